This is an optimization exercise on Yosys and OpenROAD, whose aim is small area, a short achievable clock period and few clock cycles, not a production implementation.
At most, simulation tests tie the RTL to the original design; equivalence was not proved.
Runs are listed by start time; runs that overlapped did not see each other's results, and the first one shown may already differ from the original design.
Some runs may be left out. An edit can pass the tests and still lose a function that they never use.
Only the layout flow was run in run 2; the RTL was not checked for function there.
No activity file was given, so power comes from the tool's default toggle rates.

<file path="flow/run.sh">
#!/bin/bash
# synth_recipe.tcl (not shown) runs the flow's synth.tcl, then flattens the netlist and writes it again
# the make line also repeats each setting of config.mk as NAME=value (left out here)
make -C /OpenROAD-flow-scripts/flow DESIGN_CONFIG=/design/flow/config.mk WORK_HOME=/design/flow/orfs CLKGATE_MAP_FILE= SYNTH_SCRIPT=/design/flow/synth_recipe.tcl finish
</file>
<file path="flow/design.v">
`timescale 1ns/1ns
`default_nettype none
module vector_list_ram #(
    parameter int ADR_WIDTH  = 8,
    parameter int WORD_WIDTH = 18
) (
    input  wire                   clk,
    input  wire                   we,
    input  wire [ADR_WIDTH-1:0]   wr_adr,
    input  wire [WORD_WIDTH-1:0]  wr_data,
    input  wire [ADR_WIDTH-1:0]   rd_adr,
    output logic [WORD_WIDTH-1:0] rd_data
);
    logic [WORD_WIDTH-1:0] mem [2**ADR_WIDTH];
    always_ff @(posedge clk) begin
        if (we) begin
            mem[wr_adr] <= wr_data;
        end
    end
    always_ff @(posedge clk) begin
        rd_data <= mem[rd_adr];   
    end
endmodule
`default_nettype wire
`timescale 1ns/1ns
`default_nettype none
module vector_manage #(
    parameter int COORD_WIDTH = 8,
    parameter int ADR_WIDTH   = 8,
    parameter int WORD_WIDTH  = 2 * COORD_WIDTH + 2,
    parameter int BRES_WIDTH  = COORD_WIDTH + 1
) (
    input  wire                          clk,
    input  wire                          rst,
    input  wire                          run,
    output logic [ADR_WIDTH-1:0]         adr,
    input  wire  [WORD_WIDTH-1:0]        entry,
    output logic                         seg_go,     
    output logic signed [BRES_WIDTH-1:0] seg_stax,
    output logic signed [BRES_WIDTH-1:0] seg_stay,
    output logic signed [BRES_WIDTH-1:0] seg_endx,
    output logic signed [BRES_WIDTH-1:0] seg_endy,
    input  wire                          seg_done,   
    output logic                         pass_done
);
    localparam int X_MSB    = WORD_WIDTH - 1;
    localparam int X_LSB    = X_MSB - COORD_WIDTH + 1;
    localparam int Y_MSB    = X_LSB - 1;
    localparam int Y_LSB    = Y_MSB - COORD_WIDTH + 1;
    localparam int LINE_BIT = 1;
    localparam int POS_BIT  = 0;    
    localparam logic [2:0] SEQ_IDLE  = 3'd0;   
    localparam logic [2:0] SEQ_FETCH = 3'd1;   
    localparam logic [2:0] SEQ_LOAD  = 3'd2;
    localparam logic [2:0] SEQ_SEND  = 3'd3;
    localparam logic [2:0] SEQ_WAIT  = 3'd4;   
    localparam logic [2:0] SEQ_NEXT  = 3'd5;
    logic [2:0]                   state;
    logic [2:0]                   state_nxt;
    logic signed [BRES_WIDTH-1:0] pen_x;      
    logic signed [BRES_WIDTH-1:0] pen_y;
    logic signed [BRES_WIDTH-1:0] new_x;
    logic signed [BRES_WIDTH-1:0] new_y;
    logic                         is_pos;
    logic                         is_line;
    logic                         is_term;
    logic                         pen_move;
    assign new_x    = {1'b0, entry[X_MSB:X_LSB]};   
    assign new_y    = {1'b0, entry[Y_MSB:Y_LSB]};
    assign is_pos   = entry[POS_BIT];
    assign is_line  = entry[LINE_BIT];
    assign is_term  = is_pos && is_line;
    assign pen_move = is_pos ^ is_line;   
    assign pass_done = (state == SEQ_LOAD) && is_term;
    assign seg_go    = (state == SEQ_SEND);
    always_comb begin
        state_nxt = state;
        case (state)
            SEQ_IDLE:  state_nxt = run ? SEQ_FETCH : SEQ_IDLE;
            SEQ_FETCH: state_nxt = SEQ_LOAD;
            SEQ_LOAD:  state_nxt = is_term ? SEQ_IDLE : SEQ_SEND;
            SEQ_SEND:  state_nxt = SEQ_WAIT;
            SEQ_WAIT:  state_nxt = seg_done ? SEQ_NEXT : SEQ_WAIT;
            SEQ_NEXT:  state_nxt = SEQ_FETCH;
            default:   state_nxt = SEQ_IDLE;
        endcase
    end
    always_ff @(posedge clk) begin
        if (rst) begin
            state <= SEQ_IDLE;
            adr   <= '0;
            pen_x <= '0;
            pen_y <= '0;
        end else begin
            state <= state_nxt;
            case (state)
                SEQ_IDLE: begin
                    adr   <= '0;   
                    pen_x <= '0;
                    pen_y <= '0;
                end
                SEQ_LOAD: begin
                    if (pen_move) begin
                        pen_x <= new_x;
                        pen_y <= new_y;
                    end
                end
                SEQ_NEXT: adr <= adr + 1'b1;
                default: ;
            endcase
        end
    end
    always_ff @(posedge clk) begin
        if (rst) begin
            seg_stax <= '0;   
            seg_stay <= '0;
            seg_endx <= '0;
            seg_endy <= '0;
        end else if (state == SEQ_LOAD) begin
            if (is_pos && !is_line) begin   
                seg_stax <= new_x;
                seg_stay <= new_y;
                seg_endx <= new_x;
                seg_endy <= new_y;
            end else if (is_line && !is_pos) begin
                seg_stax <= pen_x;   
                seg_stay <= pen_y;
                seg_endx <= new_x;
                seg_endy <= new_y;
            end
        end
    end
endmodule
`default_nettype wire
`timescale 1ns/1ns
`default_nettype none
module bresenham #(
    parameter int COORD_WIDTH = 8,
    parameter int BRES_WIDTH  = COORD_WIDTH + 1,   
    parameter int ERR_WIDTH   = BRES_WIDTH + 2     
) (
    input  wire                         clk,
    input  wire                         rst,
    input  wire                         seg_go,
    input  wire signed [BRES_WIDTH-1:0] seg_stax,
    input  wire signed [BRES_WIDTH-1:0] seg_stay,
    input  wire signed [BRES_WIDTH-1:0] seg_endx,
    input  wire signed [BRES_WIDTH-1:0] seg_endy,
    output logic                        seg_done,
    output logic                        pix_valid,
    output logic [COORD_WIDTH-1:0]      pix_x,
    output logic [COORD_WIDTH-1:0]      pix_y
);
    localparam logic LINE_IDLE = 1'b0;
    localparam logic LINE_STEP = 1'b1;
    logic                         state;
    logic signed [BRES_WIDTH-1:0] cur_x;
    logic signed [BRES_WIDTH-1:0] cur_y;
    logic signed [BRES_WIDTH-1:0] end_x;
    logic signed [BRES_WIDTH-1:0] end_y;
    logic signed [BRES_WIDTH-1:0] diff_x;
    logic signed [BRES_WIDTH-1:0] diff_y;
    logic signed [ERR_WIDTH-1:0]  go_dx;     
    logic signed [ERR_WIDTH-1:0]  go_dy;     
    logic signed [ERR_WIDTH-1:0]  dx;
    logic signed [ERR_WIDTH-1:0]  dy;
    logic signed [ERR_WIDTH-1:0]  err;
    logic signed [ERR_WIDTH-1:0]  e2;
    logic signed [ERR_WIDTH-1:0]  err_nxt;
    logic                         neg_x;     
    logic                         neg_y;
    logic                         step_x;
    logic                         step_y;
    logic                         at_end;
    assign diff_x = seg_endx - seg_stax;
    assign diff_y = seg_endy - seg_stay;
    assign go_dx  = ERR_WIDTH'((diff_x < 0) ? -diff_x : diff_x);
    assign go_dy  = ERR_WIDTH'((diff_y < 0) ? diff_y : -diff_y);
    assign e2      = err <<< 1;
    assign step_x  = (e2 >= dy);
    assign step_y  = (e2 <= dx);
    assign err_nxt = err + (step_x ? dy : '0) + (step_y ? dx : '0);
    assign at_end  = (cur_x == end_x) && (cur_y == end_y);
    assign pix_valid = (state == LINE_STEP);   
    assign pix_x     = COORD_WIDTH'(cur_x);
    assign pix_y     = COORD_WIDTH'(cur_y);
    always_ff @(posedge clk) begin
        if (rst) begin
            state    <= LINE_IDLE;
            seg_done <= 1'b0;
        end else begin
            seg_done <= 1'b0;
            case (state)
                LINE_IDLE: begin
                    if (seg_go) begin
                        state <= LINE_STEP;
                    end
                end
                LINE_STEP: begin
                    if (at_end) begin
                        state    <= LINE_IDLE;
                        seg_done <= 1'b1;   
                    end
                end
                default: state <= LINE_IDLE;
            endcase
        end
    end
    always_ff @(posedge clk) begin
        if (state == LINE_IDLE && seg_go) begin
            cur_x <= seg_stax;
            cur_y <= seg_stay;
            end_x <= seg_endx;
            end_y <= seg_endy;
            dx    <= go_dx;
            dy    <= go_dy;
            err   <= go_dx + go_dy;
            neg_x <= (diff_x < 0);
            neg_y <= (diff_y < 0);
        end else if (state == LINE_STEP && !at_end) begin
            err <= err_nxt;
            if (step_x) begin
                cur_x <= neg_x ? cur_x - 1'b1 : cur_x + 1'b1;
            end
            if (step_y) begin
                cur_y <= neg_y ? cur_y - 1'b1 : cur_y + 1'b1;
            end
        end
    end
endmodule
`default_nettype wire
`timescale 1ns/1ns
`default_nettype none
module pixel_writer #(
    parameter int COORD_WIDTH  = 8,
    parameter int FRAME_W      = 256,   
    parameter int FB_ADR_WIDTH = 16
) (
    input  wire                     clk,
    input  wire                     rst,
    input  wire                     pix_valid,
    input  wire [COORD_WIDTH-1:0]   pix_x,
    input  wire [COORD_WIDTH-1:0]   pix_y,
    output logic                    pixel_we,
    output logic [FB_ADR_WIDTH-1:0] pixel_adr
);
    logic [COORD_WIDTH-1:0] last_x;       
    logic [COORD_WIDTH-1:0] last_y;
    logic                   have_last;
    logic                   repeat_pix;
    logic                   accept;
    assign repeat_pix = have_last && (pix_x == last_x) && (pix_y == last_y);
    assign accept     = pix_valid && !repeat_pix;
    always_ff @(posedge clk) begin
        if (rst) begin
            have_last <= 1'b0;
            pixel_we  <= 1'b0;
        end else begin
            pixel_we <= accept;
            if (accept) begin
                have_last <= 1'b1;
            end
        end
    end
    always_ff @(posedge clk) begin
        if (accept) begin
            last_x    <= pix_x;
            last_y    <= pix_y;
            pixel_adr <= FB_ADR_WIDTH'(pix_y * FRAME_W + pix_x);   
        end
    end
endmodule
`default_nettype wire
`timescale 1ns/1ns
`default_nettype none
module vector_display (
    input  wire         clk,
    input  wire         rst,
    input  wire         run,
    input  wire         load_we,
    input  wire  [7:0]  load_adr,
    input  wire  [7:0]  load_x,
    input  wire  [7:0]  load_y,
    input  wire         load_line,
    input  wire         load_pos,
    output logic        pixel_we,
    output logic [15:0] pixel_adr,
    output logic        pass_done
);
    localparam int COORD_WIDTH = 8;
    localparam int ADR_WIDTH   = 8;                     
    localparam int WORD_WIDTH  = 2 * COORD_WIDTH + 2;   
    localparam int BRES_WIDTH  = COORD_WIDTH + 1;
    logic [WORD_WIDTH-1:0]        load_word;
    logic [WORD_WIDTH-1:0]        entry;
    logic [ADR_WIDTH-1:0]         rd_adr;
    logic                         pix_valid;
    logic [COORD_WIDTH-1:0]       pix_x;
    logic [COORD_WIDTH-1:0]       pix_y;
    logic                         seg_go;
    logic signed [BRES_WIDTH-1:0] seg_stax;
    logic signed [BRES_WIDTH-1:0] seg_stay;
    logic signed [BRES_WIDTH-1:0] seg_endx;
    logic signed [BRES_WIDTH-1:0] seg_endy;
    logic                         seg_done;
    assign load_word = {load_x, load_y, load_line, load_pos};   
    vector_list_ram #(
        .ADR_WIDTH  (ADR_WIDTH),
        .WORD_WIDTH (WORD_WIDTH)
    ) u_ram (
        .clk     (clk),
        .we      (load_we),
        .wr_adr  (load_adr),
        .wr_data (load_word),
        .rd_adr  (rd_adr),
        .rd_data (entry)
    );
    vector_manage #(
        .COORD_WIDTH (COORD_WIDTH),
        .ADR_WIDTH   (ADR_WIDTH)
    ) u_manage (
        .clk       (clk),
        .rst       (rst),
        .run       (run),
        .adr       (rd_adr),
        .entry     (entry),
        .seg_go    (seg_go),
        .seg_stax  (seg_stax),
        .seg_stay  (seg_stay),
        .seg_endx  (seg_endx),
        .seg_endy  (seg_endy),
        .seg_done  (seg_done),
        .pass_done (pass_done)
    );
    bresenham #(
        .COORD_WIDTH (COORD_WIDTH)
    ) u_line (
        .clk       (clk),
        .rst       (rst),
        .seg_go    (seg_go),
        .seg_stax  (seg_stax),
        .seg_stay  (seg_stay),
        .seg_endx  (seg_endx),
        .seg_endy  (seg_endy),
        .seg_done  (seg_done),
        .pix_valid (pix_valid),
        .pix_x     (pix_x),
        .pix_y     (pix_y)
    );
    pixel_writer #(
        .COORD_WIDTH (COORD_WIDTH)
    ) u_writer (
        .clk       (clk),
        .rst       (rst),
        .pix_valid (pix_valid),
        .pix_x     (pix_x),
        .pix_y     (pix_y),
        .pixel_we  (pixel_we),
        .pixel_adr (pixel_adr)
    );
endmodule
`default_nettype wire
</file>
<file path="flow/constraint.sdc">
create_clock -name core_clock -period 6.0 [get_ports {clk}]
set_input_delay 1.2000 -clock core_clock [delete_from_list [all_inputs] [get_ports {clk}]]
set_output_delay 1.2000 -clock core_clock [all_outputs]
set_load 0.01 [all_outputs]
</file>
<file path="flow/config.mk">
export PLATFORM = sky130hd
export DESIGN_NAME = vector_display
export DESIGN_NICKNAME = vector_display
export VERILOG_FILES = /design/flow/design.v
export SDC_FILE = /design/flow/constraint.sdc
export NUM_CORES = 4
export LEC_CHECK = 0
export CAP_MARGIN = 20
export CORE_MARGIN = 2
export CORE_UTILIZATION = 40
export SLEW_MARGIN = 20
export SYNTH_MEMORY_MAX_BITS = 8192
</file>
==> reports/metrics.csv, run 1 <==
metric;value;unit
nFillCells;37900;
layout-drive-gt1-share;28.6;%
cts_tree;built;
routedWlPerCell;31.0;um
design_area;211000;sq um
die_w;685;um
postCtsSetupBuffers;0;
cp-start-kind;register;
p_leak;62.6;nW
finalHoldViolCount;0;
htreeDepth;5;
final_common_cell;edfxtp_1;
netlist_top_cells_area;edfxtp_1 76%, mux4_2 16%, mux2i_1 1.9%;
critPathKind;register to register;
cp_cell_sequence;ha_1, a21o_1, a211oi_1, a21oi_1, o311ai_0, a21oi_1, and2_1, fa_1, ha_1, fa_1, a21o_1, a21oi_1, nor2b_1, o21a_1, o41ai_1, xnor3_1, xor2_1, a21oi_1;
start_util;40.1;%
hpwl;287;mm
postSynthAreaPerCell;22.5;sq um
setup_viol_count_final;0;
placed_area;196000;sq um
crit_top_cell;a21oi_1;
setup_tns;0;ps
yosysUniqueCellTypes;59;
cts_num_sinks;4773;
multi_input_area;41000;sq um
synth_top_cell_by_area;edfxtp_1;
drv_cap;0;
finalWirelength;475;mm
routed.top_layer;met5;
cts_root_buffer;clkbuf_16;
cp.required;6700;ps
syn-cell-area;185000;sq um
ys_seq_area_share;76.8;%
fmax;191;MHz
firstDrtPassIters;6;
nets;8854;
rsz0062_at_grt;false;
slowest_delay;480;ps
drc_errors;0;
syn_to_final_growth;13.8;%
numCtsBuffers;463;
crit_start;u_line.err[2];
outcome;timing/DRC/antenna clean;
crit_path_end_kind;register;
grt_pass1_wl;674;mm
seqCellArea;143000;sq um
routed-wl-met3;33.8;mm
vias;87900;
grt_start_max_net_pins;157;
synth-main-ff-cell;edfxtp_1;
ant_nets;0;
port_buffers;47;
cp_top_family;compound AO/OA/AOI/OAI gates;
finish.utilization;45.6;%
tightestPinTransition;1280;ps
final-max-slew-violation-count;0;
grt_pass1_vias;88600;
maxSlewHeadroom;14.4;%
gr-total-overflow;0;
routabilityCongestion;0.823;
final_cell_mix;4692 x edfxtp_1, 1278 x mux4_2, 466 x clkbuf_16;
ir_drop;0.000260;V
cp_num_buf_inv;0;
synth_seq_cells;4773;
die_y;685;um
holdPathStages;2;
powerDensity;320;nW/um^2
layout_min_cycle_time;5240;ps
ys_async_sr_fraction;0;%
viasPerCell;5.74;
hold-worst-slack;452;ps
hold_path_class;register to register;
grtUsageTotal;19.9;%
netlist.area_leader.share;76.0;%
crit_path_max_fanout;3;
core_area;463000;sq um
clkLatencyLatePin;1020;ps
cp.depth;18;
fin_skew;60.4;ps
met2_length;232;mm
hold_buffers;0;
die_area;469000;sq um
finalCritPeriodShare;87.4;%
hold_start;u_manage.pen_x[3];
reg2reg_depth;18;
synthCells;8237;
antenna_found_initial;30;
slowest_stage;fa_1;
cts_resized;0;
rows;250;
drt_iter0_markers;10500;
final_cells;15300;
io_pins;48;
cp.arrival;5950;ps
place_inst;14400;
wl_met1;194;mm
synth-edff-count;4692;
clk_path_buf_depth;4;
reg2reg_from;u_line.err[2];
ys_warn_count;4;
path_clk_slew;60;ps
-- cells in the mapped netlist, types with 6 or more instances --
library cell and instances:
nand2_1 119, ha_1 72, buf_1 40, o21ai_0 48
a21o_1 10, o31a_1 15, a22oi_1 137, or3_1 6
nor3_1 23, xnor2_1 52, nor2_1 374, clkbuf_1 175
a211oi_1 22, a21oi_1 89, buf_6 42, buf_2 117
mux4_2 1278, buf_4 61, o21a_1 9, nor2b_1 15
fa_1 15, nand4_1 53, dfxtp_1 81, xor2_1 24
inv_1 91, and3_1 7, nand2b_1 31, a32oi_1 8
o22ai_1 50, o31ai_1 6, or2_2 12, o211ai_1 6
nand3_1 32, mux2i_1 359, nor4_1 21, edfxtp_1 4692
-- path summary, 6_finish.rpt --
check	slack, ps	endpoint
setup / recovery	760	u_line.err[9]
hold / removal	450	u_manage.pen_x[3]
setup reg to reg	760	u_line.err[9]
hold reg to reg	450	u_manage.pen_x[3]
-- per-stage QoR --
step	setup slack [ps]	power, mW
2_1_floorplan	1230	38.3
3_3_place_gp	555	39.2
3_5_place_dp	711	39.3
4_1_cts	647	68.1
5_1_grt	388	69.5
6_report	755	67.6
-- tightest hold or removal path: cells and delay by family, from the launching register on --
kind            cells  cell delay, ps
compound gates      1              50
flops               1             310
simple gates        1              50
-- area by class of cell --
| type | count | share of cell area, % |
|---|---|---|
| sequential | 4773 | 67.5 |
| multi-input combinational | 2937 | 19.4 |
| clock buffer | 567 | 5.72 |
| tap | 6174 | 3.66 |
| timing repair buffer | 471 | 2.06 |
| clock inverter | 290 | 1.42 |
| inverter | 91 | 0.162 |
| antenna | 11 | 0.0130 |
-- cell families after synthesis --
group / share of synthesized area, %
mux: 17.5
compound gates: 1.54
buf+inv: 1.45
fa+ha+maj: 0.648
other cells: 0.00202
flops: 76.8
simple gates: 1.69
xor+xnor: 0.371
-- per-layer routing --
| layer | up-vias | GRT usage, % |
|---|---|---|
| li1 | 35800 | - |
| met1 | 48000 | 27.9 |
| met2 | 3382 | 32.4 |
| met3 | 656 | 3.18 |
| met4 | 20 | 5.97 |
| met5 | - | 0 |
-- where the power goes --
part | total [mW] | switching [mW] | internal [mW]
Combinational | 1.82 | 1.33 | 0.486
Sequential | 36.8 | 0.0489 | 36.7
Clock | 29.0 | 12.5 | 16.5
Total | 67.6 | 13.9 | 53.7
-- flip-flops by register name, summed over array words and instances, names as in the netlist, 3 cells and up --
signal	count
u_line.cur_x	9
u_line.cur_y	9
u_line.dx	11
u_line.dy	11
u_line.end_x	8
u_line.end_y	8
u_line.err	10
u_manage.adr	8
u_manage.pen_x	8
u_manage.pen_y	8
u_manage.seg_endx	8
u_manage.seg_endy	8
u_manage.seg_stax	8
u_manage.seg_stay	8
u_manage.state	3
u_ram.mem	4608
u_ram.rd_data	18
u_writer.last_x	7
u_writer.last_y	8
Testbench counts, summed over its fixed seeds: cycles 314,917.
==> run 2: changes to the inputs <==
==> flow/design.v (replaced) <==
`timescale 1ns/1ns
`default_nettype none
module vector_list_ram #(
    parameter int WORD_WIDTH = 18
) (
    input  wire                   clk,
    input  wire                   we,
    input  wire  [7:0]            wr_adr,
    input  wire  [WORD_WIDTH-1:0] wr_data,
    output logic                  w_pend0,    
    input  wire  [15:0]           rd_hi,      
    input  wire  [15:0]           rd_lo,      
    input  wire                   rd_en,      
    output logic [WORD_WIDTH-1:0] rd_data,    
    output logic                  rd_term     
);
    logic                  w_v;
    logic [7:0]            w_a;
    logic [WORD_WIDTH-1:0] w_d;
    logic [WORD_WIDTH-1:0] mem [256];
    always_ff @(posedge clk) begin
        w_v <= we;
        w_a <= wr_adr;
        w_d <= wr_data;
    end
    assign w_pend0 = w_v && (w_a == 8'd0);
    always_ff @(posedge clk) begin
        for (int i = 0; i < 256; i++) begin
            if (w_v && (w_a == 8'(i))) mem[i] <= w_d;
        end
    end
    logic [WORD_WIDTH-1:0] q_rd [4];
    logic [WORD_WIDTH-1:0] q_r  [4];
    logic [3:0]            q_sel;
    always_comb begin
        for (int k = 0; k < 4; k++) begin
            q_rd[k] = '0;
            for (int i = 64 * k; i < 64 * k + 64; i++) begin
                q_rd[k] = q_rd[k] | (mem[i] & {WORD_WIDTH{rd_hi[i/16] & rd_lo[i%16]}});
            end
        end
    end
    always_ff @(posedge clk) begin
        if (rd_en) begin
            for (int k = 0; k < 4; k++) begin
                q_r[k]   <= q_rd[k];
                q_sel[k] <= |rd_hi[4*k +: 4];
            end
        end
    end
    always_comb begin
        rd_data = '0;
        for (int k = 0; k < 4; k++) begin
            rd_data = rd_data | (q_r[k] & {WORD_WIDTH{q_sel[k]}});
        end
    end
    assign rd_term = rd_data[1] && rd_data[0];
endmodule
`default_nettype wire
`timescale 1ns/1ns
`default_nettype none
module vector_manage (
    input  wire               clk,
    input  wire               rst,
    input  wire               run,
    input  wire               w_pend0,
    output logic [15:0]       rd_hi,
    output logic [15:0]       rd_lo,
    output logic              rd_en,
    input  wire  [17:0]       rd_data,
    input  wire               rd_term,
    output logic              d_v,
    output logic              d_term,
    output logic              d_skip,
    output logic [7:0]        d_x0,
    output logic [7:0]        d_y0,
    output logic signed [8:0] d_dx,
    output logic signed [8:0] d_dy,
    input  wire               d_ready,
    input  wire               pass_end    
);
    localparam logic [1:0] ST_IDLE = 2'd0;
    localparam logic [1:0] ST_RUN  = 2'd1;
    localparam logic [1:0] ST_DONE = 2'd2;
    logic [1:0]  state;
    logic        fetching;
    logic        f_go;
    logic        r_v;
    logic        r_ready;
    logic        f_v;
    logic [17:0] f_e;
    logic        f_ready;
    logic        take;
    logic [7:0]  pen_x, pen_y;
    logic [7:0]  ls_sx, ls_sy, ls_ex, ls_ey;
    logic        ls_pt;       
    logic        pen_eq;      
    logic        have_last;   
    logic [7:0]  ex, ey;
    logic        is_pos, is_line;
    logic        eq_last, eq_pen;
    logic [7:0]  sx0, sy0, sx1, sy1;
    logic        skip, drop, term;
    assign f_ready = !f_v || take;
    assign r_ready = !r_v || f_ready;
    assign rd_en   = r_ready;
    assign f_go    = r_ready && (((state == ST_RUN) && fetching && !(r_v && rd_term)) ||
                                 ((state == ST_IDLE) && run && !w_pend0));
    always_ff @(posedge clk) begin
        if (rst) begin
            state    <= ST_IDLE;
            fetching <= 1'b0;
            f_v      <= 1'b0;
            r_v      <= 1'b0;
            rd_hi    <= 16'd1;
            rd_lo    <= 16'd1;
        end else begin
            case (state)
                ST_IDLE: begin
                    if (run) begin
                        state    <= ST_RUN;
                        fetching <= 1'b1;
                    end
                end
                ST_RUN: begin
                    if (pass_end) state <= ST_DONE;
                end
                default: begin
                    state <= ST_IDLE;
                    rd_hi <= 16'd1;
                    rd_lo <= 16'd1;
                end
            endcase
            if (r_v && f_ready && rd_term) fetching <= 1'b0;
            if (f_go) begin
                rd_lo <= {rd_lo[14:0], rd_lo[15]};
                if (rd_lo[15]) rd_hi <= {rd_hi[14:0], rd_hi[15]};
            end
            if (r_ready) r_v <= f_go;
            if (f_ready) f_v <= r_v;
        end
    end
    always_ff @(posedge clk) begin
        if (r_v && f_ready) f_e <= rd_data;
    end
    assign ex      = f_e[17:10];
    assign ey      = f_e[9:2];
    assign is_line = f_e[1];
    assign is_pos  = f_e[0];
    assign eq_last = ({ex, ey} == {ls_ex, ls_ey});
    assign eq_pen  = ({ex, ey} == {pen_x, pen_y});
    assign term    = is_pos && is_line;
    always_comb begin
        sx0 = ls_sx; sy0 = ls_sy; sx1 = ls_ex; sy1 = ls_ey;
        skip = have_last && ls_pt;
        drop = skip;
        if (is_pos && !is_line) begin
            sx0 = ex; sy0 = ey; sx1 = ex; sy1 = ey;
            skip = have_last && eq_last;
            drop = skip;
        end else if (is_line && !is_pos) begin
            sx0 = pen_x; sy0 = pen_y; sx1 = ex; sy1 = ey;
            skip = have_last && pen_eq;
            drop = skip && eq_pen;
        end
    end
    assign take = f_v && (!d_v || d_ready);
    always_ff @(posedge clk) begin
        if (rst) begin
            d_v       <= 1'b0;
            pen_x     <= '0;
            pen_y     <= '0;
            ls_sx     <= '0;
            ls_sy     <= '0;
            ls_ex     <= '0;
            ls_ey     <= '0;
            ls_pt     <= 1'b1;
            pen_eq    <= 1'b0;
            have_last <= 1'b0;
        end else begin
            if (state == ST_IDLE) begin
                pen_x  <= '0;
                pen_y  <= '0;
                pen_eq <= (ls_ex == 8'd0) && (ls_ey == 8'd0);
            end
            if (!d_v || d_ready) d_v <= take && (term || !drop);
            if (take && !term) begin
                have_last <= 1'b1;
                if (is_pos || is_line) begin
                    pen_x  <= ex;
                    pen_y  <= ey;
                    pen_eq <= 1'b1;
                    ls_sx  <= sx0;
                    ls_sy  <= sy0;
                    ls_ex  <= ex;
                    ls_ey  <= ey;
                    ls_pt  <= is_pos || eq_pen;
                end
            end
        end
    end
    always_ff @(posedge clk) begin
        if (take) begin
            d_term <= term;
            d_skip <= skip;
            d_x0   <= sx0;
            d_y0   <= sy0;
            d_dx   <= $signed({1'b0, sx1}) - $signed({1'b0, sx0});
            d_dy   <= $signed({1'b0, sy1}) - $signed({1'b0, sy0});
        end
    end
endmodule
`default_nettype wire
`timescale 1ns/1ns
`default_nettype none
module bresenham (
    input  wire               clk,
    input  wire               rst,
    input  wire               d_v,
    input  wire               d_term,
    input  wire               d_skip,    
    input  wire  [7:0]        d_x0,
    input  wire  [7:0]        d_y0,
    input  wire  signed [8:0] d_dx,
    input  wire  signed [8:0] d_dy,
    output logic              d_ready,
    output logic              p_v,
    output logic [7:0]        p_x,
    output logic [7:0]        p_y,
    output logic              pass_end
);
    logic              a_v, a_term, a_skip, a_sx, a_sy;
    logic [7:0]        a_x, a_y, a_adx, a_ady, a_cnt;
    logic signed [8:0] a_dm;
    logic signed [10:0] a_u, a_v0;
    logic              a_ready;
    logic [7:0]        adx, ady;
    assign adx = d_dx[8] ? 8'(-d_dx) : d_dx[7:0];
    assign ady = d_dy[8] ? 8'(-d_dy) : d_dy[7:0];
    assign d_ready = !a_v || a_ready;
    always_ff @(posedge clk) begin
        if (rst) a_v <= 1'b0;
        else if (d_ready) a_v <= d_v;
    end
    always_ff @(posedge clk) begin
        if (d_ready && d_v) begin
            a_term <= d_term;
            a_skip <= d_skip;
            a_x    <= d_x0;
            a_y    <= d_y0;
            a_sx   <= !d_dx[8];
            a_sy   <= !d_dy[8];
            a_adx  <= adx;
            a_ady  <= ady;
            a_cnt  <= (adx > ady) ? adx : ady;
            a_dm   <= $signed({1'b0, adx}) - $signed({1'b0, ady});
            a_u    <= $signed({2'b0, adx, 1'b0}) - $signed({3'b0, ady});
            a_v0   <= $signed({2'b0, ady, 1'b0}) - $signed({3'b0, adx});
        end
    end
    logic              n_v, n_term, n_sx, n_sy, n_last;
    logic [7:0]        n_x, n_y, n_adx, n_ady, n_cnt;
    logic signed [8:0] n_dm;
    logic signed [10:0] n_u, n_v0;
    logic              n_ready;
    logic              k_stx, k_sty;
    logic signed [10:0] k_d;
    logic [7:0]        k_x, k_y, k_cnt;
    logic signed [10:0] k_u, k_v;
    always_comb begin
        k_stx = !a_u[10];
        k_sty = !a_v0[10];
        if (k_stx && k_sty)  k_d = 11'(a_dm) <<< 1;
        else if (k_stx)      k_d = -($signed({3'b0, a_ady}) <<< 1);
        else                 k_d = $signed({3'b0, a_adx}) <<< 1;
        k_x   = a_x;
        k_y   = a_y;
        k_u   = a_u;
        k_v   = a_v0;
        k_cnt = a_cnt;
        if (a_skip) begin
            if (k_stx) k_x = a_sx ? a_x + 8'd1 : a_x - 8'd1;
            if (k_sty) k_y = a_sy ? a_y + 8'd1 : a_y - 8'd1;
            k_u   = a_u + k_d;
            k_v   = a_v0 - k_d;
            k_cnt = a_cnt - 8'd1;
        end
    end
    assign a_ready = !n_v || n_ready;
    always_ff @(posedge clk) begin
        if (rst) n_v <= 1'b0;
        else if (a_ready) n_v <= a_v;
    end
    always_ff @(posedge clk) begin
        if (a_ready && a_v) begin
            n_term <= a_term;
            n_sx   <= a_sx;
            n_sy   <= a_sy;
            n_x    <= k_x;
            n_y    <= k_y;
            n_adx  <= a_adx;
            n_ady  <= a_ady;
            n_dm   <= a_dm;
            n_cnt  <= k_cnt;
            n_last <= (k_cnt == 8'd0);
            n_u    <= k_u;
            n_v0   <= k_v;
        end
    end
    logic              e_act, e_last, e_sx, e_sy;
    logic [7:0]        e_x, e_y, e_adx, e_ady, e_cnt;
    logic signed [8:0] e_dm;
    logic signed [10:0] e_u, e_v;
    logic              e_free, e_take;
    logic              stx, sty;
    logic signed [10:0] u_c, u_a, u_b, v_c, v_a, v_b;
    assign e_free  = !e_act || e_last;
    assign e_take  = e_free && n_v;
    assign n_ready = e_free;
    assign stx = !e_u[10];
    assign sty = !e_v[10];
    assign u_c = e_u + (11'(e_dm) <<< 1);
    assign u_a = e_u - ($signed({3'b0, e_ady}) <<< 1);
    assign u_b = e_u + ($signed({3'b0, e_adx}) <<< 1);
    assign v_c = e_v - (11'(e_dm) <<< 1);
    assign v_a = e_v + ($signed({3'b0, e_ady}) <<< 1);
    assign v_b = e_v - ($signed({3'b0, e_adx}) <<< 1);
    always_ff @(posedge clk) begin
        if (rst) begin
            e_act <= 1'b0;
        end else if (e_free) begin
            e_act <= n_v && !n_term;
        end
    end
    always_ff @(posedge clk) begin
        if (e_take) begin
            e_sx   <= n_sx;
            e_sy   <= n_sy;
            e_x    <= n_x;
            e_y    <= n_y;
            e_adx  <= n_adx;
            e_ady  <= n_ady;
            e_dm   <= n_dm;
            e_cnt  <= n_cnt;
            e_last <= n_last;
            e_u    <= n_u;
            e_v    <= n_v0;
        end else if (e_act && !e_last) begin
            if (stx) e_x <= e_sx ? e_x + 8'd1 : e_x - 8'd1;
            if (sty) e_y <= e_sy ? e_y + 8'd1 : e_y - 8'd1;
            e_u    <= (stx && sty) ? u_c : (stx ? u_a : u_b);
            e_v    <= (stx && sty) ? v_c : (stx ? v_a : v_b);
            e_cnt  <= e_cnt - 8'd1;
            e_last <= (e_cnt == 8'd1);
        end
    end
    assign pass_end = e_take && n_term;   
    assign p_v = e_act;
    assign p_x = e_x;
    assign p_y = e_y;
endmodule
`default_nettype wire
`timescale 1ns/1ns
`default_nettype none
module pixel_writer (
    input  wire         clk,
    input  wire         rst,
    input  wire         p_v,
    input  wire  [7:0]  p_x,
    input  wire  [7:0]  p_y,
    input  wire         pass_end,
    output logic        pixel_we,
    output logic [15:0] pixel_adr,
    output logic        pass_done
);
    always_ff @(posedge clk) begin
        if (rst) begin
            pixel_we  <= 1'b0;
            pass_done <= 1'b0;
        end else begin
            pixel_we  <= p_v;
            pass_done <= pass_end;
        end
    end
    always_ff @(posedge clk) begin
        pixel_adr <= {p_y, p_x};   
    end
endmodule
`default_nettype wire
`timescale 1ns/1ns
`default_nettype none
module vector_display (
    input  wire         clk,
    input  wire         rst,
    input  wire         run,
    input  wire         load_we,
    input  wire  [7:0]  load_adr,
    input  wire  [7:0]  load_x,
    input  wire  [7:0]  load_y,
    input  wire         load_line,
    input  wire         load_pos,
    output logic        pixel_we,
    output logic [15:0] pixel_adr,
    output logic        pass_done
);
    logic [17:0]       rd_data;
    logic [15:0]       rd_hi, rd_lo;
    logic              w_pend0, rd_en, rd_term;
    logic              d_v, d_term, d_skip, d_ready;
    logic [7:0]        d_x0, d_y0;
    logic signed [8:0] d_dx, d_dy;
    logic              p_v, pass_end;
    logic [7:0]        p_x, p_y;
    vector_list_ram u_ram (
        .clk     (clk),
        .we      (load_we),
        .wr_adr  (load_adr),
        .wr_data ({load_x, load_y, load_line, load_pos}),
        .w_pend0 (w_pend0),
        .rd_hi   (rd_hi),
        .rd_lo   (rd_lo),
        .rd_en   (rd_en),
        .rd_data (rd_data),
        .rd_term (rd_term)
    );
    vector_manage u_manage (
        .clk      (clk),
        .rst      (rst),
        .run      (run),
        .w_pend0  (w_pend0),
        .rd_hi    (rd_hi),
        .rd_lo    (rd_lo),
        .rd_en    (rd_en),
        .rd_data  (rd_data),
        .rd_term  (rd_term),
        .d_v      (d_v),
        .d_term   (d_term),
        .d_skip   (d_skip),
        .d_x0     (d_x0),
        .d_y0     (d_y0),
        .d_dx     (d_dx),
        .d_dy     (d_dy),
        .d_ready  (d_ready),
        .pass_end (pass_end)
    );
    bresenham u_line (
        .clk      (clk),
        .rst      (rst),
        .d_v      (d_v),
        .d_term   (d_term),
        .d_skip   (d_skip),
        .d_x0     (d_x0),
        .d_y0     (d_y0),
        .d_dx     (d_dx),
        .d_dy     (d_dy),
        .d_ready  (d_ready),
        .p_v      (p_v),
        .p_x      (p_x),
        .p_y      (p_y),
        .pass_end (pass_end)
    );
    pixel_writer u_writer (
        .clk       (clk),
        .rst       (rst),
        .p_v       (p_v),
        .p_x       (p_x),
        .p_y       (p_y),
        .pass_end  (pass_end),
        .pixel_we  (pixel_we),
        .pixel_adr (pixel_adr),
        .pass_done (pass_done)
    );
endmodule
`default_nettype wire
--- a/flow/config.mk
+++ b/flow/config.mk
@@ -9,4 +9,5 @@
 export CORE_MARGIN = 2
 export CORE_UTILIZATION = 40
+export SETUP_SLACK_MARGIN = 2.5
 export SLEW_MARGIN = 20
 export SYNTH_MEMORY_MAX_BITS = 8192
==> run 2 against run 1 <==
- largest cell class unchanged
- still clean on timing, DRC and antenna
- first-iteration DRC count rose by 110%
- clock skew rose by 29 ps
- wire length rose by 42%
- critical path depth fell by 12
- clock power rose by 9.3%
- global-route usage rose by 7.2 points
==> reports/metrics.csv, run 2 <==
metric;value;unit
outcome;timing/DRC/antenna clean;
cp-start-kind;register;
synth-main-ff-cell;edfxtp_1;
grt_use_met2;40.8;%
vias;120000;
largest-register;u_ram.mem;
cts_num_sinks;5091;
p_seq_share;53.7;%
placed_area;201000;sq um
grt_start_max_net_pins;176;
finalWorstSetupSlack;2350;ps
reg.largest.list;u_ram.mem: 4608 flops, u_ram.q_r: 72 flops;
swShare;21.5;%
cts_tree;built;
grtUsageTotal;27.1;%
die_w;693;um
setup_viol_count_final;0;
drt_iter0_markers;22500;
hpwl;378;mm
maxSlewHeadroom;13.9;%
die_area;481000;sq um
hold_buffers;0;
final-max-slew-violation-count;0;
routabilityCongestion;0.943;
core_area;474000;sq um
final_cell_mix;4954 x edfxtp_1, 1524 x a22oi_1, 531 x clkbuf_16;
tightestPinTransition;1290;ps
finalWirelength;677;mm
met1_usage;35.8;%
synth_top_cell_by_area;edfxtp_1;
pwr-share-clk;43.2;%
rsz0062_at_grt;true;
final_common_cell;edfxtp_1;
p_sw;15.8;mW
combinationalPowerShare;3.1;%
drc_errors;0;
ys_seq_area_share;79.7;%
gr-total-overflow;0;
firstDrtPassIters;7;
rows;253;
viasPerCell;6.60;
grt_pass1_vias;113000;
io_pins;48;
clk_path_buf_depth;4;
yosysUniqueCellTypes;79;
place_inst;17100;
start_util;40.1;%
critPathKind;register to register;
path_clk_slew;70;ps
clkLatencyLatePin;1090;ps
p_leak;66.8;nW
synthCells;11100;
cts_root_buffer;clkbuf_16;
layout_min_cycle_time;3650;ps
powerDensity;337;nW/um^2
crit_path_max_fanout;70;
p_int;57.6;mW
p_total;73.4;mW
finalCritPeriodShare;60.9;%
ant_nets;0;
grtUsageMet3;7.93;%
ys_warn_count;7;
dpl_worst_slack;2270;ps
numCtsBuffers;520;
grt_pass1_wl;919;mm
setup_tns;0;ps
antenna_found_initial;38;
synth_seq_cells;5091;
postSynthAreaPerCell;17.1;sq um
ir_drop;0.000374;V
port_buffers;47;
netlist.area_leader.share;78.3;%
netlist_top_cells_area;edfxtp_1 78%, a22oi_1 6.0%, a22o_1 1.6%;
cp.required;6700;ps
final_cells;18100;
cp.arrival;4360;ps
largest_reg_flops;4608;
crit_path_end_kind;register;
syn_to_final_growth;14.6;%
syn-cell-area;190000;sq um
fmax;274;MHz
ys_async_sr_fraction;0;%
die_y;693;um
synth_common_cells;4954 x edfxtp_1, 1524 x a22oi_1, 484 x clkbuf_1;
htreeDepth;6;
routedWlPerCell;37.3;um
drv_cap;0;
finalHoldViolCount;0;
design_area;218000;sq um
yosysMostFrequentCell;edfxtp_1;
nets;11600;
layout-drive-gt1-share;13.3;%
fin_skew;89.3;ps
hold_path_class;register to register;
top_usage_layer;met2;
synth-edff-count;4954;
==> run 2: cell types whose count changed after synthesis, sizes merged, moves of 261 or more <==
cell    change
a22o      +341
nand2     +261
nand3     +343
edfxtp    +262
clkbuf    +310
mux4     -1278
mux2i     -331
a22oi    +1387
==> run 2: what timing repair did <==
item | 4_1_cts | 5_1_grt
gates resized for setup | 7 | 20
setup buffers | 0 | 16
setup endpoints to repair | 13 | 32
pin swaps | 0 | 3
==> run 2: layout make-up <==
cell class / instances / area (sq um)
multi-input cells: 5154 / 36300
well taps: 6247 / 7820
repair buffers: 529 / 4950
inverters: 136 / 518
fillers: 39700 / 256000
clock inverters: 269 / 2580
flip-flops and latches: 5091 / 152000
clock buffers: 655 / 13800
diodes: 39 / 97.6
==> run 2: cell families (layout without fill, tap and decap cells) <==
family                   after synthesis  in the layout  synth area share (%)
buffers and inverters                875           1589                  1.74
AO/OA/AOI/OAI                       3139           3139                  12.5
other                                  0             39                     0
XOR/XNOR                             147            147                 0.678
flip-flops                          5091           5091                  79.7
adder cells (fa/ha/maj)              118            118                 0.824
AND/OR/NAND/NOR                     1706           1706                  4.30
multiplexers                          44             44                 0.242
==> run 2: stage by stage <==
| step | hold slack, ps | util [%] |
|---|---|---|
| 2_1_floorplan | 355 | - |
| 3_3_place_gp | 387 | 42.4 |
| 3_5_place_dp | 385 | 42.4 |
| 4_1_cts | 398 | 45.9 |
| 5_1_grt | 415 | 45.9 |
| 6_report | 393 | 45.9 |
==> run 2: worst paths after layout <==
check	startpoint	cells past startpoint	end	slack (ps)
min reg2reg	u_line.e_y[6]	0	u_writer.pixel_adr[14]	390
min	u_line.e_y[6]	0	u_writer.pixel_adr[14]	390
max reg2reg	u_manage.rd_lo[15]	6	u_ram.q_r[2][15]	2350
max	u_manage.rd_lo[15]	6	u_ram.q_r[2][15]	2350
==> run 2: critical path: stages (launching register included) <==
cell	delay, ps
dfxtp_4	610
buf_12	310
a22o_1	390
a22oi_1	140
o221ai_1	270
nor3_1	1020
nand3_1	240
==> run 2: power by group through the flow <==
stage	Sequential (mW)	Combinational (mW)	Clock (mW)
2_1_floorplan	40.3	0.987	0
3_3_place_gp	40.2	2.19	0
3_5_place_dp	40.2	2.23	0
4_1_cts	39.4	2.24	31.8
5_1_grt	39.4	2.40	33.2
6_report	39.5	2.29	31.7
==> run 2: routing by layer <==
layer,vias up,part of all wire [%]
met1,61000,36
met4,20,6.0
li1,46600,-
met2,10100,44
met5,-,0.051
met3,1787,14
==> run 3: changes to the inputs <==
==> flow/design.v (replaced) <==
`timescale 1ns/1ns
`default_nettype none
module vector_list_ram #(
    parameter int WORD_WIDTH = 18
) (
    input  wire                   clk,
    input  wire                   we,
    input  wire  [7:0]            wr_adr,
    input  wire  [WORD_WIDTH-1:0] wr_data,
    input  wire  [7:0]            rd_rh,      
    input  wire  [7:0]            rd_rl,      
    output logic [WORD_WIDTH-1:0] tap,        
    output logic [1:0]            ph,         
    output logic                  w_top       
);
    logic [7:0]            w_rh;    
    logic [7:0]            w_rl;    
    logic [3:0]            w_row;   
    logic [WORD_WIDTH-1:0] w_d;
    logic [63:0][WORD_WIDTH-1:0] r0, r1, r2, r3;
    always_ff @(posedge clk) begin
        ph <= ph + 2'd1;
    end
    always_ff @(posedge clk) begin
        for (int j = 0; j < 8; j++) begin
            w_rh[j] <= we && (wr_adr[7:5] == 3'(j));
            w_rl[j] <= (wr_adr[4:2] == 3'(j));
        end
        for (int j = 0; j < 4; j++) begin
            w_row[j] <= ((wr_adr[1:0] - ph - 2'd2) == 2'(j));
        end
        w_d <= wr_data;
    end
    assign w_top = w_rh[0] && (w_rl[0] || w_rl[1]);
    always_ff @(posedge clk) begin
        for (int r = 0; r < 64; r++) begin
            r0[r] <=  ((w_rh[r/8] && w_rl[r%8] && w_row[0]) ? w_d : ~r1[r]);
            r1[r] <= ~((w_rh[r/8] && w_rl[r%8] && w_row[1]) ? w_d :  r2[r]);
            r2[r] <=  ((w_rh[r/8] && w_rl[r%8] && w_row[2]) ? w_d : ~r3[r]);
            r3[r] <= ~((w_rh[r/8] && w_rl[r%8] && w_row[3]) ? w_d :  r0[r]);
        end
    end
    always_comb begin
        tap = '0;
        for (int r = 0; r < 64; r++) begin
            tap = tap | (r0[r] & {WORD_WIDTH{rd_rh[r/8] & rd_rl[r%8]}});
        end
    end
endmodule
`default_nettype wire
`timescale 1ns/1ns
`default_nettype none
module vector_manage (
    input  wire               clk,
    input  wire               rst,
    input  wire               run,
    output logic [7:0]        rd_rh,      
    output logic [7:0]        rd_rl,
    input  wire  [17:0]       tap,
    input  wire  [1:0]        ph,
    input  wire               w_top,
    output logic              d_v,
    output logic              d_term,
    output logic              d_skip,
    output logic [7:0]        d_x0,
    output logic [7:0]        d_y0,
    output logic [7:0]        d_adx,     
    output logic [7:0]        d_ady,     
    output logic              d_sx,      
    output logic              d_sy,      
    input  wire               d_ready,
    input  wire               pass_end    
);
    localparam logic [1:0] ST_IDLE = 2'd0;
    localparam logic [1:0] ST_RUN  = 2'd1;
    localparam logic [1:0] ST_DONE = 2'd2;
    logic [1:0]  state;
    logic        fetching;
    logic        f_v;
    logic [17:0] f_e;
    logic        f_ready;
    logic        take;
    logic [17:0] lb [2][4];
    logic [1:0]  lv;          
    logic        fl_act;      
    logic [1:0]  fl_n;        
    logic        fl_b;        
    logic        fl_start;
    logic        fl_nb;
    logic        fl_end;
    logic        cb;          
    logic [1:0]  ck;          
    logic [17:0] c_e;
    logic        c_go;
    logic [7:0]  pen_x, pen_y;
    logic [7:0]  ls_sx, ls_sy, ls_ex, ls_ey;   
    logic [7:0]  ls_adx, ls_ady;               
    logic        ls_dx, ls_dy;
    logic        ls_pt;       
    logic        pen_eq;      
    logic        have_last;   
    logic [7:0]  ex, ey;
    logic        is_pos, is_line, is_point, is_seg, is_redraw;
    logic        eq_last, eq_pen;
    logic        skip, drop, term;
    logic [8:0]  px, nx, py, ny;
    logic [7:0]  l_adx, l_ady;    
    logic        l_sx, l_sy;
    assign fl_end   = fl_act && (fl_n == 2'd3);
    assign fl_nb    = fl_act ? !fl_b : fl_b;   
    assign fl_start = (!fl_act || fl_end) && !lv[fl_nb];
    assign c_e      = lb[cb][ck];
    assign f_ready  = !f_v || take;
    assign c_go     = (((state == ST_RUN) && fetching) ||
                       ((state == ST_IDLE) && run && !w_top)) && lv[cb] && f_ready;
    always_ff @(posedge clk) begin
        if (rst) begin
            state    <= ST_IDLE;
            fetching <= 1'b0;
            f_v      <= 1'b0;
            lv       <= '0;
            fl_act   <= 1'b0;
            fl_n     <= '0;
            fl_b     <= 1'b0;
            cb       <= 1'b0;
            ck       <= '0;
            rd_rh    <= 8'd1;
            rd_rl    <= 8'd1;
        end else begin
            case (state)
                ST_IDLE: begin
                    if (run) begin
                        state    <= ST_RUN;
                        fetching <= 1'b1;
                    end
                end
                ST_RUN: begin
                    if (pass_end) state <= ST_DONE;
                end
                default: state <= ST_IDLE;
            endcase
            if (fl_act) begin
                fl_n <= fl_n + 2'd1;
                if (fl_end) begin
                    lv[fl_b] <= 1'b1;
                    rd_rl    <= {rd_rl[6:0], rd_rl[7]};
                    if (rd_rl[7]) rd_rh <= {rd_rh[6:0], rd_rh[7]};
                end
            end
            if (fl_start) begin
                fl_act <= 1'b1;
                fl_n   <= '0;
                fl_b   <= fl_nb;
            end else if (fl_end) begin
                fl_act <= 1'b0;
                fl_b   <= !fl_b;
            end
            if (c_go) begin
                ck <= ck + 2'd1;
                if (ck == 2'd3) begin
                    lv[cb] <= 1'b0;
                    cb     <= !cb;
                end
                if (c_e[1] && c_e[0]) fetching <= 1'b0;
            end
            if (f_ready) f_v <= c_go;
            if ((c_go && c_e[1] && c_e[0]) || w_top) begin
                lv     <= '0;
                fl_act <= 1'b0;
                fl_n   <= '0;
                fl_b   <= 1'b0;
                cb     <= 1'b0;
                ck     <= '0;
                rd_rh  <= 8'd1;
                rd_rl  <= 8'd1;
            end
        end
    end
    always_ff @(posedge clk) begin
        if (fl_act) lb[fl_b][ph] <= tap;
        if (c_go) f_e <= c_e;
    end
    assign ex      = f_e[17:10];
    assign ey      = f_e[9:2];
    assign is_line = f_e[1];
    assign is_pos  = f_e[0];
    assign eq_last = ({ex, ey} == {ls_ex, ls_ey});
    assign eq_pen  = ({ex, ey} == {pen_x, pen_y});
    assign term      = is_pos && is_line;
    assign is_point  = is_pos && !is_line;
    assign is_seg    = is_line && !is_pos;
    assign is_redraw = !is_pos && !is_line;
    always_comb begin
        skip = have_last && ls_pt;   
        drop = skip;
        if (is_point) begin
            skip = have_last && eq_last;
            drop = skip;
        end else if (is_seg) begin
            skip = have_last && pen_eq;
            drop = skip && eq_pen;
        end
    end
    assign take = f_v && (!d_v || d_ready);
    assign px    = {1'b0, ex} - {1'b0, pen_x};
    assign nx    = {1'b0, pen_x} - {1'b0, ex};
    assign py    = {1'b0, ey} - {1'b0, pen_y};
    assign ny    = {1'b0, pen_y} - {1'b0, ey};
    assign l_adx = px[8] ? nx[7:0] : px[7:0];
    assign l_ady = py[8] ? ny[7:0] : py[7:0];
    assign l_sx  = !px[8];
    assign l_sy  = !py[8];
    always_ff @(posedge clk) begin
        if (rst) begin
            d_v       <= 1'b0;
            pen_x     <= '0;
            pen_y     <= '0;
            ls_sx     <= '0;
            ls_sy     <= '0;
            ls_ex     <= '0;
            ls_ey     <= '0;
            ls_adx    <= '0;
            ls_ady    <= '0;
            ls_dx     <= 1'b1;
            ls_dy     <= 1'b1;
            ls_pt     <= 1'b1;
            pen_eq    <= 1'b0;
            have_last <= 1'b0;
        end else begin
            if (state == ST_IDLE) begin
                pen_x  <= '0;
                pen_y  <= '0;
                pen_eq <= (ls_ex == 8'd0) && (ls_ey == 8'd0);
            end
            if (!d_v || d_ready) d_v <= take && (term || !drop);
            if (take && !term) begin
                have_last <= 1'b1;
                if (is_point) begin
                    pen_x  <= ex;
                    pen_y  <= ey;
                    pen_eq <= 1'b1;
                    ls_sx  <= ex;
                    ls_sy  <= ey;
                    ls_ex  <= ex;
                    ls_ey  <= ey;
                    ls_adx <= '0;
                    ls_ady <= '0;
                    ls_dx  <= 1'b1;
                    ls_dy  <= 1'b1;
                    ls_pt  <= 1'b1;
                end
                if (is_seg) begin
                    pen_x  <= ex;
                    pen_y  <= ey;
                    pen_eq <= 1'b1;
                    ls_sx  <= pen_x;
                    ls_sy  <= pen_y;
                    ls_ex  <= ex;
                    ls_ey  <= ey;
                    ls_adx <= l_adx;
                    ls_ady <= l_ady;
                    ls_dx  <= l_sx;
                    ls_dy  <= l_sy;
                    ls_pt  <= eq_pen;
                end
            end
        end
    end
    always_ff @(posedge clk) begin
        if (take) begin
            d_term <= term;
            d_skip <= skip;
            if (is_point) begin
                d_x0  <= ex;
                d_y0  <= ey;
                d_adx <= '0;
                d_ady <= '0;
                d_sx  <= 1'b1;
                d_sy  <= 1'b1;
            end else if (is_seg) begin
                d_x0  <= pen_x;
                d_y0  <= pen_y;
                d_adx <= l_adx;
                d_ady <= l_ady;
                d_sx  <= l_sx;
                d_sy  <= l_sy;
            end else begin
                d_x0  <= ls_sx;
                d_y0  <= ls_sy;
                d_adx <= ls_adx;
                d_ady <= ls_ady;
                d_sx  <= ls_dx;
                d_sy  <= ls_dy;
            end
        end
    end
endmodule
`default_nettype wire
`timescale 1ns/1ns
`default_nettype none
module bresenham (
    input  wire               clk,
    input  wire               rst,
    input  wire               d_v,
    input  wire               d_term,
    input  wire               d_skip,    
    input  wire  [7:0]        d_x0,
    input  wire  [7:0]        d_y0,
    input  wire  [7:0]        d_adx,
    input  wire  [7:0]        d_ady,
    input  wire               d_sx,
    input  wire               d_sy,
    output logic              d_ready,
    output logic              p_v,
    output logic [7:0]        p_x,
    output logic [7:0]        p_y,
    output logic              pass_end
);
    logic               n_v, n_term, n_skip, n_sx, n_sy, n_last0, n_last1;
    logic [7:0]         n_x, n_y, n_adx, n_ady, n_cnt;
    logic signed [8:0]  n_dm;
    logic signed [10:0] n_u, n_v0;
    logic               n_ready;
    logic signed [8:0]  k_dm;
    logic [7:0]         k_cnt;
    assign k_dm    = {1'b0, d_adx} - {1'b0, d_ady};
    assign k_cnt   = k_dm[8] ? d_ady : d_adx;   
    assign d_ready = !n_v || n_ready;
    always_ff @(posedge clk) begin
        if (rst) n_v <= 1'b0;
        else if (d_ready) n_v <= d_v;
    end
    always_ff @(posedge clk) begin
        if (d_ready && d_v) begin
            n_term  <= d_term;
            n_skip  <= d_skip;
            n_sx    <= d_sx;
            n_sy    <= d_sy;
            n_x     <= d_x0;
            n_y     <= d_y0;
            n_adx   <= d_adx;
            n_ady   <= d_ady;
            n_dm    <= k_dm;
            n_cnt   <= k_cnt;
            n_last0 <= k_dm[8] ? (d_ady == 8'd0) : (d_adx == 8'd0);
            n_last1 <= k_dm[8] ? (d_ady == 8'd1) : (d_adx == 8'd1);
            n_u     <= {2'b0, d_adx, 1'b0} - {3'b0, d_ady};
            n_v0    <= {2'b0, d_ady, 1'b0} - {3'b0, d_adx};
        end
    end
    logic               e_act, e_last, e_sx, e_sy;
    logic [7:0]         e_x, e_y, e_adx, e_ady, e_cnt;
    logic signed [8:0]  e_dm;
    logic signed [10:0] e_u, e_v;
    logic               e_free, e_take;
    logic               stx, sty;
    logic [7:0]         s_x, s_y;
    logic signed [10:0] s_u, s_v;
    logic               ntx, nty;
    logic [7:0]         t_x, t_y;
    logic signed [10:0] t_u, t_v;
    assign e_free  = !e_act || e_last;
    assign e_take  = e_free && n_v;
    assign n_ready = e_free;
    always_comb begin
        stx = !e_u[10];
        sty = !e_v[10];
        s_x = stx ? (e_sx ? e_x + 8'd1 : e_x - 8'd1) : e_x;
        s_y = sty ? (e_sy ? e_y + 8'd1 : e_y - 8'd1) : e_y;
        if (stx && sty) begin
            s_u = e_u + (11'(e_dm) <<< 1);
            s_v = e_v - (11'(e_dm) <<< 1);
        end else if (stx) begin
            s_u = e_u - {2'b0, e_ady, 1'b0};
            s_v = e_v + {2'b0, e_ady, 1'b0};
        end else begin
            s_u = e_u + {2'b0, e_adx, 1'b0};
            s_v = e_v - {2'b0, e_adx, 1'b0};
        end
    end
    always_comb begin
        ntx = !n_u[10];
        nty = !n_v0[10];
        t_x = ntx ? (n_sx ? n_x + 8'd1 : n_x - 8'd1) : n_x;
        t_y = nty ? (n_sy ? n_y + 8'd1 : n_y - 8'd1) : n_y;
        if (ntx && nty) begin
            t_u = n_u + (11'(n_dm) <<< 1);
            t_v = n_v0 - (11'(n_dm) <<< 1);
        end else if (ntx) begin
            t_u = n_u - {2'b0, n_ady, 1'b0};
            t_v = n_v0 + {2'b0, n_ady, 1'b0};
        end else begin
            t_u = n_u + {2'b0, n_adx, 1'b0};
            t_v = n_v0 - {2'b0, n_adx, 1'b0};
        end
    end
    always_ff @(posedge clk) begin
        if (rst) begin
            e_act <= 1'b0;
        end else if (e_free) begin
            e_act <= n_v && !n_term;
        end
    end
    always_ff @(posedge clk) begin
        if (e_take) begin
            e_sx   <= n_sx;
            e_sy   <= n_sy;
            e_adx  <= n_adx;
            e_ady  <= n_ady;
            e_dm   <= n_dm;
            if (n_skip) begin
                e_x    <= t_x;
                e_y    <= t_y;
                e_u    <= t_u;
                e_v    <= t_v;
                e_cnt  <= n_cnt - 8'd1;
                e_last <= n_last1;
            end else begin
                e_x    <= n_x;
                e_y    <= n_y;
                e_u    <= n_u;
                e_v    <= n_v0;
                e_cnt  <= n_cnt;
                e_last <= n_last0;
            end
        end else begin
            e_x    <= s_x;
            e_y    <= s_y;
            e_u    <= s_u;
            e_v    <= s_v;
            e_cnt  <= e_cnt - 8'd1;
            e_last <= (e_cnt == 8'd1);
        end
    end
    assign pass_end = e_take && n_term;   
    assign p_v = e_act;
    assign p_x = e_x;
    assign p_y = e_y;
endmodule
`default_nettype wire
`timescale 1ns/1ns
`default_nettype none
module pixel_writer (
    input  wire         clk,
    input  wire         rst,
    input  wire         p_v,
    input  wire  [7:0]  p_x,
    input  wire  [7:0]  p_y,
    input  wire         pass_end,
    output logic        pixel_we,
    output logic [15:0] pixel_adr,
    output logic        pass_done
);
    always_ff @(posedge clk) begin
        if (rst) begin
            pixel_we  <= 1'b0;
            pass_done <= 1'b0;
        end else begin
            pixel_we  <= p_v;
            pass_done <= pass_end;
        end
    end
    always_ff @(posedge clk) begin
        pixel_adr <= {p_y, p_x};   
    end
endmodule
`default_nettype wire
`timescale 1ns/1ns
`default_nettype none
module vector_display (
    input  wire         clk,
    input  wire         rst,
    input  wire         run,
    input  wire         load_we,
    input  wire  [7:0]  load_adr,
    input  wire  [7:0]  load_x,
    input  wire  [7:0]  load_y,
    input  wire         load_line,
    input  wire         load_pos,
    output logic        pixel_we,
    output logic [15:0] pixel_adr,
    output logic        pass_done
);
    logic [17:0]       rd_data;
    logic [7:0]        rd_rh, rd_rl;
    logic [1:0]        ph;
    logic              w_top;
    logic              d_v, d_term, d_skip, d_ready;
    logic [7:0]        d_x0, d_y0;
    logic [7:0]        d_adx, d_ady;
    logic              d_sx, d_sy;
    logic              p_v, pass_end;
    logic [7:0]        p_x, p_y;
    vector_list_ram u_ram (
        .clk     (clk),
        .we      (load_we),
        .wr_adr  (load_adr),
        .wr_data ({load_x, load_y, load_line, load_pos}),
        .rd_rh   (rd_rh),
        .rd_rl   (rd_rl),
        .tap     (rd_data),
        .ph      (ph),
        .w_top   (w_top)
    );
    vector_manage u_manage (
        .clk      (clk),
        .rst      (rst),
        .run      (run),
        .rd_rh    (rd_rh),
        .rd_rl    (rd_rl),
        .tap      (rd_data),
        .ph       (ph),
        .w_top    (w_top),
        .d_v      (d_v),
        .d_term   (d_term),
        .d_skip   (d_skip),
        .d_x0     (d_x0),
        .d_y0     (d_y0),
        .d_adx    (d_adx),
        .d_ady    (d_ady),
        .d_sx     (d_sx),
        .d_sy     (d_sy),
        .d_ready  (d_ready),
        .pass_end (pass_end)
    );
    bresenham u_line (
        .clk      (clk),
        .rst      (rst),
        .d_v      (d_v),
        .d_term   (d_term),
        .d_skip   (d_skip),
        .d_x0     (d_x0),
        .d_y0     (d_y0),
        .d_adx    (d_adx),
        .d_ady    (d_ady),
        .d_sx     (d_sx),
        .d_sy     (d_sy),
        .d_ready  (d_ready),
        .p_v      (p_v),
        .p_x      (p_x),
        .p_y      (p_y),
        .pass_end (pass_end)
    );
    pixel_writer u_writer (
        .clk       (clk),
        .rst       (rst),
        .p_v       (p_v),
        .p_x       (p_x),
        .p_y       (p_y),
        .pass_end  (pass_end),
        .pixel_we  (pixel_we),
        .pixel_adr (pixel_adr),
        .pass_done (pass_done)
    );
endmodule
`default_nettype wire
--- a/flow/config.mk
+++ b/flow/config.mk
@@ -8,6 +8,9 @@
 export CAP_MARGIN = 20
 export CORE_MARGIN = 2
-export CORE_UTILIZATION = 40
-export SETUP_SLACK_MARGIN = 2.5
+export CORE_UTILIZATION = 55
+export CTS_CLUSTER_DIAMETER = 80
+export CTS_CLUSTER_SIZE = 30
+export PLACE_DENSITY = 0.65
+export SETUP_SLACK_MARGIN = 3.1
 export SLEW_MARGIN = 20
 export SYNTH_MEMORY_MAX_BITS = 8192
==> run 3 against run 2 <==
- combinational power grew 69%
- still clean
- non-clock buffer count grew 40
- via count grew 1.5%
- clock-buffer cell count shrank 410
- power shrank 19%
- global-route usage grew 13 points
- sequential share of layout area shrank 13 points
==> reports/metrics.csv, run 3 <==
metric;value;unit
numCtsBuffers;205;
grt_start_max_net_pins;137;
yosys.area_share.xor_xnor;0.692;%
synthMuxAreaShare;14.3;%
syn_to_final_growth;7.64;%
start_util;55.1;%
cp-start-kind;register;
synth_top_cell_by_area;dfxtp_1;
grtUsageTotal;40.2;%
synth_compound_area_share;11.6;%
r2r-end;u_manage.lb[5][8];
finalWirelength;661;mm
viasPerCell;6.08;
p_seq_share;63.9;%
powerDensity;319;nW/um^2
yosysUniqueCellTypes;87;
combinationalPowerShare;6.5;%
finalCritPeriodShare;52.2;%
slowest_delay;980;ps
grt_pass1_wl;884;mm
r2r_setup_slack;2870;ps
netlist.area_leader.share;55.4;%
cp_cell_sequence;buf_4, a222oi_1, nor2_2, nor3_4, nand4_1, nor3_2, nand4_1, buf_4;
outcome;timing/DRC/antenna clean;
yosysMostFrequentCell;dfxtp_1;
final_cell_mix;4756 x dfxtp_1, 2513 x nor2_1, 2509 x a21oi_1;
crit_start;u_manage.rd_rl[2];
clkLatencyLatePin;970;ps
finalWorstSetupSlack;2870;ps
ys_async_sr_fraction;0;%
routabilityCongestion;1.10;
synth_fa_ha_area_share;1.36;%
rows;206;
path_clk_slew;110;ps
ant_nets;0;
rsz0062_at_grt;true;
cp_top_family;simple AND/OR/NAND/NOR gates;
cp.arrival;3860;ps
dpl_worst_slack;1780;ps
setup_viol_count_final;0;
core_area;314000;sq um
layout-drive-gt1-share;7.63;%
ys_warn_count;4;
port_buffers;47;
critPathKind;register to register;
p_leak;92.2;nW
drt_iter0_markers;15700;
die_w;565;um
p_sw;14.7;mW
gr-total-overflow;0;
clk_path_buf_depth;4;
final-max-slew-violation-count;0;
drv_cap;0;
cts_root_buffer;clkbuf_16;
vias;121000;
cp.required;6720;ps
reg2reg_depth;8;
design_area;187000;sq um
swShare;24.7;%
ys_seq_area_share;60.9;%
nets;15900;
synth_common_cells;4796 x dfxtp_1, 2532 x nor2_1, 2523 x a21oi_1;
pwr-share-clk;29.6;%
hold_path_class;register to register;
slowest_stage;a222oi_1;
cts_tree;built;
hpwl;461;mm
cp.depth;8;
p_total;59.5;mW
reg2reg_from;u_manage.rd_rl[2];
endpoint;u_manage.lb[5][8];
die_y;565;um
placed_area;177000;sq um
p_int;44.8;mW
syn-cell-area;173000;sq um
synth_comb_area_leader;multiplexers;
drc_errors;0;
cts_num_sinks;5110;
fmax;319;MHz
synth-edff-count;314;
grt_pass1_vias;105000;
htreeDepth;4;
synth-simple-area-share;7.85;%
crit_path_max_fanout;8;
fin_skew;70.8;ps
setup_tns;0;ps
postSynthAreaPerCell;10.7;sq um
netlist_top_cells_area;dfxtp_1 55%, mux2i_1 14%, a21oi_1 7.3%;
final_cells;19900;
ir_drop;0.000298;V
cp_num_buf_inv;2;
crit_path_end_kind;register;
place_inst;19500;
synth_seq_cells;5110;
synthCells;16200;
hold_buffers;0;
tightestPinTransition;1410;ps
routedWlPerCell;33.1;um
die_area;320000;sq um
layout_min_cycle_time;3130;ps
firstDrtPassIters;7;
maxSlewHeadroom;5.91;%
final_common_cell;dfxtp_1;
synth-main-ff-cell;dfxtp_1;
io_pins;48;
finalHoldViolCount;0;
antenna_found_initial;56;
-- run 3: cell count changes in the layout (fill, tap and decap cells not counted), sizes merged, moves of 296 or more --
cell,before,now
dfxtp,137,4796
edfxtp,4954,314
mux2i,28,2362
a21oi,312,2541
nor2,449,2543
a22oi,1524,270
clkbuf,659,245
nand3,375,79
-- run 3: area by class of cell --
class	count	area, sq um
Timing Repair Buffer	569	5400
Tap cell	4160	5200
Sequential cell	5110	106000
Antenna cell	28	70.1
Multi-Input combinational cell	9625	63500
Fill cell	26500	128000
Clock inverter	43	681
Clock buffer	245	5470
Inverter	162	657
-- run 3: power groups by stage --
stage	sequential (mW)	combinational (mW)	clock, mW
global route	38.1	4.28	18.9
detailed placement	38.7	3.77	0
global placement	38.6	3.69	0
floorplan	37.6	2.80	0
finish	38.0	3.88	17.6
CTS	37.9	3.81	17.8
-- run 3: timing repair --
action | in CTS | in global routing
gates cloned | 5 | 1
setup buffers | 103 | 34
setup endpoints to repair | 626 | 283
pin swaps | 67 | 45
resized for setup | 284 | 93
-- run 3: cell families after synthesis --
logic type	Yosys count
simple gates	3391
mux	2421
buf+inv	1483
xor+xnor	137
flops	5110
fa+ha+maj	177
compound gates	3497
-- run 3: worst min path at each step --
stage	startpoint	slack, ps	cells past startpoint	to
floorplan	u_line.e_y[2]	350	0	u_writer.pixel_adr[10]
global placement	u_line.e_x[4]	370	0	u_writer.pixel_adr[4]
detailed placement	u_line.e_y[4]	370	0	u_writer.pixel_adr[12]
CTS	u_ram.r1[342]	370	1	u_ram.r0[342]
global route	u_ram.r1[342]	390	1	u_ram.r0[342]
finish	u_ram.r1[342]	370	1	u_ram.r0[342]
-- run 3: stage by stage --
step	util (%)	hold slack, ps
5_1_grt	59.3	387
3_3_place_gp	56.3	370
2_1_floorplan	-	355
3_5_place_dp	56.4	371
6_report	59.4	366
4_1_cts	59.1	371
-- run 3: metal layers --
| metal | wire (um) | vias to the layer above | global-route usage [%] |
|---|---|---|---|
| met1 | 272000 | 59700 | 54.8 |
| met3 | 72200 | 1302 | 11.2 |
| met2 | 263000 | 5830 | 55.4 |
| met4 | 54000 | 22 | 26.7 |
| met5 | 315 | - | 0.357 |
| li1 | - | 54500 | - |
Testbench counts for the RTL of run 3, summed over its fixed seeds: cycles 234,150.
==> run 4: changes to the inputs <==
--- a/flow/design.v
+++ b/flow/design.v
@@ -32,5 +32,5 @@
         w_d <= wr_data;
     end
-    assign w_top = w_rh[0] && (w_rl[0] || w_rl[1]);
+    assign w_top = w_rh[0] && w_rl[0];
     always_ff @(posedge clk) begin
         for (int r = 0; r < 64; r++) begin
@@ -65,8 +65,10 @@
     output logic [7:0]        d_x0,
     output logic [7:0]        d_y0,
-    output logic [7:0]        d_adx,     
-    output logic [7:0]        d_ady,     
-    output logic              d_sx,      
-    output logic              d_sy,      
+    output logic [7:0]        d_px,      
+    output logic [7:0]        d_nx,      
+    output logic              d_negx,    
+    output logic [7:0]        d_py,
+    output logic [7:0]        d_ny,
+    output logic              d_negy,
     input  wire               d_ready,
     input  wire               pass_end    
@@ -81,20 +83,21 @@
     logic        f_ready;
     logic        take;
-    logic [17:0] lb [2][4];
-    logic [1:0]  lv;          
+    logic [17:0] lb [4];
+    logic        lv;          
     logic        fl_act;      
     logic [1:0]  fl_n;        
-    logic        fl_b;        
     logic        fl_start;
-    logic        fl_nb;
     logic        fl_end;
-    logic        cb;          
+    logic [17:0] tap_r;       
+    logic        fl_cap;      
+    logic        lv_set;      
     logic [1:0]  ck;          
     logic [17:0] c_e;
     logic        c_go;
+    logic        c_term;
     logic [7:0]  pen_x, pen_y;
     logic [7:0]  ls_sx, ls_sy, ls_ex, ls_ey;   
-    logic [7:0]  ls_adx, ls_ady;               
-    logic        ls_dx, ls_dy;
+    logic [7:0]  ls_px, ls_nx, ls_py, ls_ny;   
+    logic        ls_negx, ls_negy;
     logic        ls_pt;       
     logic        pen_eq;      
@@ -105,13 +108,11 @@
     logic        skip, drop, term;
     logic [8:0]  px, nx, py, ny;
-    logic [7:0]  l_adx, l_ady;    
-    logic        l_sx, l_sy;
     assign fl_end   = fl_act && (fl_n == 2'd3);
-    assign fl_nb    = fl_act ? !fl_b : fl_b;   
-    assign fl_start = (!fl_act || fl_end) && !lv[fl_nb];
-    assign c_e      = lb[cb][ck];
+    assign fl_start = !fl_act && !lv && !lv_set;
+    assign c_e      = lb[ck];
+    assign c_term   = c_e[1] && c_e[0];
     assign f_ready  = !f_v || take;
     assign c_go     = (((state == ST_RUN) && fetching) ||
-                       ((state == ST_IDLE) && run && !w_top)) && lv[cb] && f_ready;
+                       ((state == ST_IDLE) && run && !w_top)) && lv && f_ready;
     always_ff @(posedge clk) begin
         if (rst) begin
@@ -119,9 +120,9 @@
             fetching <= 1'b0;
             f_v      <= 1'b0;
-            lv       <= '0;
+            lv       <= 1'b0;
+            lv_set   <= 1'b0;
+            fl_cap   <= 1'b0;
             fl_act   <= 1'b0;
             fl_n     <= '0;
-            fl_b     <= 1'b0;
-            cb       <= 1'b0;
             ck       <= '0;
             rd_rh    <= 8'd1;
@@ -140,35 +141,30 @@
                 default: state <= ST_IDLE;
             endcase
-            if (fl_act) begin
+            fl_cap <= fl_act;
+            lv_set <= fl_end;
+            if (lv_set) lv <= 1'b1;
+            if (fl_start) begin
+                fl_act <= 1'b1;
+                fl_n   <= '0;
+            end else if (fl_act) begin
                 fl_n <= fl_n + 2'd1;
                 if (fl_end) begin
-                    lv[fl_b] <= 1'b1;
-                    rd_rl    <= {rd_rl[6:0], rd_rl[7]};
+                    fl_act <= 1'b0;
+                    rd_rl  <= {rd_rl[6:0], rd_rl[7]};
                     if (rd_rl[7]) rd_rh <= {rd_rh[6:0], rd_rh[7]};
                 end
             end
-            if (fl_start) begin
-                fl_act <= 1'b1;
-                fl_n   <= '0;
-                fl_b   <= fl_nb;
-            end else if (fl_end) begin
-                fl_act <= 1'b0;
-                fl_b   <= !fl_b;
-            end
             if (c_go) begin
                 ck <= ck + 2'd1;
-                if (ck == 2'd3) begin
-                    lv[cb] <= 1'b0;
-                    cb     <= !cb;
-                end
-                if (c_e[1] && c_e[0]) fetching <= 1'b0;
+                if (ck == 2'd3) lv <= 1'b0;
+                if (c_term) fetching <= 1'b0;
             end
             if (f_ready) f_v <= c_go;
-            if ((c_go && c_e[1] && c_e[0]) || w_top) begin
-                lv     <= '0;
+            if ((c_go && c_term) || w_top) begin
+                lv     <= 1'b0;
+                lv_set <= 1'b0;
+                fl_cap <= 1'b0;
                 fl_act <= 1'b0;
                 fl_n   <= '0;
-                fl_b   <= 1'b0;
-                cb     <= 1'b0;
                 ck     <= '0;
                 rd_rh  <= 8'd1;
@@ -178,7 +174,44 @@
     end
     always_ff @(posedge clk) begin
-        if (fl_act) lb[fl_b][ph] <= tap;
+        tap_r <= tap;
+        if (fl_cap) lb[ph - 2'd1] <= tap_r;
         if (c_go) f_e <= c_e;
     end
+    function automatic logic [10:0] add11(input logic [10:0] a, input logic [10:0] b,
+                                          input logic cin);
+        logic [10:0] g, p, cg, cp;
+        g  = a & b;
+        p  = a ^ b;
+        cg = g;
+        cp = p;
+        cg[0] = g[0] | (p[0] & cin);
+        for (int d = 1; d < 11; d = d * 2) begin
+            for (int i = 10; i >= d; i--) begin
+                cg[i] = cg[i] | (cp[i] & cg[i-d]);
+                cp[i] = cp[i] & cp[i-d];
+            end
+        end
+        add11 = p ^ {cg[9:0], cin};
+    endfunction
+    function automatic logic [7:0] inc8(input logic [7:0] a);
+        logic [7:0] r;
+        logic       c;
+        c = 1'b1;
+        for (int i = 0; i < 8; i++) begin
+            r[i] = a[i] ^ c;
+            c    = c & a[i];
+        end
+        inc8 = r;
+    endfunction
+    function automatic logic [7:0] dec8(input logic [7:0] a);
+        logic [7:0] r;
+        logic       c;
+        c = 1'b1;
+        for (int i = 0; i < 8; i++) begin
+            r[i] = a[i] ^ c;
+            c    = c & ~a[i];
+        end
+        dec8 = r;
+    endfunction
     assign ex      = f_e[17:10];
     assign ey      = f_e[9:2];
@@ -203,12 +236,13 @@
     end
     assign take = f_v && (!d_v || d_ready);
-    assign px    = {1'b0, ex} - {1'b0, pen_x};
-    assign nx    = {1'b0, pen_x} - {1'b0, ex};
-    assign py    = {1'b0, ey} - {1'b0, pen_y};
-    assign ny    = {1'b0, pen_y} - {1'b0, ey};
-    assign l_adx = px[8] ? nx[7:0] : px[7:0];
-    assign l_ady = py[8] ? ny[7:0] : py[7:0];
-    assign l_sx  = !px[8];
-    assign l_sy  = !py[8];
+    logic [10:0] px11, nx11, py11, ny11;
+    assign px11  = add11({3'b0, ex}, ~{3'b0, pen_x}, 1'b1);
+    assign nx11  = add11({3'b0, pen_x}, ~{3'b0, ex}, 1'b1);
+    assign py11  = add11({3'b0, ey}, ~{3'b0, pen_y}, 1'b1);
+    assign ny11  = add11({3'b0, pen_y}, ~{3'b0, ey}, 1'b1);
+    assign px    = px11[8:0];
+    assign nx    = nx11[8:0];
+    assign py    = py11[8:0];
+    assign ny    = ny11[8:0];
     always_ff @(posedge clk) begin
         if (rst) begin
@@ -220,8 +254,10 @@
             ls_ex     <= '0;
             ls_ey     <= '0;
-            ls_adx    <= '0;
-            ls_ady    <= '0;
-            ls_dx     <= 1'b1;
-            ls_dy     <= 1'b1;
+            ls_px     <= '0;
+            ls_nx     <= '0;
+            ls_py     <= '0;
+            ls_ny     <= '0;
+            ls_negx   <= 1'b0;
+            ls_negy   <= 1'b0;
             ls_pt     <= 1'b1;
             pen_eq    <= 1'b0;
@@ -244,8 +280,10 @@
                     ls_ex  <= ex;
                     ls_ey  <= ey;
-                    ls_adx <= '0;
-                    ls_ady <= '0;
-                    ls_dx  <= 1'b1;
-                    ls_dy  <= 1'b1;
+                    ls_px   <= '0;
+                    ls_nx   <= '0;
+                    ls_py   <= '0;
+                    ls_ny   <= '0;
+                    ls_negx <= 1'b0;
+                    ls_negy <= 1'b0;
                     ls_pt  <= 1'b1;
                 end
@@ -258,8 +296,10 @@
                     ls_ex  <= ex;
                     ls_ey  <= ey;
-                    ls_adx <= l_adx;
-                    ls_ady <= l_ady;
-                    ls_dx  <= l_sx;
-                    ls_dy  <= l_sy;
+                    ls_px   <= px[7:0];
+                    ls_nx   <= nx[7:0];
+                    ls_py   <= py[7:0];
+                    ls_ny   <= ny[7:0];
+                    ls_negx <= px[8];
+                    ls_negy <= py[8];
                     ls_pt  <= eq_pen;
                 end
@@ -274,22 +314,28 @@
                 d_x0  <= ex;
                 d_y0  <= ey;
-                d_adx <= '0;
-                d_ady <= '0;
-                d_sx  <= 1'b1;
-                d_sy  <= 1'b1;
+                d_px   <= '0;
+                d_nx   <= '0;
+                d_py   <= '0;
+                d_ny   <= '0;
+                d_negx <= 1'b0;
+                d_negy <= 1'b0;
             end else if (is_seg) begin
                 d_x0  <= pen_x;
                 d_y0  <= pen_y;
-                d_adx <= l_adx;
-                d_ady <= l_ady;
-                d_sx  <= l_sx;
-                d_sy  <= l_sy;
+                d_px   <= px[7:0];
+                d_nx   <= nx[7:0];
+                d_py   <= py[7:0];
+                d_ny   <= ny[7:0];
+                d_negx <= px[8];
+                d_negy <= py[8];
             end else begin
                 d_x0  <= ls_sx;
                 d_y0  <= ls_sy;
-                d_adx <= ls_adx;
-                d_ady <= ls_ady;
-                d_sx  <= ls_dx;
-                d_sy  <= ls_dy;
+                d_px   <= ls_px;
+                d_nx   <= ls_nx;
+                d_py   <= ls_py;
+                d_ny   <= ls_ny;
+                d_negx <= ls_negx;
+                d_negy <= ls_negy;
             end
         end
@@ -307,8 +353,10 @@
     input  wire  [7:0]        d_x0,
     input  wire  [7:0]        d_y0,
-    input  wire  [7:0]        d_adx,
-    input  wire  [7:0]        d_ady,
-    input  wire               d_sx,
-    input  wire               d_sy,
+    input  wire  [7:0]        d_px,      
+    input  wire  [7:0]        d_nx,      
+    input  wire               d_negx,    
+    input  wire  [7:0]        d_py,
+    input  wire  [7:0]        d_ny,
+    input  wire               d_negy,
     output logic              d_ready,
     output logic              p_v,
@@ -317,13 +365,56 @@
     output logic              pass_end
 );
-    logic               n_v, n_term, n_skip, n_sx, n_sy, n_last0, n_last1;
-    logic [7:0]         n_x, n_y, n_adx, n_ady, n_cnt;
+    function automatic logic [10:0] add11(input logic [10:0] a, input logic [10:0] b,
+                                          input logic cin);
+        logic [10:0] g, p, cg, cp;
+        g  = a & b;
+        p  = a ^ b;
+        cg = g;
+        cp = p;
+        cg[0] = g[0] | (p[0] & cin);
+        for (int d = 1; d < 11; d = d * 2) begin
+            for (int i = 10; i >= d; i--) begin
+                cg[i] = cg[i] | (cp[i] & cg[i-d]);
+                cp[i] = cp[i] & cp[i-d];
+            end
+        end
+        add11 = p ^ {cg[9:0], cin};
+    endfunction
+    function automatic logic [7:0] inc8(input logic [7:0] a);
+        logic [7:0] r;
+        logic       c;
+        c = 1'b1;
+        for (int i = 0; i < 8; i++) begin
+            r[i] = a[i] ^ c;
+            c    = c & a[i];
+        end
+        inc8 = r;
+    endfunction
+    function automatic logic [7:0] dec8(input logic [7:0] a);
+        logic [7:0] r;
+        logic       c;
+        c = 1'b1;
+        for (int i = 0; i < 8; i++) begin
+            r[i] = a[i] ^ c;
+            c    = c & ~a[i];
+        end
+        dec8 = r;
+    endfunction
+    logic               n_v, n_term, n_skip, n_sx, n_sy;
+    logic               n_ax0, n_ax1, n_ay0, n_ay1;   
+    logic [7:0]         n_x, n_y, n_adx, n_ady;
     logic signed [8:0]  n_dm;
     logic signed [10:0] n_u, n_v0;
     logic               n_ready;
     logic signed [8:0]  k_dm;
-    logic [7:0]         k_cnt;
-    assign k_dm    = {1'b0, d_adx} - {1'b0, d_ady};
-    assign k_cnt   = k_dm[8] ? d_ady : d_adx;   
+    logic [7:0]  d_adx, d_ady;
+    logic        d_sx, d_sy;
+    logic [10:0] k_dm11;
+    assign d_adx   = d_negx ? d_nx : d_px;   
+    assign d_ady   = d_negy ? d_ny : d_py;
+    assign d_sx    = !d_negx;
+    assign d_sy    = !d_negy;
+    assign k_dm11  = add11({3'b0, d_adx}, ~{3'b0, d_ady}, 1'b1);
+    assign k_dm    = k_dm11[8:0];
     assign d_ready = !n_v || n_ready;
     always_ff @(posedge clk) begin
@@ -342,13 +433,15 @@
             n_ady   <= d_ady;
             n_dm    <= k_dm;
-            n_cnt   <= k_cnt;
-            n_last0 <= k_dm[8] ? (d_ady == 8'd0) : (d_adx == 8'd0);
-            n_last1 <= k_dm[8] ? (d_ady == 8'd1) : (d_adx == 8'd1);
-            n_u     <= {2'b0, d_adx, 1'b0} - {3'b0, d_ady};
-            n_v0    <= {2'b0, d_ady, 1'b0} - {3'b0, d_adx};
+            n_ax0   <= (d_adx == 8'd0);
+            n_ax1   <= (d_adx == 8'd1);
+            n_ay0   <= (d_ady == 8'd0);
+            n_ay1   <= (d_ady == 8'd1);
+            n_u     <= add11({2'b0, d_adx, 1'b0}, ~{3'b0, d_ady}, 1'b1);
+            n_v0    <= add11({2'b0, d_ady, 1'b0}, ~{3'b0, d_adx}, 1'b1);
         end
     end
     logic               e_act, e_last, e_sx, e_sy;
-    logic [7:0]         e_x, e_y, e_adx, e_ady, e_cnt;
+    logic [7:0]         e_x, e_y, e_adx, e_ady;
+    logic [7:0]         e_rx, e_ry;   
     logic signed [8:0]  e_dm;
     logic signed [10:0] e_u, e_v;
@@ -366,15 +459,15 @@
         stx = !e_u[10];
         sty = !e_v[10];
-        s_x = stx ? (e_sx ? e_x + 8'd1 : e_x - 8'd1) : e_x;
-        s_y = sty ? (e_sy ? e_y + 8'd1 : e_y - 8'd1) : e_y;
+        s_x = stx ? (e_sx ? inc8(e_x) : dec8(e_x)) : e_x;
+        s_y = sty ? (e_sy ? inc8(e_y) : dec8(e_y)) : e_y;
         if (stx && sty) begin
-            s_u = e_u + (11'(e_dm) <<< 1);
-            s_v = e_v - (11'(e_dm) <<< 1);
+            s_u = add11(e_u, {e_dm[8], e_dm[8:0], 1'b0}, 1'b0);
+            s_v = add11(e_v, ~{e_dm[8], e_dm[8:0], 1'b0}, 1'b1);
         end else if (stx) begin
-            s_u = e_u - {2'b0, e_ady, 1'b0};
-            s_v = e_v + {2'b0, e_ady, 1'b0};
+            s_u = add11(e_u, ~{2'b0, e_ady, 1'b0}, 1'b1);
+            s_v = add11(e_v, {2'b0, e_ady, 1'b0}, 1'b0);
         end else begin
-            s_u = e_u + {2'b0, e_adx, 1'b0};
-            s_v = e_v - {2'b0, e_adx, 1'b0};
+            s_u = add11(e_u, {2'b0, e_adx, 1'b0}, 1'b0);
+            s_v = add11(e_v, ~{2'b0, e_adx, 1'b0}, 1'b1);
         end
     end
@@ -382,15 +475,15 @@
         ntx = !n_u[10];
         nty = !n_v0[10];
-        t_x = ntx ? (n_sx ? n_x + 8'd1 : n_x - 8'd1) : n_x;
-        t_y = nty ? (n_sy ? n_y + 8'd1 : n_y - 8'd1) : n_y;
+        t_x = ntx ? (n_sx ? inc8(n_x) : dec8(n_x)) : n_x;
+        t_y = nty ? (n_sy ? inc8(n_y) : dec8(n_y)) : n_y;
         if (ntx && nty) begin
-            t_u = n_u + (11'(n_dm) <<< 1);
-            t_v = n_v0 - (11'(n_dm) <<< 1);
+            t_u = add11(n_u, {n_dm[8], n_dm[8:0], 1'b0}, 1'b0);
+            t_v = add11(n_v0, ~{n_dm[8], n_dm[8:0], 1'b0}, 1'b1);
         end else if (ntx) begin
-            t_u = n_u - {2'b0, n_ady, 1'b0};
-            t_v = n_v0 + {2'b0, n_ady, 1'b0};
+            t_u = add11(n_u, ~{2'b0, n_ady, 1'b0}, 1'b1);
+            t_v = add11(n_v0, {2'b0, n_ady, 1'b0}, 1'b0);
         end else begin
-            t_u = n_u + {2'b0, n_adx, 1'b0};
-            t_v = n_v0 - {2'b0, n_adx, 1'b0};
+            t_u = add11(n_u, {2'b0, n_adx, 1'b0}, 1'b0);
+            t_v = add11(n_v0, ~{2'b0, n_adx, 1'b0}, 1'b1);
         end
     end
@@ -414,6 +507,7 @@
                 e_u    <= t_u;
                 e_v    <= t_v;
-                e_cnt  <= n_cnt - 8'd1;
-                e_last <= n_last1;
+                e_rx   <= ntx ? dec8(n_adx) : n_adx;
+                e_ry   <= nty ? dec8(n_ady) : n_ady;
+                e_last <= (ntx ? n_ax1 : n_ax0) && (nty ? n_ay1 : n_ay0);
             end else begin
                 e_x    <= n_x;
@@ -421,6 +515,7 @@
                 e_u    <= n_u;
                 e_v    <= n_v0;
-                e_cnt  <= n_cnt;
-                e_last <= n_last0;
+                e_rx   <= n_adx;
+                e_ry   <= n_ady;
+                e_last <= n_ax0 && n_ay0;
             end
         end else begin
@@ -429,6 +524,8 @@
             e_u    <= s_u;
             e_v    <= s_v;
-            e_cnt  <= e_cnt - 8'd1;
-            e_last <= (e_cnt == 8'd1);
+            e_rx   <= stx ? dec8(e_rx) : e_rx;
+            e_ry   <= sty ? dec8(e_ry) : e_ry;
+            e_last <= (stx ? (e_rx == 8'd1) : (e_rx == 8'd0)) &&
+                      (sty ? (e_ry == 8'd1) : (e_ry == 8'd0));
         end
     end
@@ -488,6 +585,6 @@
     logic              d_v, d_term, d_skip, d_ready;
     logic [7:0]        d_x0, d_y0;
-    logic [7:0]        d_adx, d_ady;
-    logic              d_sx, d_sy;
+    logic [7:0]        d_px, d_nx, d_py, d_ny;
+    logic              d_negx, d_negy;
     logic              p_v, pass_end;
     logic [7:0]        p_x, p_y;
@@ -517,8 +614,10 @@
         .d_x0     (d_x0),
         .d_y0     (d_y0),
-        .d_adx    (d_adx),
-        .d_ady    (d_ady),
-        .d_sx     (d_sx),
-        .d_sy     (d_sy),
+        .d_px     (d_px),
+        .d_nx     (d_nx),
+        .d_negx   (d_negx),
+        .d_py     (d_py),
+        .d_ny     (d_ny),
+        .d_negy   (d_negy),
         .d_ready  (d_ready),
         .pass_end (pass_end)
@@ -532,8 +631,10 @@
         .d_x0     (d_x0),
         .d_y0     (d_y0),
-        .d_adx    (d_adx),
-        .d_ady    (d_ady),
-        .d_sx     (d_sx),
-        .d_sy     (d_sy),
+        .d_px     (d_px),
+        .d_nx     (d_nx),
+        .d_negx   (d_negx),
+        .d_py     (d_py),
+        .d_ny     (d_ny),
+        .d_negy   (d_negy),
         .d_ready  (d_ready),
         .p_v      (p_v),
--- a/flow/config.mk
+++ b/flow/config.mk
@@ -12,5 +12,5 @@
 export CTS_CLUSTER_SIZE = 30
 export PLACE_DENSITY = 0.65
-export SETUP_SLACK_MARGIN = 3.1
+export SETUP_SLACK_MARGIN = 3.2
 export SLEW_MARGIN = 20
 export SYNTH_MEMORY_MAX_BITS = 8192
==> run 4 against run 3 <==
- area after synthesis barely moved
- non-clock buffer count decreased by 54
- clock power hardly changed
- core utilization fell by 0.47 points
- first-iteration DRC count is 11% higher
- critical endpoint is now u_manage.tap_r[15]
- clock skew fell by 15 ps
- final area decreased by 0.80%
- die area is essentially flat
- still clean on timing, DRC and antenna
- via count is 0.99% higher
- setup slack better by 110 ps
- wire length is 0.87% lower
==> reports/metrics.csv, run 4 <==
metric;value;unit
outcome;timing/DRC/antenna clean;
io_pins;48;
nFillCells;26700;
vias;123000;
powerDensity;320;nW/um^2
grtUsageTotal;39.7;%
fin_skew;55.4;ps
critPathKind;register to register;
antenna_found_initial;77;
ys_warn_count;4;
cts_tree;built;
cp.required;6800;ps
crit_path_max_fanout;45;
layout_min_cycle_time;3020;ps
path_clk_slew;110;ps
synth_seq_cells;5089;
finalWirelength;655;mm
clk_path_buf_depth;4;
hold_path_class;register to register;
synthCells;16400;
routed-wl-met3;68.3;mm
die_y;565;um
cp-start-kind;register;
cp.arrival;3830;ps
ys_async_sr_fraction;0;%
yosysMostFrequentCell;dfxtp_1;
synth_top_cell_by_area;dfxtp_1;
hpwl;458;mm
reg2reg_from;u_manage.rd_rh[5];
tightestPinTransition;1330;ps
synth_common_cells;4821 x dfxtp_1, 2555 x nor2_1, 2545 x a21oi_1;
drc_errors;0;
setup_viol_count_final;0;
p_leak;91.7;nW
reg2reg_depth;6;
grt_start_max_net_pins;149;
wl_met1;277;mm
drt_iter0_markers;17500;
ir_drop;0.000295;V
rsz0062_at_grt;true;
syn_to_final_growth;6.76;%
r2r_setup_slack;2980;ps
nets;16100;
cts_num_sinks;5089;
layout-drive-gt1-share;6.26;%
grt_pass1_wl;881;mm
clkLatencyLatePin;980;ps
synth-edff-count;268;
final_cell_mix;4781 x dfxtp_1, 2542 x nor2_1, 2538 x a21oi_1;
routabilityCongestion;1.07;
fmax;331;MHz
firstDrtPassIters;9;
min_to;u_ram.r2[149];
slowest_delay;990;ps
final-max-slew-violation-count;0;
rows;206;
crit_path_end_kind;register;
netlist.area_leader.share;55.7;%
cp_num_buf_inv;1;
finalHoldViolCount;0;
netlist_top_cells_area;dfxtp_1 56%, mux2i_1 14%, a21oi_1 7.3%;
met2_length;262;mm
r2r-end;u_manage.tap_r[15];
yosysUniqueCellTypes;79;
die_w;565;um
holdPathStages;1;
numCtsBuffers;207;
die_area;320000;sq um
slowest_stage;a22oi_1;
maxSlewHeadroom;11.4;%
routed.top_layer;met5;
hold_start;u_ram.r3[149];
postSynthAreaPerCell;10.6;sq um
setup_tns;0;ps
htreeDepth;4;
cts_root_buffer;clkbuf_16;
ys_seq_area_share;60.3;%
routedWlPerCell;32.6;um
synth-main-ff-cell;dfxtp_1;
start_util;55.2;%
cp_top_family;compound AO/OA/AOI/OAI gates;
core_area;314000;sq um
finalCritPeriodShare;50.4;%
drv_cap;0;
gr-total-overflow;0;
grt_pass1_vias;106000;
ant_nets;0;
final_common_cell;dfxtp_1;
port_buffers;47;
cp_cell_sequence;buf_12, a22oi_1, a21oi_1, nor3_2, and3_1, nand3_1;
hold-worst-slack;381;ps
syn-cell-area;173000;sq um
viasPerCell;6.10;
[run 4: cell types whose count changed in the layout (fill, tap and decap cells not counted), sizes merged, moves of 24 or more]
cell	delta
a22o	-24
a32oi	+34
buf	-51
dfxtp	+25
edfxtp	-46
ha	+36
inv	+33
nand2b	+27
o21ai	+49
[run 4: repair_timing]
| action | 4_1_cts | 5_1_grt |
|---|---|---|
| setup endpoints to repair | 271 | 61 |
| setup buffers | 42 | 40 |
| hold buffers | 0 | 0 |
| cloned | 1 | 1 |
| gates resized for setup | 128 | 76 |
| pin swaps | 10 | 15 |
[run 4: cell type report]
cell class / instances / area (sq um) / area share (%)
inverter: 200 / 798 / 0.431
timing repair buffer: 515 / 4620 / 2.50
clock buffer: 242 / 5470 / 2.95
timing repair inverter: 1 / 5.00 / 0.00270
multi-input combinational: 9802 / 63500 / 34.3
antenna: 45 / 113 / 0.0609
clock inverter: 44 / 666 / 0.360
sequential: 5089 / 105000 / 56.6
tap: 4160 / 5200 / 2.81
[run 4: logic make-up after synthesis]
group | share of synthesized area, %
mux | 14.0
xor+xnor | 0.733
fa+ha+maj | 1.55
flops | 60.3
compound gates | 11.9
buf+inv | 3.44
simple gates | 8.09
[run 4: worst reg2reg max path, delay by kind of cell, from the launching register on]
family	cells	cell delay, ps
buf+inv	1	270
flops	1	510
simple gates	3	830
compound gates	2	1270
[run 4: worst max path at each step]
| stage | cells after the start | startpoint | endpoint | slack [ps] |
|---|---|---|---|---|
| 2_1_floorplan | 1 | u_line.n_v | u_line.n_adx[1] | 3210 |
| 3_3_place_gp | 10 | run | register | 2360 |
| 3_5_place_dp | 10 | run | register | 2290 |
| 4_1_cts | 7 | u_manage.rd_rh[4] | u_manage.tap_r[4] | 3030 |
| 5_1_grt | 7 | u_manage.rd_rh[5] | u_manage.tap_r[4] | 3130 |
| 6_report | 6 | u_manage.rd_rh[5] | u_manage.tap_r[15] | 2980 |
[run 4: stage by stage]
stage          setup slack [ps]  power [mW]  cell area [sq um]  cells  util (%)
2_1_floorplan              3210        40.3             173000  16400         -
3_3_place_gp               2360        42.1             177000  19700      56.4
3_5_place_dp               2290        42.2             177000  19700      56.4
4_1_cts                    3030        59.2             184000  20000      58.6
5_1_grt                    3130        61.0             185000  20100      58.9
6_report                   2980        59.2             185000  20100      58.9
[run 4: where the power goes]
part,leakage (nW),total (mW),internal [mW],switching [mW]
Clock,2.97,17.6,6.77,10.9
Combinational,45.8,3.84,1.58,2.26
Sequential,42.9,37.8,36.2,1.61
[run 4: metal layers]
metal	track usage, %	vias to the layer above
li1	-	55000
met1	56.2	60500
met2	54.8	5820
met3	8.79	1144
met4	24.3	24
met5	0	-
Testbench counts for the RTL of run 4, summed over its fixed seeds: cycles 234,237.

## static timing again, ports no longer ideal
In the flow no input, the clock included, has a driving cell. The finished layouts below were timed again as built, in two steps.
Step 1 (the two cells are an assumption about what drives the block):
set clk [get_ports {clk}]
set_driving_cell -lib_cell sky130_fd_sc_hd__clkbuf_16 $clk
set_driving_cell -lib_cell sky130_fd_sc_hd__buf_2 [delete_from_list [all_inputs] $clk]
Step 2, shift: input delay + t, output delay - t, t = (earliest + latest rising clock arrival at the registers) / 2. This alone moves slack from input paths to output paths.
a / b / c = no drivers / after step 1 / after step 2; a / b = the first two.
run | t (ns) | slack for setup (ns) | pins driven straight from the clock port
run 1 | 1.095 | 0.755 / 0.755 / 0.755 | 1
run 2 | 1.153 | 2.345 / 2.345 / 2.229 | 1
run 3 | 1.055 | 2.868 / 2.868 / 2.471 | 1
run 4 | 1.050 | 2.976 / 2.976 / 2.432 | 1
After both steps setup and hold are still met in every run listed. The setup slack of run 4, which loses most, moves by 0.000 ns with the drivers and by -0.544 ns with both steps.
